Source: an optimization exercise on an open RTL-to-GDS flow (aim: small area). Production flows keep margins and buffers that such runs may drop. Where RTL was checked, it was by simulation tests only, not by an equivalence proof against the original. The runs stand in the order in which they began. Some may have run side by side, so a run need not build on the results above it, and the first need not be the original design. Some runs may be left out. An edit can pass the tests and still lose a function that they never use. The RTL of run 2 was laid out without a check of its function. Power figures rest on the tool's default switching activity, not on a simulated workload.

==> design.v <==
`default_nettype none
module fs_dither_stream #(
    parameter int PIX_W    = 8,
    parameter int OUT_W    = 1,
    parameter int H_PIXELS = 320,
    parameter int V_LINES  = 240,
    parameter int ERR_W    = PIX_W + 3
) (
    input  logic                                  clk_in,
    input  logic                                  rst_in,
    input  logic [PIX_W-1:0]                      pixel_in,
    input  logic [10:0]                           hcount_in,
    input  logic [9:0]                            vcount_in,
    input  logic                                  valid_in,
    input  logic [PIX_W-1:0]                      threshold_in,
    output logic [OUT_W-1:0]                      pixel_out,
    output logic [10:0]                           hcount_out,
    output logic [9:0]                            vcount_out,
    output logic [$clog2(H_PIXELS*V_LINES)-1:0]   addr_out,
    output logic                                  valid_out
);
    localparam int c_addr_w = $clog2(H_PIXELS * V_LINES);
    localparam int c_idx_w  = (H_PIXELS > 1) ? $clog2(H_PIXELS) : 1;
    localparam logic [10:0] c_h_num  = 11'(H_PIXELS);
    localparam logic [10:0] c_h_last = 11'(H_PIXELS - 1);
    localparam logic [9:0]  c_v_num  = 10'(V_LINES);
    localparam logic [9:0]  c_v_last = 10'(V_LINES - 1);
    localparam logic signed [ERR_W-1:0] c_pix_max = ERR_W'((1 << PIX_W) - 1);
    logic w_byp_in;
    assign w_byp_in = 1'b0;
    logic w_accept;
    assign w_accept = valid_in && (hcount_in < c_h_num) && (vcount_in < c_v_num);
    logic                    r_s0_valid;
    logic [PIX_W-1:0]        r_s0_pix;
    logic [PIX_W-1:0]        r_s0_thr;
    logic [10:0]             r_s0_h;
    logic [9:0]              r_s0_v;
    logic                    r_s0_byp;
    logic signed [ERR_W-1:0] r_s0_rowerr;
    always_ff @(posedge clk_in) begin
        if (!rst_in) begin
            r_s0_valid <= 1'b0;
            r_s0_pix   <= '0;
            r_s0_thr   <= '0;
            r_s0_h     <= '0;
            r_s0_v     <= '0;
            r_s0_byp   <= 1'b0;
        end else begin
            r_s0_valid <= w_accept;
            if (w_accept) begin
                r_s0_pix <= pixel_in;
                r_s0_thr <= threshold_in;
                r_s0_h   <= hcount_in;
                r_s0_v   <= vcount_in;
                r_s0_byp <= w_byp_in;
            end
        end
    end
    logic signed [ERR_W-1:0] r_row_ram [0:H_PIXELS-1];
    logic                    w_ram_we;
    logic [c_idx_w-1:0]      w_ram_waddr;
    logic signed [ERR_W-1:0] w_ram_wdata;
    always_ff @(posedge clk_in) begin
        if (w_accept) begin
            r_s0_rowerr <= ((vcount_in == 10'd0) || w_byp_in) ? '0
                           : r_row_ram[hcount_in[c_idx_w-1:0]];
        end
        if (w_ram_we) begin
            r_row_ram[w_ram_waddr] <= w_ram_wdata;
        end
    end
    logic                    r_last_ok;
    logic [10:0]             r_last_h;
    logic [9:0]              r_last_v;
    logic signed [ERR_W-1:0] r_carry;
    logic signed [ERR_W-1:0] r_acc_a;      
    logic signed [ERR_W-1:0] r_acc_b;      
    logic                    r_flush;
    logic signed [ERR_W-1:0] r_flush_data;
    logic                    w_carry_use;
    logic                    w_first;
    logic                    w_h_end;
    logic                    w_v_end;
    logic signed [ERR_W-1:0] w_v_raw;
    logic [PIX_W-1:0]        w_v;
    logic [PIX_W-1:0]        w_recon;
    logic [OUT_W-1:0]        w_q;
    logic signed [ERR_W-1:0] w_err;
    logic signed [ERR_W+2:0] w_ex, w_p7, w_p3, w_p5, w_s7, w_s3, w_s5, w_s1;
    logic signed [ERR_W-1:0] w_r7, w_bl3, w_b5, w_br1;
    logic signed [ERR_W-1:0] w_base_a, w_base_b;
    logic [c_addr_w-1:0]     w_addr;
    assign w_carry_use = r_last_ok && (r_last_v == r_s0_v)
                         && ((r_last_h + 11'd1) == r_s0_h) && !r_s0_byp;
    assign w_first = (r_s0_h == 11'd0);
    assign w_h_end = (r_s0_h == c_h_last);
    assign w_v_end = (r_s0_v == c_v_last);
    assign w_v_raw = $signed({{(ERR_W-PIX_W){1'b0}}, r_s0_pix})
                     + (w_carry_use ? r_carry : '0) + r_s0_rowerr;
    always_comb begin
        w_v = w_v_raw[PIX_W-1:0];
        if (w_v_raw[ERR_W-1]) begin
            w_v = '0;
        end else if (w_v_raw > c_pix_max) begin
            w_v = '1;
        end
    end
    if (OUT_W == 1) begin : g_q_bin
        assign w_q     = {OUT_W{w_v >= r_s0_thr}};
        assign w_recon = {PIX_W{w_q[0]}};
    end else begin : g_q_multi
        assign w_q = w_v[PIX_W-1 -: OUT_W];
        for (genvar i = 0; i < PIX_W; i++) begin : g_rep
            assign w_recon[PIX_W-1-i] = w_q[OUT_W-1-(i % OUT_W)];
        end
        logic w_unused_thr;
        assign w_unused_thr = ^{r_s0_thr, w_v};
    end
    assign w_err = r_s0_byp ? '0
                   : $signed({{(ERR_W-PIX_W){1'b0}}, w_v})
                     - $signed({{(ERR_W-PIX_W){1'b0}}, w_recon});
    assign w_ex  = {{3{w_err[ERR_W-1]}}, w_err};
    assign w_p7  = (w_ex <<< 3) - w_ex;
    assign w_p3  = (w_ex <<< 1) + w_ex;
    assign w_p5  = (w_ex <<< 2) + w_ex;
    assign w_s7  = w_p7 >>> 4;
    assign w_s3  = w_p3 >>> 4;
    assign w_s5  = w_p5 >>> 4;
    assign w_s1  = w_ex >>> 4;
    assign w_r7  = w_s7[ERR_W-1:0];
    assign w_bl3 = w_s3[ERR_W-1:0];
    assign w_b5  = w_s5[ERR_W-1:0];
    assign w_br1 = w_s1[ERR_W-1:0];
    assign w_base_a = w_first ? '0 : r_acc_a;
    assign w_base_b = w_first ? '0 : r_acc_b;
    assign w_addr = c_addr_w'(r_s0_h) + c_addr_w'(H_PIXELS) * c_addr_w'(r_s0_v);
    always_comb begin
        w_ram_we    = 1'b0;
        w_ram_waddr = r_s0_h[c_idx_w-1:0] - c_idx_w'(1);
        w_ram_wdata = r_s0_byp ? '0 : (w_base_a + w_bl3);
        if (r_s0_valid && !w_first && !w_v_end) begin
            w_ram_we = rst_in;
        end else if (r_flush) begin
            w_ram_we    = rst_in;
            w_ram_waddr = c_h_last[c_idx_w-1:0];
            w_ram_wdata = r_flush_data;
        end
    end
    always_ff @(posedge clk_in) begin
        if (!rst_in) begin
            valid_out    <= 1'b0;
            pixel_out    <= '0;
            hcount_out   <= '0;
            vcount_out   <= '0;
            addr_out     <= '0;
            r_last_ok    <= 1'b0;
            r_last_h     <= '0;
            r_last_v     <= '0;
            r_carry      <= '0;
            r_acc_a      <= '0;
            r_acc_b      <= '0;
            r_flush      <= 1'b0;
            r_flush_data <= '0;
        end else begin
            valid_out <= r_s0_valid;
            r_flush   <= 1'b0;
            if (r_s0_valid) begin
                pixel_out    <= w_q;
                hcount_out   <= r_s0_h;
                vcount_out   <= r_s0_v;
                addr_out     <= w_addr;
                r_last_ok    <= 1'b1;
                r_last_h     <= r_s0_h;
                r_last_v     <= r_s0_v;
                r_carry      <= w_h_end ? '0 : w_r7;
                r_acc_a      <= w_base_b + w_b5;
                r_acc_b      <= w_h_end ? '0 : w_br1;
                r_flush      <= w_h_end && !w_v_end;
                r_flush_data <= r_s0_byp ? '0 : (w_base_b + w_b5);
            end
        end
    end
endmodule
`default_nettype wire
==> run.sh <==
#!/bin/bash
# synth_recipe.tcl (not shown) runs the flow's synth.tcl, then flattens the netlist and writes it again
# the make line also repeats each setting of config.mk as NAME=value (left out here)
make -C /OpenROAD-flow-scripts/flow DESIGN_CONFIG=/design/flow/config.mk WORK_HOME=/design/flow/orfs CLKGATE_MAP_FILE= SYNTH_SCRIPT=/design/flow/synth_recipe.tcl finish
==> config.mk <==
export PLATFORM = sky130hd
export DESIGN_NAME = fs_dither_stream
export DESIGN_NICKNAME = fs_dither_stream
export VERILOG_FILES = /design/flow/design.v
export SDC_FILE = /design/flow/constraint.sdc
export NUM_CORES = 4
export LEC_CHECK = 0
export CAP_MARGIN = 20
export CORE_MARGIN = 2
export CORE_UTILIZATION = 40
export SLEW_MARGIN = 20
==> constraint.sdc <==
create_clock -name core_clock -period 12.0 [get_ports {clk_in}]
set_input_delay 2.4000 -clock core_clock [delete_from_list [all_inputs] [get_ports {clk_in}]]
set_output_delay 2.4000 -clock core_clock [all_outputs]
set_load 0.01 [all_outputs]
==> flow_summary.ini, run 1 <==
[run_status]
status = timing/DRC/antenna clean

[critical_path]
r2r-end = r_row_ram[103][10]$_DFFE_PP_
cp.required_ps = 12710
timing.critical_path.from_type = register
regToRegStartpoint = r_last_h[0]$_SDFFE_PN0P_
crit_fanout = 47
critPathKind = reg2reg
crit_path_end = r_row_ram[103][10]$_DFFE_PP_
critical_path.most_common_cell = sky130_fd_sc_hd__ha_1
worst_path_max_delay_cell = sky130_fd_sc_hd__fa_1
timing.critical_path.to_type = register
reg2reg_setup_slack_ps = 710
timing.critical_path.arrival_ps = 12000
critical_path.startpoint = r_last_h[0]$_SDFFE_PN0P_
critical-path-max-stage-delay_ps = 510
worst-r2r-cell-count = 52

[synthesis]
post_synth_main_area_contributors = sky130_fd_sc_hd__edfxtp_1, sky130_fd_sc_hd__mux4_2, sky130_fd_sc_hd__dfxtp_1
synth_edf_count = 3531
mapped_avg_cell_area_um2 = 22.2
proportion_of_synthesized_flip_flops_having_asynchronous_set_or_reset_pct = 0
netlist_instances = 6453
synth_area_mm2 = 0.143
post_synth_num_cell_types = 80
synth.most_common_cell = sky130_fd_sc_hd__edfxtp_1
synth_commonest_cells = sky130_fd_sc_hd__edfxtp_1, sky130_fd_sc_hd__mux4_2, sky130_fd_sc_hd__nor2_1
synth_sequential_area_ratio_pct = 75.4
synthDominantCellAreaShare_pct = 74.0
synth_largest_area_cell = sky130_fd_sc_hd__edfxtp_1
postSynthRegisterBits = 3630
post_synth_top_flop = sky130_fd_sc_hd__edfxtp_1
synthesis.yosys.warnings = 1

[layout]
layout.cells.non_filler = 11900
areaGrowthSynthToFinish_pct = 14.8
design_area_final_mm2 = 0.164
drive_gt1_share_pct = 30.9
nNetsFinal = 7025
final_core_utilization_pct = 46.2

[route]
wl_met1_um = 151000
via_per_inst = 5.78
length_of_the_first_detailed_routing_pass_in_iterations = 8
route.met3.wl_um = 27600
vias = 69100
ant_nets = 0
drc = 0
highest-signal-layer = met4
met2WireLength_um = 175000
initialDrtViolationCount = 8573
routed_wirelength_um = 364000
avgRoutedWirePerCell_um = 30.4

[power_and_ir_drop]
vdd_drop_max_mv = 0.109
share_comb_of_total_power_pct = 7.0
pwr-share-clk_pct = 41.0
power.internal_mw = 21.6
power_frac_seq_pct = 52.0
power-per-cell-area_mw_per_mm2 = 169
power_switching_mw = 6.24
power.static_leakage_nw = 50.7
netSwitchingFraction_pct = 22.4
power_mw = 27.9

[floorplan]
ioPinCount = 80
row_count = 219
chipHeight_um = 602
coreArea_mm2 = 0.356
floorplan.initialDensity_pct = 40.2
fp.dieArea_mm2 = 0.363
die-width_um = 602

[sta]
tns_ps = 0
report.final.setup_viol = 0
period_share_pct = 94.1
worst_clock_skew_ps = 59.2
worst_setup_slack_final_ps = 705
max-slew-margin-rel_pct = 22.8
final_max_slew_viol_count = 0
achievable-frequency_mhz = 88.5
report.final.hold_viol_count = 0
timing_worst_slew_pin_value_ps = 1150
final_period_minus_worst_setup_slack_ps = 11290
worst_hold_slack_ps = 462

[global_route]
maximum_number_of_pins_on_one_net_before_global_route_repair = 193
grt_antenna_before_repair = 20
grt-ovfl-total = 0
groute.usage.overall_pct = 19.7
grt_pass1_wl_um = 519000
via_count_of_the_first_global_routing_pass = 69900

[clock_network]
htree_num_levels = 5
clock_transition_at_path_regs_ps = 70
max-clock-path-buffers = 4
clk_root_buffer_cell = sky130_fd_sc_hd__clkbuf_16
tritoncts.num_buffers = 373
tritoncts = built
cts_hold_repair.buffers = 0
clock_sink_count = 3630
clk_latency_ps = 940

[placed_design]
final_weighted_congestion_in_routability_driven_placement = 0.827
placed_cells = 11300
dpl_cell_area_mm2 = 0.152
port_buffers = 79
detailed_place_hpwl_um = 213000
worst_slack_at_placement_ps = 402

[hold_path]
hold_path_class = reg2reg
timing.hold.worst_path_depth = 2

[flow_run]
cap_violations = 0
## how the worst min path moves through the flow
| stage | startpoint | endpoint | slack [ps] |
|---|---|---|---|
| after floorplan | r_s0_pix[2]$_SDFFE_PN0P_ | r_s0_pix[2]$_SDFFE_PN0P_ | 440 |
| after global placement | r_s0_thr[5]$_SDFFE_PN0P_ | r_s0_thr[5]$_SDFFE_PN0P_ | 450 |
| after detailed placement | r_s0_thr[4]$_SDFFE_PN0P_ | r_s0_thr[4]$_SDFFE_PN0P_ | 450 |
| after CTS | r_s0_thr[4]$_SDFFE_PN0P_ | r_s0_thr[4]$_SDFFE_PN0P_ | 460 |
| after global routing | r_s0_thr[6]$_SDFFE_PN0P_ | r_s0_thr[6]$_SDFFE_PN0P_ | 490 |
| final | r_s0_thr[3]$_SDFFE_PN0P_ | r_s0_thr[3]$_SDFFE_PN0P_ | 460 |
## flip-flops by register name, summed over array words and instances (netlist names), 9 cells and up
signal / count
r_last_v: 10
addr_out: 11
r_s0_rowerr: 11
r_flush_data: 11
r_s0_v: 10
r_carry: 9
r_last_h: 11
r_s0_h: 11
r_row_ram: 3520
## logic make-up (layout without fill, tap and decap cells)
group                      after synthesis  after routing  synth area share [%]
muxes                                 1212           1212                  18.5
adders and majority gates               97             97                 0.917
AOI/OAI and AO/OA                      257            257                  1.20
and+or+nand+nor                        745            745                  2.27
DFF                                   3630           3630                  75.4
xor gates and xnor gates                85             85                 0.525
other                                    0              6                     0
buffers and inverters                  427           1165                  1.14
## critical path, delay by kind of cell (launching register included)
kind,cells,cell delay (ps)
flops,1,360
compound gates,21,4030
simple gates,12,1920
fa+ha+maj,8,2710
buf+inv,8,1310
xor+xnor,3,600
## power by group through the flow
stage | logic (mW) | clock network (mW) | registers (mW)
floorplan | 1.10 | 0 | 15.1
global placement | 1.90 | 0 | 14.7
detailed placement | 1.97 | 0 | 14.8
CTS | 1.98 | 11.6 | 14.5
global route | 2.09 | 12.1 | 14.5
finish | 1.96 | 11.4 | 14.5
## cell type report
cell class                 count  area, um2
fill                       29300     192000
sequential                  3630     108000
multi-input combinational   2396      34200
clock buffer                 447       9700
tap                         4751       5940
timing repair buffer         427       3980
clock inverter               229       2290
inverter                      62        240
antenna                        6       15.0
## timing repair
action | CTS | global route
endpoints found under the setup margin | 0 | 499
resized for setup | 0 | 15
setup buffers | 0 | 2
## placed cells by master, fill, tap and decap left out, types with 8 or more instances in the layout
| cell type | instances |
|---|---|
| sky130_fd_sc_hd__clkbuf_1 | 70 |
| sky130_fd_sc_hd__fa_1 | 12 |
| sky130_fd_sc_hd__nand4_1 | 12 |
| sky130_fd_sc_hd__inv_1 | 56 |
| sky130_fd_sc_hd__nand2_1 | 121 |
| sky130_fd_sc_hd__o21bai_1 | 10 |
| sky130_fd_sc_hd__dfxtp_1 | 92 |
| sky130_fd_sc_hd__nand2b_1 | 10 |
| sky130_fd_sc_hd__and2_1 | 11 |
| sky130_fd_sc_hd__buf_4 | 305 |
| sky130_fd_sc_hd__a21oi_1 | 67 |
| sky130_fd_sc_hd__clkinvlp_4 | 11 |
| sky130_fd_sc_hd__clkdlybuf4s50_1 | 72 |
| sky130_fd_sc_hd__a21o_1 | 22 |
| sky130_fd_sc_hd__o21a_1 | 12 |
| sky130_fd_sc_hd__nand3_1 | 22 |
| sky130_fd_sc_hd__nor3_1 | 23 |
| sky130_fd_sc_hd__o21ai_0 | 22 |
| sky130_fd_sc_hd__ha_1 | 77 |
| sky130_fd_sc_hd__mux2i_1 | 55 |
| sky130_fd_sc_hd__nand2_2 | 16 |
| sky130_fd_sc_hd__bufinv_16 | 35 |
| sky130_fd_sc_hd__xor2_1 | 24 |
| sky130_fd_sc_hd__nor2_1 | 332 |
| sky130_fd_sc_hd__and3_1 | 8 |
| sky130_fd_sc_hd__nor2b_1 | 39 |
| sky130_fd_sc_hd__clkinv_2 | 74 |
| sky130_fd_sc_hd__clkinv_1 | 86 |
| sky130_fd_sc_hd__clkbuf_16 | 379 |
| sky130_fd_sc_hd__xnor2_1 | 57 |
| sky130_fd_sc_hd__mux4_2 | 1150 |
| sky130_fd_sc_hd__or4_1 | 8 |
| sky130_fd_sc_hd__nor2_2 | 96 |
| sky130_fd_sc_hd__edfxtp_1 | 3531 |
| sky130_fd_sc_hd__a211oi_1 | 34 |
| sky130_fd_sc_hd__buf_12 | 37 |
| sky130_fd_sc_hd__a31oi_1 | 8 |
## layer usage
layer  global-route usage, %  up-vias
li1                        -    28000
met1                    28.1    37700
met2                    31.5     2890
met3                    3.19      510
met4                    5.60        0
met5                       0        -
==> run 2, diff against run 1 <==
==> design.v (replaced) <==
`default_nettype none
module fs_dither_stream #(
    parameter int PIX_W    = 8,
    parameter int OUT_W    = 1,
    parameter int H_PIXELS = 320,
    parameter int V_LINES  = 240,
    parameter int ERR_W    = PIX_W + 3
) (
    input  logic                                  clk_in,
    input  logic                                  rst_in,
    input  logic [PIX_W-1:0]                      pixel_in,
    input  logic [10:0]                           hcount_in,
    input  logic [9:0]                            vcount_in,
    input  logic                                  valid_in,
    input  logic [PIX_W-1:0]                      threshold_in,
    output logic [OUT_W-1:0]                      pixel_out,
    output logic [10:0]                           hcount_out,
    output logic [9:0]                            vcount_out,
    output logic [$clog2(H_PIXELS*V_LINES)-1:0]   addr_out,
    output logic                                  valid_out
);
    localparam int c_addr_w = $clog2(H_PIXELS * V_LINES);
    localparam int c_hw     = $clog2(H_PIXELS);       
    localparam int c_vw     = $clog2(V_LINES);        
    localparam int c_mw     = 9;                      
    localparam int c_sw     = 10;                     
    localparam int c_ngrp   = (H_PIXELS + 15) / 16;   
    logic              r_phase;                  
    logic [c_mw-1:0]   r_mem [0:H_PIXELS-1];
    logic              w_we;
    logic [c_hw-1:0]   w_waddr;
    logic [c_mw-1:0]   w_wdata;
    logic w_accept;
    assign w_accept = valid_in && (hcount_in < 11'(H_PIXELS))
                      && (vcount_in < 10'(V_LINES));
    logic [15:0]       w_rlo_n;
    logic [c_ngrp-1:0] w_rhi_n;
    always_comb begin
        for (int j = 0; j < 16; j++)
            w_rlo_n[j] = (hcount_in[3:0] != 4'(j));
        for (int g = 0; g < c_ngrp; g++)
            w_rhi_n[g] = (hcount_in[c_hw-1:4] != (c_hw-4)'(g));
    end
    logic [H_PIXELS-1:0] w_rsel;
    for (genvar i = 0; i < H_PIXELS; i++) begin : g_rsel
        fsd_nor2 u_sel (.a(w_rlo_n[i % 16]), .b(w_rhi_n[i / 16]), .y(w_rsel[i]));
    end
    localparam int c_nleaf = (H_PIXELS + 11) / 12;
    logic [c_mw-1:0] w_leaf [0:c_nleaf-1];
    logic [c_mw-1:0] w_rd_raw;
    for (genvar k = 0; k < c_nleaf; k++) begin : g_leaf
        for (genvar b = 0; b < c_mw; b++) begin : g_bit
            logic [3:0] w_aoi;
            for (genvar t = 0; t < 4; t++) begin : g_aoi
                localparam int c0 = 12 * k + 3 * t;
                if (c0 + 2 < H_PIXELS) begin : g_3
                    fsd_aoi222 u_aoi (
                        .a1(r_mem[c0][b]),     .a2(w_rsel[c0]),
                        .b1(r_mem[c0 + 1][b]), .b2(w_rsel[c0 + 1]),
                        .c1(r_mem[c0 + 2][b]), .c2(w_rsel[c0 + 2]),
                        .y(w_aoi[t]));
                end else if (c0 + 1 < H_PIXELS) begin : g_2
                    fsd_aoi22 u_aoi (
                        .a1(r_mem[c0][b]),     .a2(w_rsel[c0]),
                        .b1(r_mem[c0 + 1][b]), .b2(w_rsel[c0 + 1]),
                        .y(w_aoi[t]));
                end else if (c0 < H_PIXELS) begin : g_1
                    assign w_aoi[t] = ~(r_mem[c0][b] & w_rsel[c0]);
                end else begin : g_0
                    assign w_aoi[t] = 1'b1;
                end
            end
            if (12 * k + 9 < H_PIXELS) begin : g_n4
                fsd_nand4 u_or (.a(w_aoi[0]), .b(w_aoi[1]), .c(w_aoi[2]), .d(w_aoi[3]),
                                .y(w_leaf[k][b]));
            end else begin : g_n3
                fsd_nand3 u_or (.a(w_aoi[0]), .b(w_aoi[1]), .c(w_aoi[2]),
                                .y(w_leaf[k][b]));
            end
        end
    end
    always_comb begin
        w_rd_raw = '0;
        for (int k = 0; k < c_nleaf; k++)
            w_rd_raw = w_rd_raw | w_leaf[k];
    end
    logic signed [c_mw-1:0] w_rowerr;
    assign w_rowerr = (vcount_in == 10'd0) ? '0 : $signed(w_rd_raw ^ {c_mw{r_phase}});
    logic                   r_s0_valid;
    logic [PIX_W-1:0]       r_s0_thr;
    logic [c_hw-1:0]        r_s0_h;
    logic [c_vw-1:0]        r_s0_v;
    logic signed [c_sw-1:0] r_s0_sum;           
    always_ff @(posedge clk_in) begin
        r_s0_valid <= rst_in && w_accept;
        r_s0_thr   <= threshold_in;
        r_s0_h     <= hcount_in[c_hw-1:0];
        r_s0_v     <= vcount_in[c_vw-1:0];
        r_s0_sum   <= $signed({2'b00, pixel_in}) + c_sw'(w_rowerr);
    end
    logic                   r_last_ok;
    logic [c_hw-1:0]        r_out_h;
    logic [c_vw-1:0]        r_out_v;
    logic signed [7:0]      r_carry;            
    logic signed [7:0]      r_acc_a;            
    logic signed [4:0]      r_acc_b;            
    logic                   r_flush;
    logic                   w_carry_use;
    logic                   w_first, w_h_end, w_v_end;
    logic signed [c_sw-1:0] w_raw;
    logic [7:0]             w_v;
    logic                   w_q;
    logic signed [8:0]      w_err;
    logic signed [11:0]     w_ex, w_p7, w_p3, w_p5;
    logic signed [7:0]      w_s7, w_s5;
    logic signed [6:0]      w_s3;
    logic signed [4:0]      w_s1;
    logic signed [7:0]      w_base_a;
    logic signed [4:0]      w_base_b;
    logic signed [8:0]      w_pix_wdata;
    logic signed [7:0]      w_new_a;
    assign w_carry_use = r_last_ok && (r_out_v == r_s0_v)
                         && ((10'(r_out_h) + 10'd1) == 10'(r_s0_h));
    assign w_first = (r_s0_h == '0);
    assign w_h_end = (r_s0_h == c_hw'(H_PIXELS - 1));
    assign w_v_end = (r_s0_v == c_vw'(V_LINES - 1));
    assign w_raw = r_s0_sum + (w_carry_use ? c_sw'(r_carry) : '0);
    always_comb begin
        w_v = w_raw[7:0];
        if (w_raw[c_sw-1])     w_v = '0;
        else if (w_raw[8])     w_v = '1;
    end
    assign w_q   = (w_v >= r_s0_thr);
    assign w_err = $signed({1'b0, w_v}) - (w_q ? 9'sd255 : 9'sd0);
    assign w_ex = 12'(w_err);
    assign w_p7 = (w_ex <<< 3) - w_ex;
    assign w_p3 = (w_ex <<< 1) + w_ex;
    assign w_p5 = (w_ex <<< 2) + w_ex;
    assign w_s7 = 8'(w_p7 >>> 4);
    assign w_s3 = 7'(w_p3 >>> 4);
    assign w_s5 = 8'(w_p5 >>> 4);
    assign w_s1 = 5'(w_ex >>> 4);
    assign w_base_a = w_first ? '0 : r_acc_a;
    assign w_base_b = w_first ? '0 : r_acc_b;
    assign w_pix_wdata = 9'(w_base_a) + 9'(w_s3);
    assign w_new_a     = 8'(w_base_b) + w_s5;
    always_comb begin
        w_we    = 1'b0;
        w_waddr = r_s0_h - c_hw'(1);
        w_wdata = w_pix_wdata;
        if (r_s0_valid && !w_first && !w_v_end) begin
            w_we = rst_in;
        end else if (r_flush) begin
            w_we    = rst_in;
            w_waddr = c_hw'(H_PIXELS - 1);
            w_wdata = 9'(r_acc_a);
        end
    end
    always_ff @(posedge clk_in) begin
        pixel_out <= w_q;
        if (!rst_in) begin
            valid_out <= 1'b0;
            r_last_ok <= 1'b0;
            r_acc_a   <= '0;
            r_acc_b   <= '0;
            r_flush   <= 1'b0;
        end else begin
            valid_out <= r_s0_valid;
            r_flush   <= 1'b0;
            if (r_s0_valid) begin
                r_last_ok <= 1'b1;
                r_acc_a   <= w_new_a;
                r_acc_b   <= w_h_end ? '0 : w_s1;
                r_flush   <= w_h_end && !w_v_end;
            end
        end
    end
    always_ff @(posedge clk_in) begin
        if (r_s0_valid) begin
            r_out_h <= r_s0_h;
            r_out_v <= r_s0_v;
            r_carry <= w_s7;
        end
    end
    assign hcount_out = 11'(r_out_h);
    assign vcount_out = 10'(r_out_v);
    assign addr_out   = c_addr_w'(r_out_h) + c_addr_w'(H_PIXELS) * c_addr_w'(r_out_v);
    always_ff @(posedge clk_in) begin
        if (r_phase) r_phase <= 1'b0;
        else         r_phase <= 1'b1;
    end
    logic [c_mw-1:0] w_wd_n;
    assign w_wd_n = w_wdata ^ {c_mw{r_phase}};
    logic [15:0]       w_wlo, w_wlo_n;
    logic [c_ngrp-1:0] w_whi, w_whi_n;
    always_comb begin
        for (int j = 0; j < 16; j++) begin
            w_wlo[j]   = w_we && (w_waddr[3:0] == 4'(j));
            w_wlo_n[j] = ~w_wlo[j];
        end
        for (int g = 0; g < c_ngrp; g++) begin
            w_whi[g]   = (w_waddr[c_hw-1:4] == (c_hw-4)'(g));
            w_whi_n[g] = ~w_whi[g];
        end
    end
    for (genvar i = 0; i < H_PIXELS; i++) begin : g_row
        logic            w_row_we, w_row_we_n;
        logic [c_mw-1:0] w_next;
        fsd_nor2  u_we  (.a(w_wlo_n[i % 16]), .b(w_whi_n[i / 16]), .y(w_row_we));
        fsd_nand2 u_wen (.a(w_wlo[i % 16]),   .b(w_whi[i / 16]),   .y(w_row_we_n));
        for (genvar b = 0; b < c_mw; b++) begin : g_bit
            fsd_oai22 u_d (.a1(r_mem[i][b]), .a2(w_row_we),
                           .b1(w_wd_n[b]),   .b2(w_row_we_n), .y(w_next[b]));
        end
        always_ff @(posedge clk_in) begin
            r_mem[i] <= w_next;
        end
    end
endmodule
module fsd_oai22 (input logic a1, a2, b1, b2, output logic y);
    assign y = ~((a1 | a2) & (b1 | b2));
endmodule
module fsd_aoi222 (input logic a1, a2, b1, b2, c1, c2, output logic y);
    assign y = ~((a1 & a2) | (b1 & b2) | (c1 & c2));
endmodule
module fsd_aoi22 (input logic a1, a2, b1, b2, output logic y);
    assign y = ~((a1 & a2) | (b1 & b2));
endmodule
module fsd_nand4 (input logic a, b, c, d, output logic y);
    assign y = ~(a & b & c & d);
endmodule
module fsd_nand3 (input logic a, b, c, output logic y);
    assign y = ~(a & b & c);
endmodule
module fsd_nand2 (input logic a, b, output logic y);
    assign y = ~(a & b);
endmodule
module fsd_nor2 (input logic a, b, output logic y);
    assign y = ~(a | b);
endmodule
`default_nettype wire
--- a/config.mk
+++ b/config.mk
@@ -7,5 +7,6 @@
 export LEC_CHECK = 0
 export CAP_MARGIN = 20
 export CORE_MARGIN = 2
-export CORE_UTILIZATION = 40
+export CORE_UTILIZATION = 60
 export SLEW_MARGIN = 20
+export SYNTH_HIERARCHICAL = 1
==> run 2 against run 1 <==
Against the previous run: still clean on timing, DRC and antenna; count of clock-buffer cells in the layout shrank 26; critical path depth is 10 lower; non-clock buffer count down 201; final area is 31% lower; largest cell class unchanged.
==> flow_summary.ini, run 2 <==
[synthesis]
synthDominantCellAreaShare_pct = 59.7
netlist_instances = 8913
post_synth_main_area_contributors = sky130_fd_sc_hd__dfxtp_1, sky130_fd_sc_hd__o22ai_1, sky130_fd_sc_hd__a222oi_1
synthesis.yosys.warnings = 10
synth_commonest_cells = sky130_fd_sc_hd__dfxtp_1, sky130_fd_sc_hd__o22ai_1, sky130_fd_sc_hd__a222oi_1
post_synth_top_flop = sky130_fd_sc_hd__dfxtp_1
synth_sequential_area_ratio_pct = 60.5
synth_area_mm2 = 0.0983
synth.most_common_cell = sky130_fd_sc_hd__dfxtp_1
post_synth_num_cell_types = 85
proportion_of_synthesized_flip_flops_having_asynchronous_set_or_reset_pct = 0
synth_edf_count = 25
postSynthRegisterBits = 2959
synth_largest_area_cell = sky130_fd_sc_hd__dfxtp_1
mapped_avg_cell_area_um2 = 11.0

[floorplan]
fp.dieArea_mm2 = 0.167
floorplan.initialDensity_pct = 60.4
row_count = 148
coreArea_mm2 = 0.163
chipHeight_um = 409
ioPinCount = 80
die-width_um = 409

[critical_path]
critPathKind = reg2reg
timing.critical_path.arrival_ps = 11510
timing.critical_path.from_type = register
crit_fanout = 101
timing.critical_path.to_type = register
worst_path_max_delay_cell = sky130_fd_sc_hd__xnor2_4
critical-path-max-stage-delay_ps = 580
cp.required_ps = 12760

[route]
initialDrtViolationCount = 18100
drc = 0
via_per_inst = 7.93
ant_nets = 0
routed_wirelength_um = 391000
avgRoutedWirePerCell_um = 32.9
length_of_the_first_detailed_routing_pass_in_iterations = 14
vias = 94000

[sta]
final_max_slew_viol_count = 0
final_period_minus_worst_setup_slack_ps = 10750
report.final.hold_viol_count = 0
grt_setup_unrepaired = false
worst_clock_skew_ps = 57.9
timing_worst_slew_pin_value_ps = 1380
achievable-frequency_mhz = 93.1
tns_ps = 0
report.final.setup_viol = 0
worst_setup_slack_final_ps = 1250
max-slew-margin-rel_pct = 7.29
period_share_pct = 89.6

[global_route]
grt_antenna_before_repair = 30
groute.usage.overall_pct = 44.4
maximum_number_of_pins_on_one_net_before_global_route_repair = 153
grt_pass1_wl_um = 567000
grt-ovfl-total = 0
via_count_of_the_first_global_routing_pass = 86200

[placed_design]
placed_cells = 11300
detailed_place_hpwl_um = 243000
dpl_cell_area_mm2 = 0.104
port_buffers = 75
worst_slack_at_placement_ps = 1470
final_weighted_congestion_in_routability_driven_placement = 1.02

[layout]
largest_register = r_mem
drive_gt1_share_pct = 7.81
areaGrowthSynthToFinish_pct = 15.7
design_area_final_mm2 = 0.114
regs_by_ff_count = r_mem (2880), r_s0_sum (10)
largest_reg_flops = 2880
final_common_cell = sky130_fd_sc_hd__dfxtp_1
fillers = 12200
nNetsFinal = 9542
layout.cells.non_filler = 11900
layout.cells.most_common_list = sky130_fd_sc_hd__dfxtp_1, sky130_fd_sc_hd__o22ai_1, sky130_fd_sc_hd__a222oi_1

[clock_network]
clk_latency_ps = 950
tritoncts.num_buffers = 301
clk_root_buffer_cell = sky130_fd_sc_hd__clkbuf_16
tritoncts = built
cts_hold_repair.buffers = 0
clock_transition_at_path_regs_ps = 60
cts_setup_buffers = 0
clock_sink_count = 2959
max-clock-path-buffers = 4
htree_num_levels = 5
post_cts.resized_instances = 0

[run_status]
status = timing/DRC/antenna clean

[flow_run]
cap_violations = 0

[hold_path]
hold_path_class = reg2reg
[run 2: cell types whose count changed in the layout (fill, tap and decap cells not counted), sizes merged, moves of 53 or more]
cell | previous run | this run
nor4 | 8 | 61
edfxtp | 3531 | 25
nand2 | 139 | 385
mux4 | 1150 | 0
o22ai | 2 | 2888
nand4 | 12 | 259
buf | 353 | 151
nor2 | 430 | 746
dfxtp | 99 | 2934
clkinv | 176 | 59
a222oi | 0 | 954
[run 2: cells by family after synthesis]
kind of cell	Yosys count	synth area share, %
AO/OA/AOI/OAI	4012	29.3
flip-flops	2959	60.5
AND/OR/NAND/NOR	1622	7.42
buffers and inverters	116	0.500
XOR/XNOR	104	0.963
adder cells (fa/ha/maj)	90	1.19
multiplexers	9	0.0929
other	1	0.00381
[run 2: modules after synthesis, one instance, submodules excluded]
module	cell area [um2]	cells	copies in the design
fsd_nand3	5.00	1	9
fsd_nand4	6.26	1	234
fsd_nor2	3.75	1	640
fsd_nand2	3.75	1	320
fs_dither_stream	65500	3867	1
fsd_oai22	6.26	1	2880
fsd_aoi222	10.0	1	954
fsd_aoi22	12.5	1	9
[run 2: worst max-delay path, delay by kind of cell, from the launching register on]
| family | cells | cell delay (ps) |
|---|---|---|
| and+or+nand+nor | 10 | 2400 |
| xor gates and xnor gates | 4 | 1310 |
| AOI/OAI and AO/OA | 20 | 3670 |
| adders and majority gates | 6 | 1720 |
| DFF | 1 | 560 |
| buffers and inverters | 2 | 660 |
[run 2: layer usage]
metal	global-route usage (%)	routed length (um)	vias to the layer above
li1	-	-	39300
met1	58.0	143000	45400
met2	62.5	161000	7729
met3	15.7	58700	1623
met4	27.5	27200	20
met5	0	165	-
[run 2: final cells by class]
type / instances / area [um2] / area share (%)
Antenna cell: 51 / 128 / 0.112
Multi-Input combinational cell: 5841 / 38900 / 34.2
Clock buffer: 421 / 8750 / 7.69
Tap cell: 2175 / 2720 / 2.39
Clock inverter: 100 / 1230 / 1.08
Inverter: 85 / 319 / 0.280
Sequential cell: 2959 / 59500 / 52.3
Timing Repair Buffer: 226 / 2260 / 1.99
[run 2: per-stage QoR]
step	util [%]	hold slack [ps]
after floorplan	-	403
after global placement	63.7	428
after detailed placement	63.7	436
after CTS	69.8	445
after global routing	69.8	453
final	69.9	444
[run 2: path summary, 6_finish.rpt]
check                              from                    end  slack [ps]  cells past startpoint
setup / recovery   r_out_h[3]$_DFFE_PP_  r_mem[133][8]$_DFF_P_        1250                     42
hold / removal    r_mem[284][6]$_DFF_P_  r_mem[284][6]$_DFF_P_         440                      1
setup reg to reg   r_out_h[3]$_DFFE_PP_  r_mem[133][8]$_DFF_P_        1250                     42
hold reg to reg   r_mem[284][6]$_DFF_P_  r_mem[284][6]$_DFF_P_         440                      1
Power of run 2 is left out: the tool's default activity adds up to more than one toggle a clock period on the data nets, which glitch-free logic cannot reach.
==> run 3, diff against run 2 <==
--- a/design.v
+++ b/design.v
@@ -28,7 +28,6 @@
     logic              r_phase;                  
     logic [c_mw-1:0]   r_mem [0:H_PIXELS-1];
     logic              w_we;
-    logic [c_hw-1:0]   w_waddr;
     logic [c_mw-1:0]   w_wdata;
     logic w_accept;
     assign w_accept = valid_in && (hcount_in < 11'(H_PIXELS))
@@ -144,15 +143,16 @@
     assign w_base_b = w_first ? '0 : r_acc_b;
     assign w_pix_wdata = 9'(w_base_a) + 9'(w_s3);
     assign w_new_a     = 8'(w_base_b) + w_s5;
+    logic [c_hw-1:0] w_wcode;
     always_comb begin
         w_we    = 1'b0;
-        w_waddr = r_s0_h - c_hw'(1);
+        w_wcode = r_s0_h;
         w_wdata = w_pix_wdata;
         if (r_s0_valid && !w_first && !w_v_end) begin
             w_we = rst_in;
         end else if (r_flush) begin
             w_we    = rst_in;
-            w_waddr = c_hw'(H_PIXELS - 1);
+            w_wcode = c_hw'(H_PIXELS);
             w_wdata = 9'(r_acc_a);
         end
     end
@@ -191,23 +191,26 @@
     end
     logic [c_mw-1:0] w_wd_n;
     assign w_wd_n = w_wdata ^ {c_mw{r_phase}};
-    logic [15:0]       w_wlo, w_wlo_n;
-    logic [c_ngrp-1:0] w_whi, w_whi_n;
+    localparam int c_nwgrp = H_PIXELS / 16 + 1;
+    logic [15:0]        w_wlo, w_wlo_n;
+    logic [c_nwgrp-1:0] w_whi, w_whi_n;
     always_comb begin
         for (int j = 0; j < 16; j++) begin
-            w_wlo[j]   = w_we && (w_waddr[3:0] == 4'(j));
+            w_wlo[j]   = w_we && (w_wcode[3:0] == 4'(j));
             w_wlo_n[j] = ~w_wlo[j];
         end
-        for (int g = 0; g < c_ngrp; g++) begin
-            w_whi[g]   = (w_waddr[c_hw-1:4] == (c_hw-4)'(g));
+        for (int g = 0; g < c_nwgrp; g++) begin
+            w_whi[g]   = (w_wcode[c_hw-1:4] == (c_hw-4)'(g));
             w_whi_n[g] = ~w_whi[g];
         end
     end
     for (genvar i = 0; i < H_PIXELS; i++) begin : g_row
         logic            w_row_we, w_row_we_n;
         logic [c_mw-1:0] w_next;
-        fsd_nor2  u_we  (.a(w_wlo_n[i % 16]), .b(w_whi_n[i / 16]), .y(w_row_we));
-        fsd_nand2 u_wen (.a(w_wlo[i % 16]),   .b(w_whi[i / 16]),   .y(w_row_we_n));
+        fsd_nor2  u_we  (.a(w_wlo_n[(i + 1) % 16]), .b(w_whi_n[(i + 1) / 16]),
+                         .y(w_row_we));
+        fsd_nand2 u_wen (.a(w_wlo[(i + 1) % 16]),   .b(w_whi[(i + 1) / 16]),
+                         .y(w_row_we_n));
         for (genvar b = 0; b < c_mw; b++) begin : g_bit
             fsd_oai22 u_d (.a1(r_mem[i][b]), .a2(w_row_we),
                            .b1(w_wd_n[b]),   .b2(w_row_we_n), .y(w_next[b]));
--- a/config.mk
+++ b/config.mk
@@ -7,6 +7,9 @@
 export LEC_CHECK = 0
 export CAP_MARGIN = 20
 export CORE_MARGIN = 2
-export CORE_UTILIZATION = 60
+export CORE_UTILIZATION = 50
+export CTS_BUF_LIST = sky130_fd_sc_hd__clkbuf_8
+export CTS_CLUSTER_DIAMETER = 50
+export CTS_CLUSTER_SIZE = 20
 export SLEW_MARGIN = 20
 export SYNTH_HIERARCHICAL = 1
==> run 3 against run 2 <==
Against the previous run: flip-flop and latch count unchanged; worst setup slack better by 280 ps; final area shrank 3.4%; wire length is 0.79% higher; critical path depth up 2; register-to-register slack better by 280 ps; via count fell by 2.9%; cell count up 2.7%; synthesized cell count about the same; sequential share of layout area increased by 1.9 points.
==> flow_summary.ini, run 3 <==
[route]
ant_nets = 0
highest-signal-layer = met5
route.met3.wl_um = 52300
length_of_the_first_detailed_routing_pass_in_iterations = 14
met2WireLength_um = 163000
routed_wirelength_um = 394000
drc = 0
avgRoutedWirePerCell_um = 32.3
vias = 91300
wl_met1_um = 156000
initialDrtViolationCount = 15900
via_per_inst = 7.49

[clock_network]
clk_latency_ps = 1110
cts_setup_buffers = 0
post_cts.resized_instances = 0
clock_transition_at_path_regs_ps = 110
clk_root_buffer_cell = sky130_fd_sc_hd__clkbuf_8
max-clock-path-buffers = 3
tritoncts = built
tritoncts.num_buffers = 234
htree_num_levels = 4
clock_sink_count = 2959
cts_hold_repair.buffers = 0

[sta]
worst_setup_slack_final_ps = 1530
max-slew-margin-rel_pct = 10.0
final_max_slew_viol_count = 0
grt_setup_unrepaired = false
period_share_pct = 87.2
timing_worst_slew_pin_value_ps = 1340
achievable-frequency_mhz = 95.5
worst_clock_skew_ps = 74.2
report.final.setup_viol = 0
tns_ps = 0
final_period_minus_worst_setup_slack_ps = 10470
report.final.hold_viol_count = 0

[floorplan]
chipHeight_um = 448
coreArea_mm2 = 0.195
ioPinCount = 80
fp.dieArea_mm2 = 0.200
floorplan.initialDensity_pct = 50.4
die-width_um = 448
row_count = 162

[synthesis]
synth_sequential_area_ratio_pct = 60.5
mapped_avg_cell_area_um2 = 11.0
synth-simple-area-share_pct = 7.38
synthesis.yosys.warnings = 10
post_synth_main_area_contributors = sky130_fd_sc_hd__dfxtp_1, sky130_fd_sc_hd__o22ai_1, sky130_fd_sc_hd__a222oi_1
synth.most_common_cell = sky130_fd_sc_hd__dfxtp_1
post_synth_num_cell_types = 87
synthXorXnorAreaFrac_pct = 0.880
synth_compound_area_share_pct = 29.4
synth_area_mm2 = 0.0984
dominant_combinational_cell_family_by_area_after_synthesis = compound AO/OA/AOI/OAI gates
synth_edf_count = 25
post_synth_top_flop = sky130_fd_sc_hd__dfxtp_1
synth-adder-area-share_pct = 1.20
synth.area.mux_share_pct = 0.104
proportion_of_synthesized_flip_flops_having_asynchronous_set_or_reset_pct = 0
synth_commonest_cells = sky130_fd_sc_hd__dfxtp_1, sky130_fd_sc_hd__o22ai_1, sky130_fd_sc_hd__a222oi_1
postSynthRegisterBits = 2959
netlist_instances = 8915
synth_largest_area_cell = sky130_fd_sc_hd__dfxtp_1
synthDominantCellAreaShare_pct = 59.7

[layout]
drive_gt1_share_pct = 7.40
nNetsFinal = 9454
fillers = 17100
layout.cells.most_common_list = sky130_fd_sc_hd__dfxtp_1, sky130_fd_sc_hd__o22ai_1, sky130_fd_sc_hd__a222oi_1
regs_by_ff_count = r_mem (2880), r_s0_sum (10)
layout.cells.non_filler = 12200
final_core_utilization_pct = 56.3
areaGrowthSynthToFinish_pct = 11.7
final_common_cell = sky130_fd_sc_hd__dfxtp_1
largest_register = r_mem
largest_reg_flops = 2880

[global_route]
via_count_of_the_first_global_routing_pass = 83400
maximum_number_of_pins_on_one_net_before_global_route_repair = 159
grt_pass1_wl_um = 567000
grt_antenna_before_repair = 36
grt-ovfl-total = 0
groute.usage.overall_pct = 37.7

[placed_design]
worst_slack_at_placement_ps = 1790
detailed_place_hpwl_um = 245000
final_weighted_congestion_in_routability_driven_placement = 0.941
port_buffers = 75
placed_cells = 11700

[run_status]
status = timing/DRC/antenna clean

[critical_path]
crit_buf_inv = 2
cp.required_ps = 12920
timing.critical_path.arrival_ps = 11380
timing.critical_path.max_delay_family = compound AO/OA/AOI/OAI gates
critPathKind = reg2reg
timing.critical_path.from_type = register
critical_path.most_common_cell = sky130_fd_sc_hd__xnor2_1
crit_fanout = 120
worst_path_max_delay_cell = sky130_fd_sc_hd__xnor2_1
critical-path-max-stage-delay_ps = 590
timing.critical_path.to_type = register

[hold_path]
hold_path_class = reg2reg

[flow_run]
cap_violations = 0
==> run 3: cell count changes after synthesis, moves of 5 or more <==
cell	previous run	this run
sky130_fd_sc_hd__nand4_1	259	254
sky130_fd_sc_hd__a21o_1	14	22
sky130_fd_sc_hd__inv_1	81	92
sky130_fd_sc_hd__and2_1	14	28
sky130_fd_sc_hd__nor2_1	746	707
sky130_fd_sc_hd__a21oi_1	39	45
sky130_fd_sc_hd__nand3_1	54	46
sky130_fd_sc_hd__xnor2_1	73	66
sky130_fd_sc_hd__nand2_1	382	408
sky130_fd_sc_hd__o21a_1	19	3
sky130_fd_sc_hd__or3_1	12	6
==> run 3: layout make-up <==
| cell class | count | area, um2 | area share [%] |
|---|---|---|---|
| diodes | 28 | 70.1 | 0.0638 |
| clock buffers | 250 | 3440 | 3.13 |
| well taps | 2624 | 3280 | 2.99 |
| multi-input cells | 5832 | 39000 | 35.5 |
| flip-flops and latches | 2959 | 59500 | 54.1 |
| clock inverters | 192 | 2240 | 2.04 |
| repair buffers | 202 | 2020 | 1.83 |
| inverters | 97 | 364 | 0.331 |
==> run 3: final timing paths <==
path,startpoint,endpoint,slack (ps),cells after the start
worst max register to register,r_out_h[0]$_DFFE_PP_,r_mem[116][8]$_DFF_P_,1530,44
worst min register to register,r_mem[79][1]$_DFF_P_,r_mem[79][1]$_DFF_P_,450,1
worst min-delay path,r_mem[79][1]$_DFF_P_,r_mem[79][1]$_DFF_P_,450,1
worst max-delay path,r_out_h[0]$_DFFE_PP_,r_mem[116][8]$_DFF_P_,1530,44
==> run 3: cell families after synthesis <==
family,after synthesis
adder cells (fa/ha/maj),90
buffers and inverters,127
other,1
flip-flops,2959
XOR/XNOR,95
AO/OA/AOI/OAI,4024
AND/OR/NAND/NOR,1609
multiplexers,10
==> run 3: routing by layer <==
metal  global-route usage [%]  vias to the layer above
met5                        0                        -
met1                     52.4                    44600
met2                     53.4                     6409
li1                         -                    39100
met4                     19.5                        8
met3                     9.90                     1191
==> run 3: per-module statistics from Yosys, one instance, submodules excluded <==
module            copies in the design  cell area (um2)  flops+latches
fsd_aoi222                         954             10.0              0
fsd_nor2                           640             3.75              0
fsd_nand4                          234             6.26              0
fsd_nand2                          320             3.75              0
fs_dither_stream                     1            65600           2959
fsd_nand3                            9             5.00              0
fsd_aoi22                            9             12.5              0
fsd_oai22                         2880             6.26              0
==> run 3: metrics by stage <==
step	instance area (um2)	hold slack, ps
floorplan	98800	403
global placement	104000	429
detailed placement	104000	436
CTS	110000	451
global route	110000	461
finish	110000	450
==> run 3: worst register-to-register path, delay by kind of cell (launching register included) <==
kind	cells	cell delay [ps]
fa+ha+maj	5	1550
flops	1	540
compound gates	14	3520
xor+xnor	7	1610
simple gates	14	2180
buf+inv	2	510
mux	2	400
Power of run 3 is left out for the same reason.
==> run 4, diff against run 3 <==
--- a/design.v
+++ b/design.v
@@ -25,6 +25,15 @@
     localparam int c_mw     = 9;                      
     localparam int c_sw     = 10;                     
     localparam int c_ngrp   = (H_PIXELS + 15) / 16;   
+    function automatic logic [11:0] f_add(input logic [11:0] a, input logic [11:0] b,
+                                          input logic cin);
+        logic c;
+        c = cin;
+        for (int i = 0; i < 12; i++) begin
+            f_add[i] = a[i] ^ b[i] ^ c;
+            c        = (a[i] & b[i]) | (a[i] & c) | (b[i] & c);
+        end
+    endfunction
     logic              r_phase;                  
     logic [c_mw-1:0]   r_mem [0:H_PIXELS-1];
     logic              w_we;
@@ -95,7 +104,7 @@
         r_s0_thr   <= threshold_in;
         r_s0_h     <= hcount_in[c_hw-1:0];
         r_s0_v     <= vcount_in[c_vw-1:0];
-        r_s0_sum   <= $signed({2'b00, pixel_in}) + c_sw'(w_rowerr);
+        r_s0_sum   <= c_sw'(f_add(12'(pixel_in), 12'(w_rowerr), 1'b0));
     end
     logic                   r_last_ok;
     logic [c_hw-1:0]        r_out_h;
@@ -129,12 +138,14 @@
         if (w_raw[c_sw-1])     w_v = '0;
         else if (w_raw[8])     w_v = '1;
     end
+    logic [11:0] w_inc;
     assign w_q   = (w_v >= r_s0_thr);
-    assign w_err = $signed({1'b0, w_v}) - (w_q ? 9'sd255 : 9'sd0);
+    assign w_inc = f_add({4'b0, w_v}, 12'b0, w_q);
+    assign w_err = {w_inc[8] ^ w_q, w_inc[7:0]};
     assign w_ex = 12'(w_err);
-    assign w_p7 = (w_ex <<< 3) - w_ex;
+    assign w_p7 = f_add(w_ex <<< 3, ~w_ex, 1'b1);
     assign w_p3 = (w_ex <<< 1) + w_ex;
-    assign w_p5 = (w_ex <<< 2) + w_ex;
+    assign w_p5 = f_add(w_ex <<< 2, w_ex, 1'b0);
     assign w_s7 = 8'(w_p7 >>> 4);
     assign w_s3 = 7'(w_p3 >>> 4);
     assign w_s5 = 8'(w_p5 >>> 4);
@@ -142,7 +153,7 @@
     assign w_base_a = w_first ? '0 : r_acc_a;
     assign w_base_b = w_first ? '0 : r_acc_b;
     assign w_pix_wdata = 9'(w_base_a) + 9'(w_s3);
-    assign w_new_a     = 8'(w_base_b) + w_s5;
+    assign w_new_a     = 8'(f_add(12'(w_base_b), 12'(w_s5), 1'b0));
     logic [c_hw-1:0] w_wcode;
     always_comb begin
         w_we    = 1'b0;
@@ -184,7 +195,9 @@
     end
     assign hcount_out = 11'(r_out_h);
     assign vcount_out = 10'(r_out_v);
-    assign addr_out   = c_addr_w'(r_out_h) + c_addr_w'(H_PIXELS) * c_addr_w'(r_out_v);
+    logic [11:0] w_v5;
+    assign w_v5     = f_add({2'b0, r_out_v, 2'b00}, {4'b0, r_out_v}, 1'b0);
+    assign addr_out = {11'(f_add(w_v5, {9'b0, r_out_h[8:6]}, 1'b0)), r_out_h[5:0]};
     always_ff @(posedge clk_in) begin
         if (r_phase) r_phase <= 1'b0;
         else         r_phase <= 1'b1;
==> flow/run.sh (new file) <==
#!/bin/bash
# Layout flow: the standard ORFS flow (standard.sh), with two changes
# passed to ORFS through its own variables:
#  * clock tree synthesis without dummy loads, leaf clusters of at most
#    14 sinks within 60 um, built from clkbuf_8;
#  * input and output ports buffered with the smallest buffer, buf_1.
# Everything else, the clock period and the constraints included, is the
# standard flow's. Each tool's output goes to the ORFS logs under orfs/;
# the driver output goes to flow_run.log here.
set -o pipefail
cd "$(dirname "$0")/.."
export CTS_ARGS="-sink_clustering_enable -repair_clock_nets -dont_use_dummy_load -sink_clustering_size 14 -sink_clustering_max_diameter 60 -buf_list sky130_fd_sc_hd__clkbuf_8"
export BUFFER_PORTS_ARGS="-buffer_cell sky130_fd_sc_hd__buf_1"
bash standard.sh > flow_run.log 2>&1
==> standard.sh (new file) <==
#!/bin/bash
# synth_recipe.tcl (not shown) runs the flow's synth.tcl, then flattens the netlist and writes it again
# the make line also repeats each setting of config.mk as NAME=value (left out here)
make -C /OpenROAD-flow-scripts/flow DESIGN_CONFIG=/design/flow/config.mk WORK_HOME=/design/flow/orfs CLKGATE_MAP_FILE= SYNTH_SCRIPT=/design/flow/synth_recipe.tcl "${@:-finish}"
==> config.mk (replaced) <==
export PLATFORM = sky130hd
export DESIGN_NAME = fs_dither_stream
export DESIGN_NICKNAME = fs_dither_stream
export VERILOG_FILES = /design/flow/design.v
export SDC_FILE = /design/flow/constraint.sdc
export NUM_CORES = 4
export LEC_CHECK = 0
export CAP_MARGIN = 50
export CORE_MARGIN = 2
export CORE_UTILIZATION = 50
export SLEW_MARGIN = 50
export SYNTH_HIERARCHICAL = 1
removed: run.sh
==> run 4 against run 3 <==
Against the previous run: still clean; flip-flop and latch count unchanged; maximum frequency up 1.5%; global-route usage up 0.80 points; synthesized area down 1.2%; critical endpoint is now r_mem[130][6]$_DFF_P_; via count down 0.82%; final area down 2.5%.
==> flow_summary.ini, run 4 <==
[run_status]
status = timing/DRC/antenna clean

[global_route]
maximum_number_of_pins_on_one_net_before_global_route_repair = 122
via_count_of_the_first_global_routing_pass = 82800
grt_pass1_wl_um = 573000
groute.usage.overall_pct = 38.5
grt-ovfl-total = 0
grt_antenna_before_repair = 32

[clock_network]
post_cts.resized_instances = 0
htree_num_levels = 4
cts_setup_buffers = 0
clk_root_buffer_cell = sky130_fd_sc_hd__clkbuf_8
clock_transition_at_path_regs_ps = 90
cts_hold_repair.buffers = 0
max-clock-path-buffers = 3
clock_sink_count = 2959
tritoncts = built
clk_latency_ps = 1090
tritoncts.num_buffers = 235

[layout]
areaGrowthSynthToFinish_pct = 10.1
layout.cells.most_common_list = sky130_fd_sc_hd__dfxtp_1, sky130_fd_sc_hd__o22ai_1, sky130_fd_sc_hd__a222oi_1
largest_register = r_mem
layout.cells.non_filler = 11800
layout.area.seq_mm2 = 0.0595
multi_input_area_mm2 = 0.0384
fillers = 16800
nNetsFinal = 9340
final_common_cell = sky130_fd_sc_hd__dfxtp_1
largest_reg_flops = 2880
regs_by_ff_count = r_mem (2880), r_s0_sum (10)
drive_gt1_share_pct = 7.43

[synthesis]
synthDominantCellAreaShare_pct = 60.4
proportion_of_synthesized_flip_flops_having_asynchronous_set_or_reset_pct = 0
synth.most_common_cell = sky130_fd_sc_hd__dfxtp_1
synth_commonest_cells = sky130_fd_sc_hd__dfxtp_1, sky130_fd_sc_hd__o22ai_1, sky130_fd_sc_hd__a222oi_1
synth_edf_count = 25
post_synth_num_cell_types = 63
synth_largest_area_cell = sky130_fd_sc_hd__dfxtp_1
synth_sequential_area_ratio_pct = 61.2
postSynthRegisterBits = 2959
mapped_avg_cell_area_um2 = 11.1
synth_area_mm2 = 0.0972
post_synth_top_flop = sky130_fd_sc_hd__dfxtp_1
post_synth_main_area_contributors = sky130_fd_sc_hd__dfxtp_1, sky130_fd_sc_hd__o22ai_1, sky130_fd_sc_hd__a222oi_1
netlist_instances = 8736
synthesis.yosys.warnings = 10

[critical_path]
regToRegStartpoint = r_out_h[0]$_DFFE_PP_
r2r-end = r_mem[130][6]$_DFF_P_
worst_path_max_delay_cell = sky130_fd_sc_hd__edfxtp_1
crit_fanout = 89
timing.critical_path.to_type = register
critPathKind = reg2reg
critical-path-max-stage-delay_ps = 560
cp.required_ps = 12890
critical_path.startpoint = r_out_h[0]$_DFFE_PP_
timing.critical_path.arrival_ps = 11200
critical_path.most_common_cell = sky130_fd_sc_hd__ha_1
worst-r2r-cell-count = 44
timing.critical_path.from_type = register
reg2reg_setup_slack_ps = 1680

[sta]
worst_hold_slack_ps = 445
period_share_pct = 86.0
report.final.setup_viol = 0
report.final.hold_viol_count = 0
final_max_slew_viol_count = 0
max-slew-margin-rel_pct = 41.1
achievable-frequency_mhz = 96.9
final_period_minus_worst_setup_slack_ps = 10320
grt_setup_unrepaired = false
timing_worst_slew_pin_value_ps = 877
worst_clock_skew_ps = 98.8

[route]
via_per_inst = 7.69
length_of_the_first_detailed_routing_pass_in_iterations = 15
routed_wirelength_um = 399000
avgRoutedWirePerCell_um = 33.9
initialDrtViolationCount = 16000
drc = 0
vias = 90600
ant_nets = 0

[floorplan]
row_count = 161
ioPinCount = 80
coreArea_mm2 = 0.193
fp.dieArea_mm2 = 0.198
die-width_um = 445
chipHeight_um = 445
floorplan.initialDensity_pct = 50.4

[flow_run]
cap_violations = 0

[placed_design]
placed_cells = 11500
final_weighted_congestion_in_routability_driven_placement = 0.998
detailed_place_hpwl_um = 257000
port_buffers = 75

[hold_path]
startpoint_of_the_lowest_slack_hold_path = r_mem[178][3]$_DFF_P_
timing.hold.worst_path_depth = 1
hold_path_class = reg2reg
whs_endpoint = r_mem[178][3]$_DFF_P_
## run 4: cell types whose count changed after synthesis, sizes merged, moves of 10 or more
| cell | delta |
|---|---|
| xnor2 | -25 |
| o21bai | -13 |
| a211oi | -10 |
| nand2 | -25 |
| and2 | -15 |
| a21oi | -28 |
| xor2 | -20 |
| a21o | -18 |
| o21a | +12 |
| fa | +29 |
| ha | -29 |
## run 4: per-layer routing
layer  global-route usage (%)  wire, um  up-vias
met5                        0       142        -
met4                     21.0     23700       20
met3                     11.3     53100     1289
met2                     55.5    168000     6565
met1                     51.6    154000    44500
li1                         -         -    38200
## run 4: critical path, delay by kind of cell (launching register included)
family	cells	cell delay, ps
compound gates	15	2900
fa+ha+maj	12	2700
simple gates	9	2140
xor+xnor	5	910
buf+inv	3	800
flops	1	560
## run 4: cell families after synthesis
logic type | after synthesis | synth area share, %
adder cells (fa/ha/maj) | 88 | 1.41
AO/OA/AOI/OAI | 3939 | 29.1
XOR/XNOR | 50 | 0.458
buffers and inverters | 132 | 0.557
flip-flops | 2959 | 61.2
other | 1 | 0.00386
multiplexers | 8 | 0.0862
AND/OR/NAND/NOR | 1559 | 7.19
## run 4: layout make-up
type | count | share of cell area (%)
Sequential cell | 2959 | 55.6
Multi-Input combinational cell | 5648 | 35.8
Clock buffer | 235 | 3.02
Tap cell | 2526 | 2.95
Timing Repair Buffer | 266 | 2.19
Inverter | 102 | 0.367
Antenna cell | 38 | 0.0888
## run 4: worst max-delay path by stage
stage                            endpoint  cells past startpoint  slack (ps)
floorplan             r_mem[0][2]$_DFF_P_                     37       -2180
global placement      r_s0_sum[8]$_DFF_P_                     25         570
detailed placement    r_s0_sum[8]$_DFF_P_                     27        1680
CTS                 r_mem[142][6]$_DFF_P_                     44        1760
global route        r_mem[127][6]$_DFF_P_                     44         960
finish              r_mem[130][6]$_DFF_P_                     44        1680
## run 4: stage by stage
step / area [um2] / worst slack, ps / TNS, ps / util [%]
CTS: 107000 / 1760 / 0 / 55.2
global route: 107000 / 962 / 0 / 55.5
finish: 107000 / 1680 / 0 / 55.5
global placement: 103000 / 574 / 0 / 53.2
detailed placement: 103000 / 1680 / 0 / 53.5
floorplan: 97600 / -2180 / -1755610 / -
## run 4: modules after synthesis, one instance, submodules excluded
module | times used | flip-flops and latches
fs_dither_stream | 1 | 2959
fsd_aoi22 | 9 | 0
fsd_aoi222 | 954 | 0
fsd_nand4 | 234 | 0
fsd_oai22 | 2880 | 0
fsd_nand3 | 9 | 0
fsd_nand2 | 320 | 0
fsd_nor2 | 640 | 0
Power of run 4 is not shown: the default activity estimate is doubtful for this run.
==> run 5, diff against run 4 <==
==> run.sh (new file) <==
#!/bin/bash
# synth_recipe.tcl (not shown) runs the flow's synth.tcl, then flattens the netlist and writes it again
# the make line also repeats each setting of config.mk as NAME=value (left out here)
make -C /OpenROAD-flow-scripts/flow DESIGN_CONFIG=/design/flow/config.mk WORK_HOME=/design/flow/orfs CLKGATE_MAP_FILE= SYNTH_SCRIPT=/design/flow/synth_recipe.tcl finish
--- a/config.mk
+++ b/config.mk
@@ -8,5 +8,8 @@
 export CAP_MARGIN = 50
 export CORE_MARGIN = 2
 export CORE_UTILIZATION = 50
+export CTS_BUF_LIST = sky130_fd_sc_hd__clkbuf_8
+export CTS_CLUSTER_DIAMETER = 60
+export CTS_CLUSTER_SIZE = 14
 export SLEW_MARGIN = 50
 export SYNTH_HIERARCHICAL = 1
removed: flow/run.sh
removed: standard.sh
==> run 5 against run 4 <==
Against the previous run: non-clock buffer count up 9; global-route usage increased by 0.056 points; cell count grew 0.31%; critical path depth decreased by 1; synthesized area unchanged.
==> flow_summary.ini, run 5 <==
[critical_path]
critPathKind = reg2reg
critical_path.startpoint = r_out_h[0]$_DFFE_PP_
r2r-end = r_mem[112][6]$_DFF_P_
cp.required_ps = 12900
crit_path_end = r_mem[112][6]$_DFF_P_
critical_path.most_common_cell = sky130_fd_sc_hd__ha_1
reg2reg_setup_slack_ps = 1440
timing.critical_path.from_type = register
critical-path-max-stage-delay_ps = 660
worst_path_max_delay_cell = sky130_fd_sc_hd__xnor2_4
timing.critical_path.arrival_ps = 11460
crit_fanout = 91
timing.critical_path.to_type = register
worst-r2r-cell-count = 43
regToRegStartpoint = r_out_h[0]$_DFFE_PP_

[layout]
regs_by_ff_count = r_mem (2880), r_s0_sum (10)
drive_gt1_share_pct = 7.44
layout.cells.most_common_list = sky130_fd_sc_hd__dfxtp_1, sky130_fd_sc_hd__o22ai_1, sky130_fd_sc_hd__a222oi_1
largest_reg_flops = 2880
nNetsFinal = 9349
layout.cells.non_filler = 11800
areaGrowthSynthToFinish_pct = 10.9
largest_register = r_mem
final_core_utilization_pct = 55.9
final_common_cell = sky130_fd_sc_hd__dfxtp_1

[synthesis]
synth_edf_count = 25
post_synth_main_area_contributors = sky130_fd_sc_hd__dfxtp_1, sky130_fd_sc_hd__o22ai_1, sky130_fd_sc_hd__a222oi_1
post_synth_num_cell_types = 63
proportion_of_synthesized_flip_flops_having_asynchronous_set_or_reset_pct = 0
synth.most_common_cell = sky130_fd_sc_hd__dfxtp_1
synth_largest_area_cell = sky130_fd_sc_hd__dfxtp_1
synthesis.yosys.warnings = 10
mapped_avg_cell_area_um2 = 11.1
postSynthRegisterBits = 2959
synth_area_mm2 = 0.0972
synth_sequential_area_ratio_pct = 61.2
synth_commonest_cells = sky130_fd_sc_hd__dfxtp_1, sky130_fd_sc_hd__o22ai_1, sky130_fd_sc_hd__a222oi_1
netlist_instances = 8736
post_synth_top_flop = sky130_fd_sc_hd__dfxtp_1
synthDominantCellAreaShare_pct = 60.4

[global_route]
grt.busiest_layer = met2
grt_util_met2_pct = 56.6
grt_antenna_before_repair = 27
grt_pass1_wl_um = 575000
grt_util_met1_pct = 52.1
via_count_of_the_first_global_routing_pass = 82800
groute.usage.overall_pct = 38.5
maximum_number_of_pins_on_one_net_before_global_route_repair = 115
gr_layer_usage_met3_pct = 10.3
grt-ovfl-total = 0

[route]
drc = 0
initialDrtViolationCount = 16800
routed_wirelength_um = 400000
ant_nets = 0
vias = 90300
avgRoutedWirePerCell_um = 33.9
length_of_the_first_detailed_routing_pass_in_iterations = 20
via_per_inst = 7.64

[floorplan]
floorplan.initialDensity_pct = 50.4
ioPinCount = 80
fp.dieArea_mm2 = 0.198
die-width_um = 445
row_count = 161
chipHeight_um = 445
coreArea_mm2 = 0.193

[clock_network]
cts_hold_repair.buffers = 0
clk_root_buffer_cell = sky130_fd_sc_hd__clkbuf_8
clock_sink_count = 2959
post_cts.resized_instances = 0
clock_transition_at_path_regs_ps = 90
tritoncts = built
htree_num_levels = 4
tritoncts.num_buffers = 235
clk_latency_ps = 1080
cts_setup_buffers = 0
max-clock-path-buffers = 3

[hold_path]
hold_path_class = reg2reg
timing.hold.worst_path_depth = 1

[sta]
max-slew-margin-rel_pct = 44.6
worst_clock_skew_ps = 55.4
final_max_slew_viol_count = 0
achievable-frequency_mhz = 94.7
report.final.setup_viol = 0
timing_worst_slew_pin_value_ps = 832
period_share_pct = 88.0
tns_ps = 0
grt_setup_unrepaired = false
report.final.hold_viol_count = 0
final_period_minus_worst_setup_slack_ps = 10560

[placed_design]
port_buffers = 75
placed_cells = 11500
detailed_place_hpwl_um = 255000
final_weighted_congestion_in_routability_driven_placement = 0.980

[flow_run]
cap_violations = 0

[run_status]
status = timing/DRC/antenna clean
## run 5: routing by layer
metal	share of wire (%)	up-vias
met3	13	1288
li1	-	38300
met1	39	44000
met4	5.9	10
met5	0.017	-
met2	42	6678
## run 5: how the worst min path moves through the flow
stage	start	to	slack, ps
after global placement	r_mem[264][5]$_DFF_P_	r_mem[264][5]$_DFF_P_	430
after detailed placement	r_mem[237][3]$_DFF_P_	r_mem[237][3]$_DFF_P_	440
final	r_mem[266][4]$_DFF_P_	r_mem[266][4]$_DFF_P_	450
after global routing	r_mem[174][7]$_DFF_P_	r_mem[174][7]$_DFF_P_	460
after floorplan	r_s0_h[4]$_DFF_P_	r_out_h[4]$_DFFE_PP_	400
after CTS	r_mem[42][3]$_DFF_P_	r_mem[42][3]$_DFF_P_	450
## run 5: cells by family after synthesis
group	share of synthesized area, %
xor gates and xnor gates	0.458
other	0.00386
muxes	0.0862
adders and majority gates	1.41
DFF	61.2
buffers and inverters	0.557
and+or+nand+nor	7.19
AOI/OAI and AO/OA	29.1
## run 5: per-stage QoR
step | instance area [um2] | setup slack (ps) | hold slack [ps]
after floorplan | 97600 | -2180 | 403
after global placement | 103000 | 1040 | 429
after CTS | 108000 | 1460 | 450
final | 108000 | 1440 | 447
after global routing | 108000 | 741 | 457
after detailed placement | 104000 | 1540 | 436
## run 5: layout make-up
cell class	instances	area [um2]
Antenna cell	22	55.1
Clock buffer	244	3360
Clock inverter	34	282
Fill cell	16800	85100
Inverter	102	393
Multi-Input combinational cell	5648	38200
Sequential cell	2959	59500
Tap cell	2526	3160
Timing Repair Buffer	275	2900
## run 5: worst max-delay path, delay by kind of cell (launching register included)
kind / cells / cell delay (ps)
AOI/OAI and AO/OA: 16 / 3010
xor gates and xnor gates: 5 / 1380
adders and majority gates: 12 / 2630
buffers and inverters: 2 / 520
DFF: 1 / 560
and+or+nand+nor: 8 / 2050
## run 5: Yosys stat by module, one instance, submodules excluded
module / cells inside / times used
fs_dither_stream: 3690 / 1
fsd_aoi22: 1 / 9
fsd_aoi222: 1 / 954
fsd_nand2: 1 / 320
fsd_nand3: 1 / 9
fsd_nand4: 1 / 234
fsd_nor2: 1 / 640
fsd_oai22: 1 / 2880
Power of run 5 is not shown: the default activity estimate is doubtful for this run.
==> run 6, diff against run 5 <==
==> flow/run.sh (new file) <==
#!/bin/bash
# Layout flow: the standard ORFS flow (standard.sh), with two changes
# passed to ORFS through its own variables:
#  * clock tree synthesis without dummy loads, leaf clusters of at most
#    16 sinks within 60 um, built from clkbuf_8;
#  * input and output ports buffered with the smallest buffer, buf_1.
# Everything else, the clock period and the constraints included, is the
# standard flow's. Each tool's output goes to the ORFS logs under orfs/;
# the driver output goes to flow_run.log here.
set -o pipefail
cd "$(dirname "$0")/.."
export CTS_ARGS="-sink_clustering_enable -repair_clock_nets -dont_use_dummy_load -sink_clustering_size 16 -sink_clustering_max_diameter 60 -buf_list sky130_fd_sc_hd__clkbuf_8"
export BUFFER_PORTS_ARGS="-buffer_cell sky130_fd_sc_hd__buf_1"
bash standard.sh > flow_run.log 2>&1
==> standard.sh (new file) <==
#!/bin/bash
# synth_recipe.tcl (not shown) runs the flow's synth.tcl, then flattens the netlist and writes it again
# the make line also repeats each setting of config.mk as NAME=value (left out here)
make -C /OpenROAD-flow-scripts/flow DESIGN_CONFIG=/design/flow/config.mk WORK_HOME=/design/flow/orfs CLKGATE_MAP_FILE= SYNTH_SCRIPT=/design/flow/synth_recipe.tcl "${@:-finish}"
--- a/config.mk
+++ b/config.mk
@@ -8,8 +8,5 @@
 export CAP_MARGIN = 50
 export CORE_MARGIN = 2
 export CORE_UTILIZATION = 50
-export CTS_BUF_LIST = sky130_fd_sc_hd__clkbuf_8
-export CTS_CLUSTER_DIAMETER = 60
-export CTS_CLUSTER_SIZE = 14
 export SLEW_MARGIN = 50
 export SYNTH_HIERARCHICAL = 1
removed: run.sh
==> run 6 against run 5 <==
Against the previous run: critical path type unchanged; worst setup slack improved by 250 ps; critical path depth increased by 1; wire length decreased by 0.41%; final area decreased by 1.0%; maximum frequency increased by 2.4%; cell count decreased by 0.60%; highest routed layer unchanged.
==> flow_summary.ini, run 6 <==
[clock_network]
clk_root_buffer_cell = sky130_fd_sc_hd__clkbuf_8
htree_num_levels = 4
cts_setup_buffers = 0
cts_hold_repair.buffers = 0
post_cts.resized_instances = 0
tritoncts.num_buffers = 213
clk_latency_ps = 1060
max-clock-path-buffers = 3
tritoncts = built
clock_sink_count = 2959
clock_transition_at_path_regs_ps = 90

[synthesis]
synthDominantCellAreaShare_pct = 60.4
postSynthRegisterBits = 2959
proportion_of_synthesized_flip_flops_having_asynchronous_set_or_reset_pct = 0
synth_area_mm2 = 0.0972
post_synth_num_cell_types = 63
synth_sequential_area_ratio_pct = 61.2
synth_commonest_cells = sky130_fd_sc_hd__dfxtp_1, sky130_fd_sc_hd__o22ai_1, sky130_fd_sc_hd__a222oi_1
post_synth_main_area_contributors = sky130_fd_sc_hd__dfxtp_1, sky130_fd_sc_hd__o22ai_1, sky130_fd_sc_hd__a222oi_1
synth.most_common_cell = sky130_fd_sc_hd__dfxtp_1
netlist_instances = 8736
post_synth_top_flop = sky130_fd_sc_hd__dfxtp_1
synthesis.yosys.warnings = 10
synth_largest_area_cell = sky130_fd_sc_hd__dfxtp_1
mapped_avg_cell_area_um2 = 11.1
synth_edf_count = 25

[floorplan]
floorplan.initialDensity_pct = 50.4
ioPinCount = 80
die-width_um = 445
coreArea_mm2 = 0.193
chipHeight_um = 445
row_count = 161
fp.dieArea_mm2 = 0.198

[hold_path]
hold_path_class = reg2reg
whs_endpoint = r_mem[40][3]$_DFF_P_
timing.hold.worst_path_depth = 1
startpoint_of_the_lowest_slack_hold_path = r_mem[40][3]$_DFF_P_

[critical_path]
crit_fanout = 89
critical-path-max-stage-delay_ps = 550
timing.critical_path.from_type = register
reg2reg_setup_slack_ps = 1690
cp.required_ps = 12870
worst_path_max_delay_cell = sky130_fd_sc_hd__and3_1
critical_path.startpoint = r_out_h[1]$_DFFE_PP_
timing.critical_path.to_type = register
critPathKind = reg2reg
r2r-end = r_mem[131][6]$_DFF_P_
timing.critical_path.arrival_ps = 11180
worst-r2r-cell-count = 44
timing.critical_path.max_delay_family = compound AO/OA/AOI/OAI gates
critical_path.most_common_cell = sky130_fd_sc_hd__ha_1
regToRegStartpoint = r_out_h[1]$_DFFE_PP_
crit_buf_inv = 3

[layout]
nNetsFinal = 9317
layout.cells.non_filler = 11700
areaGrowthSynthToFinish_pct = 9.75
largest_reg_flops = 2880
layout.cells.most_common_list = sky130_fd_sc_hd__dfxtp_1, sky130_fd_sc_hd__o22ai_1, sky130_fd_sc_hd__a222oi_1
multi_input_area_mm2 = 0.0384
drive_gt1_share_pct = 7.12
fillers = 16800
final_common_cell = sky130_fd_sc_hd__dfxtp_1
regs_by_ff_count = r_mem (2880), r_s0_sum (10)
largest_register = r_mem
layout.area.seq_mm2 = 0.0595

[sta]
report.final.setup_viol = 0
worst_clock_skew_ps = 94.9
grt_setup_unrepaired = false
report.final.hold_viol_count = 0
max-slew-margin-rel_pct = 39.3
final_period_minus_worst_setup_slack_ps = 10310
period_share_pct = 85.9
final_max_slew_viol_count = 0
timing_worst_slew_pin_value_ps = 903
achievable-frequency_mhz = 97.0

[global_route]
grt-ovfl-total = 0
grt_antenna_before_repair = 25
groute.usage.overall_pct = 38.4
via_count_of_the_first_global_routing_pass = 82600
grt_pass1_wl_um = 573000
maximum_number_of_pins_on_one_net_before_global_route_repair = 122

[placed_design]
detailed_place_hpwl_um = 257000
placed_cells = 11500
final_weighted_congestion_in_routability_driven_placement = 0.998
port_buffers = 75

[route]
routed_wirelength_um = 399000
vias = 90200
drc = 0
length_of_the_first_detailed_routing_pass_in_iterations = 14
ant_nets = 0
avgRoutedWirePerCell_um = 34.0
initialDrtViolationCount = 16300
via_per_inst = 7.68

[run_status]
status = timing/DRC/antenna clean

[flow_run]
cap_violations = 0
run 6: kinds of logic (layout without fill, tap and decap cells):
| kind of cell | after synthesis | after routing | synth area share [%] |
|---|---|---|---|
| XOR/XNOR | 50 | 50 | 0.458 |
| other | 1 | 30 | 0.00386 |
| adder cells (fa/ha/maj) | 88 | 88 | 1.41 |
| multiplexers | 8 | 8 | 0.0862 |
| flip-flops | 2959 | 2959 | 61.2 |
| buffers and inverters | 132 | 580 | 0.557 |
| AND/OR/NAND/NOR | 1559 | 1559 | 7.19 |
| AO/OA/AOI/OAI | 3939 | 3939 | 29.1 |
run 6: worst register-to-register path, delay by kind of cell, from the launching register on:
kind | cells | cell delay (ps)
compound gates | 15 | 3060
fa+ha+maj | 12 | 2710
simple gates | 9 | 2150
xor+xnor | 5 | 900
buf+inv | 3 | 830
flops | 1 | 530
run 6: metrics by stage:
stage	setup slack, ps	setup TNS, ps	util, %	hold WS (ps)	area [um2]
after floorplan	-2180	-1755610	-	403	97600
after global placement	574	0	53.2	429	103000
after detailed placement	1680	0	53.5	436	103000
after CTS	1750	0	55.0	448	106000
after global routing	963	0	55.3	458	107000
final	1690	0	55.3	447	107000
run 6: layout make-up:
class | instances | share of cell area [%]
flip-flops and latches | 2959 | 55.7
multi-input cells | 5648 | 35.9
well taps | 2526 | 2.96
clock buffers | 213 | 2.75
repair buffers | 265 | 2.18
inverters | 102 | 0.368
diodes | 26 | 0.0610
run 6: how the worst max path moves through the flow:
stage | to | slack (ps) | cells after the start
2_1_floorplan | r_mem[0][2]$_DFF_P_ | -2180 | 37
3_3_place_gp | r_s0_sum[8]$_DFF_P_ | 570 | 25
3_5_place_dp | r_s0_sum[8]$_DFF_P_ | 1680 | 27
4_1_cts | r_mem[142][6]$_DFF_P_ | 1750 | 44
5_1_grt | r_mem[127][6]$_DFF_P_ | 960 | 44
6_report | r_mem[131][6]$_DFF_P_ | 1690 | 44
run 6: per-module statistics from Yosys, one instance, submodules excluded:
| module | copies in the design | cell area, um2 | flip-flops and latches | cells |
|---|---|---|---|---|
| fs_dither_stream | 1 | 64400 | 2959 | 3690 |
| fsd_aoi22 | 9 | 12.5 | 0 | 1 |
| fsd_aoi222 | 954 | 10.0 | 0 | 1 |
| fsd_nand4 | 234 | 6.26 | 0 | 1 |
| fsd_oai22 | 2880 | 6.26 | 0 | 1 |
| fsd_nand3 | 9 | 5.00 | 0 | 1 |
| fsd_nand2 | 320 | 3.75 | 0 | 1 |
| fsd_nor2 | 640 | 3.75 | 0 | 1 |
run 6: routing by layer:
metal	vias up	GRT usage, %	share of wire [%]
met5	-	0.537	0.029
met3	1176	11.5	13
met4	18	20.6	5.6
li1	38200	-	-
met2	6522	55.7	42
met1	44300	51.4	39
Power of run 6 is not shown: the default activity estimate is doubtful for this run.
==> run 7, diff against run 6 <==
==> flow/run.sh (replaced) <==
#!/bin/bash
# Layout flow: the standard ORFS flow (standard.sh), with two changes
# passed to ORFS through its own variables:
#  * clock tree synthesis without dummy loads, leaf clusters of at most
#    15 sinks within 60 um, built from clkbuf_8;
#  * input and output ports buffered with the smallest buffer, buf_1.
# Everything else, the clock period and the constraints included, is the
# standard flow's. Each tool's output goes to the ORFS logs under orfs/;
# the driver output goes to flow_run.log here.
set -o pipefail
cd "$(dirname "$0")/.."
export CTS_ARGS="-sink_clustering_enable -repair_clock_nets -dont_use_dummy_load -sink_clustering_size 15 -sink_clustering_max_diameter 60 -buf_list sky130_fd_sc_hd__clkbuf_8"
export BUFFER_PORTS_ARGS="-buffer_cell sky130_fd_sc_hd__buf_1"
bash standard.sh > flow_run.log 2>&1
==> run 7 against run 6 <==
Against the previous run: flip-flop and latch count unchanged; maximum frequency about the same; clock skew up 23 ps; via count up 0.12%; die area unchanged; final area up 0.20%; register-to-register slack about the same; synthesized area unchanged; count of clock-buffer cells in the layout up 11.
==> flow_summary.ini, run 7 <==
[run_status]
status = timing/DRC/antenna clean

[synthesis]
netlist_instances = 8736
synthesis.yosys.warnings = 10
proportion_of_synthesized_flip_flops_having_asynchronous_set_or_reset_pct = 0
postSynthRegisterBits = 2959
synthDominantCellAreaShare_pct = 60.4
synth_area_mm2 = 0.0972
post_synth_top_flop = sky130_fd_sc_hd__dfxtp_1
synth_sequential_area_ratio_pct = 61.2
synth_commonest_cells = sky130_fd_sc_hd__dfxtp_1, sky130_fd_sc_hd__o22ai_1, sky130_fd_sc_hd__a222oi_1
synth.most_common_cell = sky130_fd_sc_hd__dfxtp_1
post_synth_main_area_contributors = sky130_fd_sc_hd__dfxtp_1, sky130_fd_sc_hd__o22ai_1, sky130_fd_sc_hd__a222oi_1
post_synth_num_cell_types = 63
mapped_avg_cell_area_um2 = 11.1
synth_edf_count = 25
synth_largest_area_cell = sky130_fd_sc_hd__dfxtp_1

[hold_path]
timing.hold.worst_path_depth = 1
hold_path_class = reg2reg
startpoint_of_the_lowest_slack_hold_path = r_mem[64][3]$_DFF_P_
whs_endpoint = r_mem[64][3]$_DFF_P_

[layout]
areaGrowthSynthToFinish_pct = 9.98
regs_by_ff_count = r_mem (2880), r_s0_sum (10)
fillers = 16700
final_common_cell = sky130_fd_sc_hd__dfxtp_1
largest_register = r_mem
layout.cells.most_common_list = sky130_fd_sc_hd__dfxtp_1, sky130_fd_sc_hd__o22ai_1, sky130_fd_sc_hd__a222oi_1
nNetsFinal = 9331
largest_reg_flops = 2880
drive_gt1_share_pct = 7.30

[sta]
grt_setup_unrepaired = false
achievable-frequency_mhz = 97.0
worst_clock_skew_ps = 118
final_max_slew_viol_count = 0
final_period_minus_worst_setup_slack_ps = 10310
tns_ps = 0
report.final.setup_viol = 0
period_share_pct = 85.9
report.final.hold_viol_count = 0
worst_setup_slack_final_ps = 1690
max-slew-margin-rel_pct = 40.8
timing_worst_slew_pin_value_ps = 880

[global_route]
grt_pass1_wl_um = 574000
grt_antenna_before_repair = 30
via_count_of_the_first_global_routing_pass = 82800
groute.usage.overall_pct = 38.5
maximum_number_of_pins_on_one_net_before_global_route_repair = 122
grt-ovfl-total = 0

[clock_network]
clock_transition_at_path_regs_ps = 100
clk_root_buffer_cell = sky130_fd_sc_hd__clkbuf_8
post_cts.resized_instances = 0
max-clock-path-buffers = 3
cts_hold_repair.buffers = 0
cts_setup_buffers = 0
clk_latency_ps = 1080
clock_sink_count = 2959
tritoncts.num_buffers = 224
tritoncts = built
htree_num_levels = 4

[critical_path]
crit_fanout = 89
worst-r2r-cell-count = 44
critPathKind = reg2reg
timing.critical_path.from_type = register
r2r-end = r_mem[142][6]$_DFF_P_
reg2reg_setup_slack_ps = 1690
cp.required_ps = 12870
timing.critical_path.arrival_ps = 11180
critical-path-max-stage-delay_ps = 550
timing.critical_path.to_type = register
crit_buf_inv = 3
worst_path_max_delay_cell = sky130_fd_sc_hd__edfxtp_1
critical_path.most_common_cell = sky130_fd_sc_hd__ha_1
regToRegStartpoint = r_out_h[0]$_DFFE_PP_
timing.critical_path.max_delay_family = compound AO/OA/AOI/OAI gates

[floorplan]
coreArea_mm2 = 0.193
ioPinCount = 80
fp.dieArea_mm2 = 0.198
die-width_um = 445
row_count = 161
floorplan.initialDensity_pct = 50.4
chipHeight_um = 445

[placed_design]
detailed_place_hpwl_um = 257000
worst_slack_at_placement_ps = 1680
final_weighted_congestion_in_routability_driven_placement = 0.998
port_buffers = 75

[flow_run]
cap_violations = 0

[route]
initialDrtViolationCount = 16000
routed_wirelength_um = 399000
vias = 90300
drc = 0
ant_nets = 0
via_per_inst = 7.68
length_of_the_first_detailed_routing_pass_in_iterations = 15
avgRoutedWirePerCell_um = 33.9
[run 7: cell counts after synthesis]
No cell type changed its count.
[run 7: metrics by stage]
stage / instances / area [um2] / hold slack (ps) / utilization [%]
floorplan: 8739 / 97600 / 403 / -
global placement: 11500 / 103000 / 429 / 53.2
detailed placement: 11500 / 103000 / 436 / 53.5
CTS: 11700 / 106000 / 448 / 55.1
global route: 11700 / 107000 / 459 / 55.4
finish: 11800 / 107000 / 446 / 55.4
[run 7: worst max path at each step]
stage	start	endpoint	slack (ps)	depth (start not counted)
CTS	r_out_h[0]$_DFFE_PP_	r_mem[142][6]$_DFF_P_	1750	44
floorplan	r_out_h[0]$_DFFE_PP_	r_mem[0][2]$_DFF_P_	-2180	37
global route	r_out_h[0]$_DFFE_PP_	r_mem[127][6]$_DFF_P_	980	44
global placement	hcount_in[2]	r_s0_sum[8]$_DFF_P_	570	25
finish	r_out_h[0]$_DFFE_PP_	r_mem[142][6]$_DFF_P_	1690	44
detailed placement	hcount_in[0]	r_s0_sum[8]$_DFF_P_	1680	27
[run 7: kinds of logic (layout without fill, tap and decap cells)]
logic type	count (synthesis)	in the layout	synth area share, %
AOI/OAI and AO/OA	3939	3939	29.1
DFF	2959	2959	61.2
buffers and inverters	132	594	0.557
muxes	8	8	0.0862
adders and majority gates	88	88	1.41
xor gates and xnor gates	50	50	0.458
other	1	37	0.00386
and+or+nand+nor	1559	1559	7.19
[run 7: final cells by class]
class,instances,area [um2],share of cell area [%]
timing repair buffer,268,2360,2.21
sequential,2959,59500,55.6
inverter,102,393,0.367
tap,2526,3160,2.96
multi-input combinational,5648,38400,35.9
antenna,33,82.6,0.0772
clock buffer,224,3080,2.88
[run 7: per-layer routing]
layer  up-vias  share of wire [%]  global-route usage [%]  wire [um]
met2      6469                 42                    55.5     168000
met3      1306                 13                    11.4      53400
met5         -              0.042                   0.269        167
li1      38200                  -                       -          -
met4        18                6.1                    21.2      24200
met1     44300                 38                    51.6     153000
[run 7: per-module statistics from Yosys (local to each module, per instance)]
module,copies in the design,flip-flops and latches,cell area (um2),cells inside
fs_dither_stream,1,2959,64400,3690
fsd_aoi22,9,0,12.5,1
fsd_aoi222,954,0,10.0,1
fsd_nand4,234,0,6.26,1
fsd_oai22,2880,0,6.26,1
fsd_nand3,9,0,5.00,1
fsd_nand2,320,0,3.75,1
fsd_nor2,640,0,3.75,1
Power of run 7 is not shown: the default activity estimate is doubtful for this run.
==> run 8, diff against run 7 <==
==> flow/run.sh (replaced) <==
#!/bin/bash
# Layout flow: the standard ORFS flow (standard.sh), with two changes
# passed to ORFS through its own variables:
#  * clock tree synthesis without dummy loads, leaf clusters of at most
#    16 sinks within 60 um, built from clkbuf_8;
#  * input and output ports buffered with the smallest buffer, buf_1.
# Everything else, the clock period and the constraints included, is the
# standard flow's. Each tool's output goes to the ORFS logs under orfs/;
# the driver output goes to flow_run.log here.
set -o pipefail
cd "$(dirname "$0")/.."
export CTS_ARGS="-sink_clustering_enable -repair_clock_nets -dont_use_dummy_load -sink_clustering_size 16 -sink_clustering_max_diameter 60 -buf_list sky130_fd_sc_hd__clkbuf_8"
export BUFFER_PORTS_ARGS="-buffer_cell sky130_fd_sc_hd__buf_1"
bash standard.sh > flow_run.log 2>&1
--- a/config.mk
+++ b/config.mk
@@ -7,6 +7,6 @@
 export LEC_CHECK = 0
 export CAP_MARGIN = 50
 export CORE_MARGIN = 2
-export CORE_UTILIZATION = 50
+export CORE_UTILIZATION = 60
 export SLEW_MARGIN = 50
 export SYNTH_HIERARCHICAL = 1
==> run 8 against run 7 <==
Against the previous run: global-route usage is 5.6 points higher; critical path depth stayed put; wire length is 4.6% lower; final area is 0.97% lower; count of clock-buffer cells in the layout is 16 lower; non-clock buffer count is 12 lower; flip-flop and latch count stayed put; hold slack better by 3.2 ps; highest routed layer unchanged; first-iteration DRC count is 6.3% higher; clock skew is 11 ps lower; synthesized area stayed put; cell count is 3.3% lower.
==> flow_summary.ini, run 8 <==
[sta]
period_share_pct = 88.7
timing_worst_slew_pin_value_ps = 879
final_period_minus_worst_setup_slack_ps = 10650
tns_ps = 0
worst_setup_slack_final_ps = 1350
worst_clock_skew_ps = 107
report.final.hold_viol_count = 0
grt_setup_unrepaired = false
report.final.setup_viol = 0
final_max_slew_viol_count = 0
max-slew-margin-rel_pct = 41.0
achievable-frequency_mhz = 93.9

[route]
ant_nets = 0
initialDrtViolationCount = 17000
drc = 0
via_per_inst = 7.95
vias = 90400
routed_wirelength_um = 380000
length_of_the_first_detailed_routing_pass_in_iterations = 17
avgRoutedWirePerCell_um = 33.5

[layout]
final_common_cell = sky130_fd_sc_hd__dfxtp_1
largest_register = r_mem
layout.cells.most_common_list = sky130_fd_sc_hd__dfxtp_1, sky130_fd_sc_hd__o22ai_1, sky130_fd_sc_hd__a222oi_1
areaGrowthSynthToFinish_pct = 8.91
fillers = 12700
layout.area.seq_mm2 = 0.0595
layout.cells.non_filler = 11400
largest_reg_flops = 2880
multi_input_area_mm2 = 0.0381
nNetsFinal = 9303
design_area_final_mm2 = 0.106
drive_gt1_share_pct = 6.19
regs_by_ff_count = r_mem (2880), r_s0_sum (10)

[global_route]
gr_layer_usage_met3_pct = 15.5
grt_util_met1_pct = 57.9
grt-ovfl-total = 0
grt_util_met2_pct = 61.4
grt_antenna_before_repair = 20
grt.busiest_layer = met2
via_count_of_the_first_global_routing_pass = 81400
grt_pass1_wl_um = 547000
groute.usage.overall_pct = 44.0
maximum_number_of_pins_on_one_net_before_global_route_repair = 124

[clock_network]
clk_latency_ps = 1070
tritoncts.num_buffers = 208
post_cts.resized_instances = 0
cts_setup_buffers = 0
clk_root_buffer_cell = sky130_fd_sc_hd__clkbuf_8
clock_sink_count = 2959
htree_num_levels = 4
cts_hold_repair.buffers = 0
tritoncts = built
clock_transition_at_path_regs_ps = 100
max-clock-path-buffers = 3

[critical_path]
worst-path-stages = 44
crit_fanout = 100
critical_path.startpoint = r_out_h[1]$_DFFE_PP_
crit_path_end = r_mem[121][6]$_DFF_P_
timing.critical_path.to_type = register
worst-r2r-cell-count = 44
timing.critical_path.arrival_ps = 11540
timing.critical_path.from_type = register
timing.critical_path.max_delay_family = compound AO/OA/AOI/OAI gates
reg2reg_setup_slack_ps = 1350
cp.required_ps = 12900
critical-path-max-stage-delay_ps = 590
regToRegStartpoint = r_out_h[1]$_DFFE_PP_
crit_buf_inv = 3
critical_path.most_common_cell = sky130_fd_sc_hd__ha_1
critPathKind = reg2reg
worst_path_max_delay_cell = sky130_fd_sc_hd__and3_1
r2r-end = r_mem[121][6]$_DFF_P_

[synthesis]
synth_commonest_cells = sky130_fd_sc_hd__dfxtp_1, sky130_fd_sc_hd__o22ai_1, sky130_fd_sc_hd__a222oi_1
mapped_avg_cell_area_um2 = 11.1
synthesis.yosys.warnings = 10
post_synth_top_flop = sky130_fd_sc_hd__dfxtp_1
postSynthRegisterBits = 2959
netlist_instances = 8736
synth_area_mm2 = 0.0972
post_synth_main_area_contributors = sky130_fd_sc_hd__dfxtp_1, sky130_fd_sc_hd__o22ai_1, sky130_fd_sc_hd__a222oi_1
synth_edf_count = 25
proportion_of_synthesized_flip_flops_having_asynchronous_set_or_reset_pct = 0
synth_sequential_area_ratio_pct = 61.2
synth_largest_area_cell = sky130_fd_sc_hd__dfxtp_1
synth.most_common_cell = sky130_fd_sc_hd__dfxtp_1
post_synth_num_cell_types = 63
synthDominantCellAreaShare_pct = 60.4

[hold_path]
hold_path_class = reg2reg

[placed_design]
worst_slack_at_placement_ps = 1440
detailed_place_hpwl_um = 242000
placed_cells = 11100
dpl_cell_area_mm2 = 0.103
port_buffers = 75
final_weighted_congestion_in_routability_driven_placement = 1.03

[run_status]
status = timing/DRC/antenna clean

[floorplan]
chipHeight_um = 407
floorplan.initialDensity_pct = 60.5
coreArea_mm2 = 0.161
fp.dieArea_mm2 = 0.165
die-width_um = 407
row_count = 147
ioPinCount = 80

[flow_run]
cap_violations = 0
## run 8: worst min-delay path by stage
stage	end	slack (ps)	cells past startpoint	start
2_1_floorplan	r_out_h[4]$_DFFE_PP_	400	0	r_s0_h[4]$_DFF_P_
3_3_place_gp	r_mem[252][5]$_DFF_P_	430	1	r_mem[252][5]$_DFF_P_
3_5_place_dp	r_mem[78][0]$_DFF_P_	440	1	r_mem[78][0]$_DFF_P_
4_1_cts	r_mem[110][7]$_DFF_P_	450	1	r_mem[110][7]$_DFF_P_
5_1_grt	r_mem[180][7]$_DFF_P_	460	1	r_mem[180][7]$_DFF_P_
6_report	r_mem[273][8]$_DFF_P_	450	1	r_mem[273][8]$_DFF_P_
## run 8: area by class of cell
class	instances	area share (%)
diodes	35	0.0827
clock buffers	208	2.70
inverters	102	0.365
multi-input cells	5648	36.0
flip-flops and latches	2959	56.2
well taps	2160	2.55
repair buffers	256	2.16
## run 8: layer usage
| layer | vias to the layer above | part of all wire [%] |
|---|---|---|
| met5 | - | 0.046 |
| met4 | 14 | 6.9 |
| met3 | 1490 | 15 |
| met2 | 7323 | 41 |
| met1 | 43400 | 37 |
| li1 | 38200 | - |
## run 8: Yosys stat by module (local to each module, per instance)
module | area, um2 | flip-flops and latches | cells inside
fsd_oai22 | 6.26 | 0 | 1
fsd_nand4 | 6.26 | 0 | 1
fsd_aoi222 | 10.0 | 0 | 1
fsd_nand3 | 5.00 | 0 | 1
fsd_nor2 | 3.75 | 0 | 1
fsd_nand2 | 3.75 | 0 | 1
fs_dither_stream | 64400 | 2959 | 3690
fsd_aoi22 | 12.5 | 0 | 1
## run 8: cells by family (layout without fill, tap and decap cells)
logic type | count (synthesis) | in the layout | share of synthesized area, %
simple gates | 1559 | 1559 | 7.19
flops | 2959 | 2959 | 61.2
mux | 8 | 8 | 0.0862
other cells | 1 | 39 | 0.00386
fa+ha+maj | 88 | 88 | 1.41
compound gates | 3939 | 3939 | 29.1
xor+xnor | 50 | 50 | 0.458
buf+inv | 132 | 566 | 0.557
## run 8: metrics by stage
step	hold WS, ps	utilization [%]
2_1_floorplan	403	-
3_3_place_gp	429	63.5
3_5_place_dp	436	63.9
4_1_cts	449	65.7
5_1_grt	458	65.8
6_report	449	65.9
## run 8: worst reg2reg max path, delay by kind of cell (launching register included)
family	cells	cell delay, ps
compound gates	15	3020
flops	1	540
buf+inv	3	1080
simple gates	9	2200
fa+ha+maj	12	2750
xor+xnor	5	930
Power of run 8 is not shown: the default activity estimate is doubtful for this run.

## static timing again, ports no longer ideal
The results above use ideal ports. As a check the final layouts listed here were re-extracted and re-timed, cells and wires unchanged.
Step 1 (the two cells are an assumption about what drives the block):
set clk [get_ports {clk_in}]
set_driving_cell -lib_cell sky130_fd_sc_hd__clkbuf_16 $clk
set_driving_cell -lib_cell sky130_fd_sc_hd__buf_2 [delete_from_list [all_inputs] $clk]
Step 2 also shifts input and output timing later by t, the mid clock arrival at the registers, as if the neighbouring blocks saw the same clock.
Slacks: ideal ports / drivers / drivers and shift; pairs: ideal ports / drivers.
run	t (ns)	setup slack, ns	worst register clock-pin slew, ns
run 1	1.018	0.705 / 0.705 / 0.705	0.07 / 0.07
run 2	1.004	1.253 / 1.253 / 1.206	0.07 / 0.07
run 3	1.155	1.532 / 1.532 / 1.349	0.12 / 0.12
run 4	1.118	1.683 / 1.683 / 1.313	0.10 / 0.10
run 5	1.137	1.437 / 1.437 / 1.116	0.10 / 0.10
run 6	1.094	1.686 / 1.686 / 1.352	0.11 / 0.11
run 7	1.120	1.686 / 1.686 / 1.217	0.10 / 0.10
run 8	1.096	1.355 / 1.355 / 1.311	0.11 / 0.11
After both steps every run listed still meets setup and hold. The setup slack of run 7, which loses most, moves by 0.000 ns with the drivers and by -0.469 ns with both steps.
